What follows belongs to an exercise in optimizing a design on an open flow for a short achievable clock period and few clock cycles; a production flow would make more cautious choices. Only simulation tests tie the RTL to the original design; equivalence was not proved. The runs stand in the order in which they began. Some may have run side by side, so a run need not build on the results above it, and the first need not be the original design. The series may have gaps, and a smaller design here may also do less where the tests do not look. Power is estimated from default activity; no workload was simulated.

--- flow/design.v ---
module multicycle_mips_cpu #(
    parameter logic [31:0] RESET_PC = 32'h0000_0000,
    parameter int          NREG_AW  = 5
) (
    input  logic        Clk,
    input  logic        Reset,
    output logic [31:0] MemAddr,
    output logic [31:0] MemWData,
    output logic        MemRd,
    output logic        MemWr,
    input  logic [31:0] MemRData,
    input  logic        MemReady,
    output logic [31:0] PC,
    output logic        Halt
);
    localparam int NREG = 1 << NREG_AW;
    localparam logic [5:0] OP_RTYPE = 6'h00;
    localparam logic [5:0] OP_J     = 6'h02;
    localparam logic [5:0] OP_BEQ   = 6'h04;
    localparam logic [5:0] OP_ADDI  = 6'h08;
    localparam logic [5:0] OP_LW    = 6'h23;
    localparam logic [5:0] OP_SW    = 6'h2B;
    localparam logic [5:0] FN_ADD = 6'h20;
    localparam logic [5:0] FN_SUB = 6'h22;
    localparam logic [5:0] FN_AND = 6'h24;
    localparam logic [5:0] FN_OR  = 6'h25;
    localparam logic [5:0] FN_SLT = 6'h2A;
    localparam logic [31:0] SYSCALL = 32'h0000_000C;
    typedef enum logic [2:0] {
        FETCH,
        DECODE,
        EXEC,
        MEM,
        WB,
        HALT
    } state_t;
    state_t      state_q, state_d;
    logic [31:0] pc_q, pc_d;
    logic [31:0] ir_q, ir_d;
    logic [31:0] a_q, a_d;
    logic [31:0] b_q, b_d;
    logic [31:0] alu_q, alu_d;
    logic [31:0] tgt_q, tgt_d;
    logic [31:0] mdr_q, mdr_d;
    logic [31:0] mem_addr_q, mem_addr_d;
    logic [31:0] mem_wdata_q, mem_wdata_d;
    logic        mem_rd_q, mem_rd_d;
    logic        mem_wr_q, mem_wr_d;
    logic        halt_q, halt_d;
    logic [31:0] rf_q [NREG];
    logic               rf_we;
    logic [NREG_AW-1:0] rf_waddr;
    logic [31:0]        rf_wdata;
    logic [5:0]         opcode;
    logic [5:0]         funct;
    logic [NREG_AW-1:0] rs_idx, rt_idx, rd_idx;
    logic [31:0]        imm_sext;
    logic [31:0]        rs_val, rt_val;
    logic [31:0]        alu_res;
    logic               alu_ok;
    logic               to_fetch;
    assign opcode   = ir_q[31:26];
    assign funct    = ir_q[5:0];
    assign rs_idx   = NREG_AW'(ir_q[25:21]);
    assign rt_idx   = NREG_AW'(ir_q[20:16]);
    assign rd_idx   = NREG_AW'(ir_q[15:11]);
    assign imm_sext = {{16{ir_q[15]}}, ir_q[15:0]};
    assign rs_val   = (rs_idx == '0) ? 32'd0 : rf_q[rs_idx];
    assign rt_val   = (rt_idx == '0) ? 32'd0 : rf_q[rt_idx];
    assign MemAddr  = mem_addr_q;
    assign MemWData = mem_wdata_q;
    assign MemRd    = mem_rd_q;
    assign MemWr    = mem_wr_q;
    assign PC       = pc_q;
    assign Halt     = halt_q;
    always_comb begin
        alu_res = 32'd0;
        alu_ok  = 1'b0;
        case (opcode)
            OP_RTYPE: begin
                alu_ok = 1'b1;
                case (funct)
                    FN_ADD:  alu_res = a_q + b_q;
                    FN_SUB:  alu_res = a_q - b_q;
                    FN_AND:  alu_res = a_q & b_q;
                    FN_OR:   alu_res = a_q | b_q;
                    FN_SLT:  alu_res = ($signed(a_q) < $signed(b_q)) ? 32'd1 : 32'd0;
                    default: alu_ok  = 1'b0;
                endcase
            end
            OP_ADDI, OP_LW, OP_SW: alu_res = a_q + imm_sext;
            OP_BEQ:                alu_res = a_q - b_q;
            default:               alu_res = 32'd0;
        endcase
    end
    always_comb begin
        state_d     = state_q;
        pc_d        = pc_q;
        ir_d        = ir_q;
        a_d         = a_q;
        b_d         = b_q;
        alu_d       = alu_q;
        tgt_d       = tgt_q;
        mdr_d       = mdr_q;
        mem_addr_d  = mem_addr_q;
        mem_wdata_d = mem_wdata_q;
        mem_rd_d    = mem_rd_q;
        mem_wr_d    = mem_wr_q;
        halt_d      = halt_q;
        rf_we       = 1'b0;
        rf_waddr    = '0;
        rf_wdata    = 32'd0;
        to_fetch    = 1'b0;
        case (state_q)
            FETCH: begin
                if (!mem_rd_q) begin
                    mem_rd_d   = 1'b1;
                    mem_addr_d = pc_q;
                end else if (MemReady) begin
                    ir_d     = MemRData;
                    pc_d     = pc_q + 32'd4;
                    mem_rd_d = 1'b0;
                    state_d  = DECODE;
                end
            end
            DECODE: begin
                a_d   = rs_val;
                b_d   = rt_val;
                tgt_d = pc_q + (imm_sext << 2);
                if (ir_q == SYSCALL) begin
                    state_d = HALT;
                    halt_d  = 1'b1;
                end else if (opcode == OP_J) begin
                    pc_d     = {pc_q[31:28], ir_q[25:0], 2'b00};
                    to_fetch = 1'b1;
                end else begin
                    state_d = EXEC;
                end
            end
            EXEC: begin
                alu_d = alu_res;
                case (opcode)
                    OP_RTYPE: begin
                        if (alu_ok) state_d  = WB;
                        else        to_fetch = 1'b1;
                    end
                    OP_ADDI: state_d = WB;
                    OP_LW: begin
                        state_d    = MEM;
                        mem_addr_d = alu_res;
                        mem_rd_d   = 1'b1;
                    end
                    OP_SW: begin
                        state_d     = MEM;
                        mem_addr_d  = alu_res;
                        mem_wdata_d = b_q;
                        mem_wr_d    = 1'b1;
                    end
                    OP_BEQ: begin
                        if (a_q == b_q) pc_d = tgt_q;
                        to_fetch = 1'b1;
                    end
                    default: to_fetch = 1'b1;
                endcase
            end
            MEM: begin
                if (MemReady) begin
                    mem_rd_d = 1'b0;
                    mem_wr_d = 1'b0;
                    if (opcode == OP_LW) begin
                        mdr_d   = MemRData;
                        state_d = WB;
                    end else begin
                        to_fetch = 1'b1;
                    end
                end
            end
            WB: begin
                rf_we = 1'b1;
                case (opcode)
                    OP_RTYPE: begin
                        rf_waddr = rd_idx;
                        rf_wdata = alu_q;
                    end
                    OP_LW: begin
                        rf_waddr = rt_idx;
                        rf_wdata = mdr_q;
                    end
                    default: begin
                        rf_waddr = rt_idx;
                        rf_wdata = alu_q;
                    end
                endcase
                to_fetch = 1'b1;
            end
            HALT: begin
                mem_rd_d = 1'b0;
                mem_wr_d = 1'b0;
            end
            default: state_d = FETCH;
        endcase
        if (to_fetch) begin
            state_d    = FETCH;
            mem_rd_d   = 1'b1;
            mem_addr_d = pc_d;
        end
    end
    always_ff @(posedge Clk or negedge Reset) begin
        if (!Reset) begin
            state_q     <= FETCH;
            pc_q        <= RESET_PC;
            ir_q        <= 32'd0;
            a_q         <= 32'd0;
            b_q         <= 32'd0;
            alu_q       <= 32'd0;
            tgt_q       <= 32'd0;
            mdr_q       <= 32'd0;
            mem_addr_q  <= 32'd0;
            mem_wdata_q <= 32'd0;
            mem_rd_q    <= 1'b0;
            mem_wr_q    <= 1'b0;
            halt_q      <= 1'b0;
        end else begin
            state_q     <= state_d;
            pc_q        <= pc_d;
            ir_q        <= ir_d;
            a_q         <= a_d;
            b_q         <= b_d;
            alu_q       <= alu_d;
            tgt_q       <= tgt_d;
            mdr_q       <= mdr_d;
            mem_addr_q  <= mem_addr_d;
            mem_wdata_q <= mem_wdata_d;
            mem_rd_q    <= mem_rd_d;
            mem_wr_q    <= mem_wr_d;
            halt_q      <= halt_d;
        end
    end
    always_ff @(posedge Clk or negedge Reset) begin
        if (!Reset) begin
            for (int i = 0; i < NREG; i++) rf_q[i] <= 32'd0;
        end else if (rf_we && (rf_waddr != '0)) begin
            rf_q[rf_waddr] <= rf_wdata;
        end
    end
endmodule
--- flow/run.sh ---
#!/bin/bash
# synth_recipe.tcl (not shown) runs the flow's synth.tcl, then flattens the netlist and writes it again
# the make line also repeats each setting of config.mk as NAME=value (left out here)
make -C /OpenROAD-flow-scripts/flow DESIGN_CONFIG=/design/flow/config.mk WORK_HOME=/design/flow/orfs CLKGATE_MAP_FILE= SYNTH_SCRIPT=/design/flow/synth_recipe.tcl finish
--- flow/config.mk ---
export PLATFORM = sky130hd
export DESIGN_NAME = multicycle_mips_cpu
export DESIGN_NICKNAME = multicycle_mips_cpu
export VERILOG_FILES = /design/flow/design.v
export SDC_FILE = /design/flow/constraint.sdc
export NUM_CORES = 4
export LEC_CHECK = 0
export CAP_MARGIN = 20
export CORE_MARGIN = 2
export CORE_UTILIZATION = 30
export PLACE_DENSITY = 0.5
export SLEW_MARGIN = 20
--- flow/constraint.sdc ---
create_clock -name core_clock -period 8.0 [get_ports {Clk}]
set_input_delay 1.6000 -clock core_clock [delete_from_list [all_inputs] [get_ports {Clk}]]
set_output_delay 1.6000 -clock core_clock [all_outputs]
set_load 0.01 [all_outputs]
==> results.sh, run 1 <==
export IMPL_clkSlewWorstSetupHoldPaths_ps=60
export IMPL_cts_hold_buf=0
export IMPL_power_switching_w=0.0102
export IMPL_rsz0062_at_grt="no"
export IMPL_critPathKind="flop to flop"
export IMPL_total_leakage_power_nw=32.4
export IMPL_grt_max_degree=163
export IMPL_relSlewSlack_pct=10.6
export IMPL_avgRoutedWirePerCell_um=33.7
export IMPL_pwr_share_clk_pct=29.7
export IMPL_cts_root_buf="clkbuf_16"
export IMPL_grtUsageTotal_pct=29.8
export IMPL_drt_iter0_markers=10900
export IMPL_gr_total_overflow=0
export IMPL_cts_buffers_inserted=149
export IMPL_ys_ff_latch=1286
export IMPL_fin_skew_ps=69.7
export IMPL_drcViolationCount=0
export IMPL_setup_worst_path_end_class="flop"
export IMPL_placed_cell_area_um2=72800
export IMPL_place_gp_congestion=0.987
export IMPL_drive_above_1_share_pct=9.76
export IMPL_start_kind="flop"
export IMPL_syn2layout_area_growth_pct=15.1
export IMPL_swShare_pct=42.9
export IMPL_power_frac_comb_pct=38.3
export IMPL_cts_resized=0
export IMPL_row_count=174
export IMPL_die_h_um=479
export IMPL_tightest_slew_ps=1330
export IMPL_fin_setup_tns_ps=0
export IMPL_ioPinCount=134
export IMPL_yosysUniqueCellTypes=83
export IMPL_synthArstFlopShare_pct=100
export IMPL_setup_viol=0
export IMPL_fillers=22900
export IMPL_seq_power_share_pct=32.0
export IMPL_largest_reg_flops=992
export IMPL_portBuffers=133
export IMPL_ctsHtreeMaxLevel=4
export IMPL_dr_pass1_iters=10
export IMPL_powerDensity_nw_per_um2=306
export IMPL_slew_viol_final=0
export IMPL_vdd_ir_drop_max_mv=0.184
export IMPL_layout_commonest_cell="nand2_1"
export IMPL_ys_warn_count=2
export IMPL_final_cell_mix="nand2_1 (1286), dfrtp_1 (1285), o21ai_0 (1246)"
export IMPL_synth_cells=7495
export IMPL_min_path_type="flop to flop"
export IMPL_cts_max_path_buffers=3
export IMPL_drv_cap=0
export IMPL_finalHoldViolCount=0
export IMPL_final_area_um2=77900
export IMPL_outcome="timing/DRC/antenna clean"
export IMPL_layout_nets=7541
export IMPL_initial_core_util_pct=30.1
export IMPL_antenna_found_initial=21
export IMPL_via_per_inst=6.31
export IMPL_intPower_w=0.0136
export IMPL_avgSynthCellArea_um2=9.03
export IMPL_postRouteAntennaNets=0
export IMPL_cp_required_ps=8660
export IMPL_synth_seq_area_share_pct=47.6
export IMPL_final_cells=10500
export IMPL_place_inst=10200
export IMPL_yosys_most_used_dff="dfrtp_1"
export IMPL_grt_pass1_wl_mm=492
export IMPL_cts_tree="done"
export IMPL_synth_edf_count=0
export IMPL_fin_util_pct=34.7
export IMPL_fin_crit_ps=4800
export IMPL_postCtsSetupBuffers=0
export IMPL_drt_total_wl_mm=352
export IMPL_grt_pass1_vias=62300
export IMPL_routed_via_count=66000
export IMPL_coreArea_um2=224000
export IMPL_clock_sinks=1286
export IMPL_syn_cell_area_um2=67700
export IMPL_dpl_hpwl_mm=217
export IMPL_fmax_mhz=208
export IMPL_syn_num_nets=7701
export IMPL_die_x_um=479
export IMPL_regMostFlops="rf_q"
export IMPL_die_area_um2=229000
export IMPL_fin_crit_sh_pct=60.0
export IMPL_critPathMaxFanout=38
export IMPL_worstPathArrival_ps=5460
export IMPL_insertion_delay_ps=850
## power groups by stage
stage	clock [W]	sequential [W]	combinational, W
4_1_cts	0.00714	0.00762	0.00873
3_5_place_dp	0	0.00774	0.00870
2_1_floorplan	0	0.00739	0.00496
5_1_grt	0.00742	0.00768	0.00945
3_3_place_gp	0	0.00773	0.00869
6_report	0.00708	0.00764	0.00913
## per-stage QoR
step / hold WS [ps] / worst slack (ps) / power [W]
finish: 474 / 3200 / 0.0238
global route: 493 / 2950 / 0.0245
CTS: 476 / 3330 / 0.0235
detailed placement: 462 / 3350 / 0.0164
global placement: 455 / 3410 / 0.0164
floorplan: 442 / 4250 / 0.0123
## cell type report
type	instances	area, um2	area share (%)
diodes	13	32.5	0.0418
clock inverters	67	753	0.967
multi-input cells	5417	33400	42.8
well taps	2992	3740	4.81
clock buffers	196	4220	5.41
repair buffers	350	3120	4.00
inverters	131	492	0.631
flip-flops and latches	1286	32200	41.3
## path summary, 6_finish.rpt
check                           from     endpoint  slack, ps  cells past startpoint
min in group asynchronous      Reset     pc_q[13]        680                      1
max in group asynchronous      Reset  rf_q[16][9]       5340                      3
max                         ir_q[29]  rf_q[2][23]       3200                     10
min                        alu_q[13]    alu_q[13]        470                      1
max reg2reg                 ir_q[29]  rf_q[2][23]       3200                     10
min reg2reg                alu_q[13]    alu_q[13]        470                      1
## synth_stat cells, types with 34 or more instances
cell type,number,area [um2]
nand2_1,1316,4940
dfrtp_1,1286,32200
o21ai_0,1246,6240
clkbuf_1,615,2310
a22oi_1,378,2840
a21oi_1,256,1280
a221oi_1,250,2190
a22o_1,244,2140
nor2_1,237,890
ha_1,167,2090
nand4_1,142,888
inv_1,127,477
nand3_1,126,631
nor3_1,108,541
mux2_2,104,1170
o22ai_1,94,588
a222oi_1,67,671
xnor2_1,67,587
a21o_1,53,398
mux2i_1,52,521
nor4_1,34,213
## critical path, stage by stage, from the launching register on
cell	delay (ps)
dfrtp_1	490
or4_1	600
or3_1	570
mux2i_1	670
nor2_1	140
nor2_1	620
inv_1	170
or3_4	640
buf_4	390
nand2_1	150
o21ai_0	90
## per-layer routing
layer | part of all wire [%] | routed length (um) | global-route usage, %
met1 | 39 | 138000 | 38.6
met2 | 42 | 148000 | 43.9
met3 | 12 | 43800 | 10.0
met4 | 6.2 | 22000 | 15.6
met5 | 0.12 | 440 | 0.476
## kinds of logic after synthesis
| group | share of synthesized area [%] |
|---|---|
| AO/OA/AOI/OAI | 27.5 |
| AND/OR/NAND/NOR | 13.5 |
| flip-flops | 47.6 |
| buffers and inverters | 4.45 |
| adder cells (fa/ha/maj) | 3.21 |
| multiplexers | 2.50 |
| XOR/XNOR | 1.27 |
Testbench counts, summed over its fixed seeds: cycles 116,927.
==> run 2, diff against run 1 <==
==> flow/design.v (replaced) <==
module multicycle_mips_cpu #(
    parameter logic [31:0] RESET_PC = 32'h0000_0000,
    parameter int          NREG_AW  = 5
) (
    input  logic        Clk,
    input  logic        Reset,
    output logic [31:0] MemAddr,
    output logic [31:0] MemWData,
    output logic        MemRd,
    output logic        MemWr,
    input  logic [31:0] MemRData,
    input  logic        MemReady,
    output logic [31:0] PC,
    output logic        Halt
);
    localparam int NREG = 1 << NREG_AW;
    localparam logic [5:0] OP_RTYPE = 6'h00;
    localparam logic [5:0] OP_J     = 6'h02;
    localparam logic [5:0] OP_BEQ   = 6'h04;
    localparam logic [5:0] OP_ADDI  = 6'h08;
    localparam logic [5:0] OP_LW    = 6'h23;
    localparam logic [5:0] OP_SW    = 6'h2B;
    localparam logic [5:0] FN_ADD = 6'h20;
    localparam logic [5:0] FN_SUB = 6'h22;
    localparam logic [5:0] FN_AND = 6'h24;
    localparam logic [5:0] FN_OR  = 6'h25;
    localparam logic [5:0] FN_SLT = 6'h2A;
    localparam logic [31:0] SYSCALL = 32'h0000_000C;
    logic        rd_q, wr_q;             
    logic [31:0] addr_q, wdata_q;        
    logic        fetch_q;                
    logic        mem_q;                  
    logic        ld_q;                   
    logic [NREG_AW-1:0] ld_dst_q;
    logic        halt_q;
    logic [31:0] pc_q;                   
    logic        x_valid_q;
    logic        x_wr_q;                 
    logic        x_add_q, x_sub_q, x_and_q, x_or_q, x_slt_q;
    logic        x_lw_q, x_sw_q, x_beq_q, x_sys_q;
    logic        x_op2r_q;               
    logic [NREG_AW-1:0] x_rs_q, x_rt_q, x_dst_q;
    logic [31:0] x_a_q, x_b_q, x_op2_q, x_tgt_q;
    logic [31:0] x_p_q, x_ga_q, x_gs_q;
    logic        w_valid_q;
    logic [NREG_AW-1:0] w_dst_q;
    logic [31:0] w_res_q;
    logic [31:0] rf_q [NREG];
    assign MemAddr  = addr_q;
    assign MemWData = wdata_q;
    assign MemRd    = rd_q;
    assign MemWr    = wr_q;
    assign PC       = pc_q;
    assign Halt     = halt_q;
    logic stall;
    assign stall = (rd_q | wr_q) & ~MemReady;
    function automatic logic [31:0] carries(input logic [31:0] g, input logic [31:0] p,
                                            input logic cin);
        logic [31:0] gg, pp, gn, pn;
        gg    = g;
        pp    = p;
        gg[0] = g[0] | (p[0] & cin);
        for (int l = 1; l < 32; l = l * 2) begin
            for (int i = 0; i < 32; i++) begin
                if (i >= l) begin
                    gn[i] = gg[i] | (pp[i] & gg[i-l]);
                    pn[i] = pp[i] & pp[i-l];
                end else begin
                    gn[i] = gg[i];
                    pn[i] = pp[i];
                end
            end
            gg = gn;
            pp = pn;
        end
        carries = {gg[30:0], cin};
    endfunction
    function automatic logic [29:0] carries30(input logic [29:0] g, input logic [29:0] p);
        logic [31:0] c;
        c = carries({2'b00, g}, {2'b00, p}, 1'b1);
        carries30 = c[29:0];
    endfunction
    logic [31:0] c_add, c_sub, sum, diff, alu_res;
    logic        slt, x_go, x_taken, x_halt, x_mem;
    assign c_add = carries(x_ga_q, x_p_q, 1'b0);
    assign c_sub = carries(x_gs_q, ~x_p_q, 1'b1);
    assign sum   = x_p_q ^ c_add;
    assign diff  = ~x_p_q ^ c_sub;
    assign slt   = x_p_q[31] ? x_gs_q[31] : ~c_sub[31];
    assign alu_res = ({32{x_add_q}} & sum)
                   | ({32{x_sub_q}} & diff)
                   | ({32{x_and_q}} & x_ga_q)
                   | ({32{x_or_q}}  & (x_p_q | x_ga_q))
                   | {31'd0, x_slt_q & slt};
    assign x_go    = x_valid_q & ~mem_q & ~stall;
    assign x_taken = x_go & x_beq_q & (x_p_q == 32'd0);
    assign x_halt  = x_go & x_sys_q;
    assign x_mem   = x_go & (x_lw_q | x_sw_q);
    logic [5:0]  f_op, f_fn;
    logic [NREG_AW-1:0] f_rs, f_rt, f_rd;
    logic [31:0] f_imm, f_pc4, f_a, f_b, f_tgt;
    logic        f_go, f_j, f_bt, f_sys, f_halt, f_rtype_ok;
    assign f_op  = MemRData[31:26];
    assign f_fn  = MemRData[5:0];
    assign f_rs  = NREG_AW'(MemRData[25:21]);
    assign f_rt  = NREG_AW'(MemRData[20:16]);
    assign f_rd  = NREG_AW'(MemRData[15:11]);
    assign f_imm = {{16{MemRData[15]}}, MemRData[15:0]};
    assign f_pc4 = pc_q + 32'd4;
    logic [29:0] t_g, t_p, t_c;
    assign t_g   = pc_q[31:2] & f_imm[29:0];
    assign t_p   = pc_q[31:2] ^ f_imm[29:0];
    assign t_c   = carries30(t_g, t_p);
    assign f_tgt = {t_p ^ t_c, 2'b00};
    assign f_rtype_ok = (f_fn == FN_ADD) || (f_fn == FN_SUB) || (f_fn == FN_AND) ||
                        (f_fn == FN_OR) || (f_fn == FN_SLT);
    assign f_go   = fetch_q & ~stall & ~x_taken;
    assign f_j    = f_op == OP_J;
    assign f_bt   = (f_op == OP_BEQ) && (f_rs == f_rt) && (MemRData[15:0] != 16'd0);
    assign f_sys  = MemRData == SYSCALL;
    assign f_halt = f_go & f_sys & ~x_mem;
    assign f_a = (x_valid_q && x_wr_q && x_dst_q == f_rs) ? alu_res :
                 (w_valid_q && w_dst_q == f_rs) ? w_res_q : rf_q[f_rs];
    assign f_b = (x_valid_q && x_wr_q && x_dst_q == f_rt) ? alu_res :
                 (w_valid_q && w_dst_q == f_rt) ? w_res_q : rf_q[f_rt];
    logic [31:0] a_n, b_n, o_n;
    logic        ref_a, ref_b;
    assign ref_a = ld_q && x_rs_q == ld_dst_q;
    assign ref_b = ld_q && x_rt_q == ld_dst_q;
    assign a_n = mem_q ? (ref_a ? MemRData : x_a_q) : f_a;
    assign b_n = mem_q ? (ref_b ? MemRData : x_b_q) : f_b;
    assign o_n = mem_q ? ((ref_b && x_op2r_q) ? MemRData : x_op2_q) :
                 ((f_op == OP_RTYPE || f_op == OP_BEQ) ? f_b : f_imm);
    logic [31:0] pc_d;
    logic        halt_d, mem_d, fetch_d, x_valid_d, x_sys_d;
    always_comb begin
        pc_d = pc_q;
        if (!stall) begin
            if (x_taken)                 pc_d = x_tgt_q;
            else if (f_go) begin
                if (f_halt)              pc_d = f_pc4;
                else if (f_j)            pc_d = {f_pc4[31:28], MemRData[25:0], 2'b00};
                else if (f_bt)           pc_d = f_tgt;
                else                     pc_d = f_pc4;
            end
        end
    end
    assign halt_d = halt_q | x_halt | f_halt;
    assign mem_d  = stall ? mem_q : x_mem;
    assign x_valid_d = (stall || mem_q) ? x_valid_q :
                       (f_go & ~f_halt & ~f_j & ~f_bt);
    assign x_sys_d   = (stall || mem_q) ? x_sys_q : f_sys;
    assign fetch_d   = ~halt_d & ~mem_d & ~(x_valid_d & x_sys_d);
    always_ff @(posedge Clk or negedge Reset) begin
        if (!Reset) begin
            rd_q      <= 1'b0;
            wr_q      <= 1'b0;
            fetch_q   <= 1'b0;
            mem_q     <= 1'b0;
            ld_q      <= 1'b0;
            halt_q    <= 1'b0;
            pc_q      <= RESET_PC;
            addr_q    <= RESET_PC;
            x_valid_q <= 1'b0;
            x_sys_q   <= 1'b0;
            w_valid_q <= 1'b0;
        end else begin
            pc_q      <= pc_d;
            halt_q    <= halt_d;
            mem_q     <= mem_d;
            fetch_q   <= fetch_d;
            x_valid_q <= x_valid_d;
            x_sys_q   <= x_sys_d;
            if (!stall) begin
                rd_q   <= x_mem ? x_lw_q : fetch_d;
                wr_q   <= x_mem & x_sw_q;
                addr_q <= x_mem ? sum : pc_d;
                if (x_mem) ld_q <= x_lw_q && (x_dst_q != '0);
                w_valid_q <= mem_q ? ld_q : (x_go & x_wr_q);
            end
        end
    end
    always_ff @(posedge Clk) begin
        if (!stall) begin
            w_dst_q <= mem_q ? ld_dst_q : x_dst_q;
            w_res_q <= mem_q ? MemRData : alu_res;
            if (x_mem) begin
                wdata_q  <= x_b_q;
                ld_dst_q <= x_dst_q;
            end
            x_a_q   <= a_n;
            x_b_q   <= b_n;
            x_op2_q <= o_n;
            x_p_q   <= a_n ^ o_n;
            x_ga_q  <= a_n & o_n;
            x_gs_q  <= a_n & ~o_n;
            if (!mem_q) begin
                x_wr_q   <= ((f_op == OP_RTYPE && f_rtype_ok && f_rd != '0) ||
                             (f_op == OP_ADDI && f_rt != '0));
                x_add_q  <= (f_op == OP_RTYPE) ? (f_fn == FN_ADD) : 1'b1;
                x_sub_q  <= (f_op == OP_RTYPE) && (f_fn == FN_SUB);
                x_and_q  <= (f_op == OP_RTYPE) && (f_fn == FN_AND);
                x_or_q   <= (f_op == OP_RTYPE) && (f_fn == FN_OR);
                x_slt_q  <= (f_op == OP_RTYPE) && (f_fn == FN_SLT);
                x_lw_q   <= f_op == OP_LW;
                x_sw_q   <= f_op == OP_SW;
                x_beq_q  <= (f_op == OP_BEQ) && (f_rs != f_rt) && (MemRData[15:0] != 16'd0);
                x_op2r_q <= (f_op == OP_RTYPE) || (f_op == OP_BEQ);
                x_rs_q   <= f_rs;
                x_rt_q   <= f_rt;
                x_dst_q  <= (f_op == OP_RTYPE) ? f_rd : f_rt;
                x_tgt_q  <= f_tgt;
            end
        end
    end
    always_ff @(posedge Clk or negedge Reset) begin
        if (!Reset) begin
            for (int i = 0; i < NREG; i++) rf_q[i] <= 32'd0;
        end else if (w_valid_q) begin
            rf_q[w_dst_q] <= w_res_q;
        end
    end
endmodule
--- a/flow/config.mk
+++ b/flow/config.mk
@@ -11,2 +11,3 @@
 export PLACE_DENSITY = 0.5
+export SETUP_SLACK_MARGIN = 5
 export SLEW_MARGIN = 20
==> run 2 against run 1 <==
  * Core utilization increased by 7.9 points
  * Setup slack improved by 570 ps
  * Cell count increased by 8.1%
  * Area after synthesis increased by 11%
  * Clock skew increased by 17 ps
  * Critical path depth increased by 6
  * Worst hold slack got worse by 73 ps
  * First-iteration DRC count increased by 17%
  * Count of clock-buffer cells in the layout increased by 37
  * Sequential power increased by 94%
  * Still clean
  * Largest power group is now registers
  * Synthesized cell count decreased by 9.3%
  * Flip-flop and latch count increased by 132
==> results.sh, run 2 <==
export IMPL_dr_pass1_iters=10
export IMPL_cts_root_buf="clkbuf_16"
export IMPL_initial_core_util_pct=30.2
export IMPL_drv_cap=0
export IMPL_avgSynthCellArea_um2=11.1
export IMPL_r2r_end="x_p_q[24]"
export IMPL_synth_top_cell_by_area="dfrtp_1"
export IMPL_synthArstFlopShare_pct=77.4
export IMPL_yosys_top_cells_count="dfrtp_1 (1097), mux2_2 (1084), a22oi_1 (910), nand2_1 (498), clkbuf_1 (469)"
export IMPL_final_cells=11300
export IMPL_drt_total_wl_mm=445
export IMPL_cpMostUsedCell="buf_6"
export IMPL_synth_cells=6798
export IMPL_setup_viol=0
export IMPL_outcome="timing/DRC/antenna clean"
export IMPL_rsz0062_at_grt="yes"
export IMPL_relSlewSlack_pct=16.5
export IMPL_tightest_slew_ps=1250
export IMPL_fin_setup_tns_ps=0
export IMPL_synth_seq_area_share_pct=49.4
export IMPL_cts_max_path_buffers=3
export IMPL_ctsHtreeMaxLevel=4
export IMPL_grt_max_degree=178
export IMPL_via_per_inst=6.59
export IMPL_fin_crit_ps=4230
export IMPL_fillers=22900
export IMPL_vdd_ir_drop_max_mv=0.220
export IMPL_fin_skew_ps=86.9
export IMPL_cp_cell_sequence="buf_16 > buf_6 > or3b_4 > buf_6 > buf_6 > nor2_4 > clkbuf_16 > a21oi_1 > nand4_1 > nor3_4 > a21oi_4 > mux2i_1 > a22o_1 > a21oi_4 > ha_4 > inv_2"
export IMPL_drive_above_1_share_pct=49.1
export IMPL_insertion_delay_ps=900
export IMPL_syn2layout_area_growth_pct=41.2
export IMPL_regMostFlops="rf_q"
export IMPL_ys_ff_latch=1418
export IMPL_dpl_hpwl_mm=251
export IMPL_cts_tree="done"
export IMPL_place_inst=9956
export IMPL_syn_cell_area_um2=75100
export IMPL_r2r_setup_slack_ps=4030
export IMPL_clkSlewWorstSetupHoldPaths_ps=90
export IMPL_crit_path_start="MemRData[25]"
export IMPL_layout_nets=7944
export IMPL_r2r_start="x_gs_q[0]"
export IMPL_critPathKind="primary input to flop"
export IMPL_ioPinCount=134
export IMPL_drcViolationCount=0
export IMPL_grt_pass1_vias=69400
export IMPL_routed_via_count=74400
export IMPL_grt_pass1_wl_mm=591
export IMPL_slew_viol_final=0
export IMPL_postRouteAntennaNets=0
export IMPL_clock_sinks=1418
export IMPL_min_path_type="flop to flop"
export IMPL_setup_slack_ps=3770
export IMPL_coreArea_um2=249000
export IMPL_critPathCapture="x_p_q[19]"
export IMPL_die_x_um=504
export IMPL_avgRoutedWirePerCell_um=39.3
export IMPL_layout_commonest_cell="dfrtp_1"
export IMPL_cpMaxStageDelayCell="or3b_4"
export IMPL_synth_edf_count=321
export IMPL_path_depth=16
export IMPL_synth_most_common_cell="dfrtp_1"
export IMPL_cp_top_family="simple AND/OR/NAND/NOR gates"
export IMPL_powerDensity_nw_per_um2=353
export IMPL_yosys_top_cells_area="dfrtp_1 (37%), mux2_2 (16%), edfxtp_1 (13%)"
export IMPL_setup_worst_path_end_class="flop"
export IMPL_antenna_found_initial=36
export IMPL_portBuffers=133
export IMPL_total_leakage_power_nw=45.5
export IMPL_grtUsageTotal_pct=33.0
export IMPL_syn_num_nets=6930
export IMPL_yosysUniqueCellTypes=93
export IMPL_worstHoldStart="x_b_q[20]"
export IMPL_worst_r2r_cell_count=15
export IMPL_cp_slowest_stage_delay_ps=440
export IMPL_worstPathArrival_ps=4820
export IMPL_synth_top_cell_area_share_pct=36.5
export IMPL_fin_crit_sh_pct=52.9
export IMPL_finalHoldViolCount=0
export IMPL_drt_iter0_markers=12800
export IMPL_cts_buffers_inserted=166
export IMPL_pre_cts_ws_ps=1100
export IMPL_die_area_um2=255000
export IMPL_place_gp_congestion=0.965
export IMPL_path_buf_inv=6
export IMPL_fmax_mhz=236
export IMPL_row_count=183
export IMPL_yosys_most_used_dff="dfrtp_1"
export IMPL_cp_required_ps=8590
export IMPL_gr_total_overflow=0
export IMPL_critPathMaxFanout=6
export IMPL_largest_reg_flops=1024
export IMPL_die_h_um=504
export IMPL_start_kind="primary input"
export IMPL_ys_warn_count=2
export IMPL_final_cell_mix="dfrtp_1 (1066), mux2_2 (1063), a22oi_1 (712)"
run 2: changes by cell type after synthesis, moves of 125 or more:
cell	before	now
mux2_2	104	1084
dfrtp_1	1286	1097
nand2_1	1316	498
a22oi_1	378	910
a221oi_1	250	42
nor2_1	237	362
clkbuf_1	615	469
a22o_1	244	35
edfxtp_1	0	321
o21ai_0	1246	147
run 2: worst min-delay path by stage:
stage / to / slack [ps] / depth (start not counted)
after floorplan: wdata_q[0] / 400 / 0
after global placement: wdata_q[28] / 410 / 0
after detailed placement: wdata_q[15] / 410 / 0
after CTS: wdata_q[20] / 410 / 0
after global routing: wdata_q[20] / 420 / 0
final: wdata_q[20] / 400 / 0
run 2: kinds of logic after synthesis:
family,count (synthesis),synth area share [%]
and+or+nand+nor,1451,9.08
AOI/OAI and AO/OA,1867,17.8
muxes,1166,17.3
buffers and inverters,685,3.48
adders and majority gates,97,1.63
DFF,1418,49.4
xor gates and xnor gates,114,1.33
run 2: area by class of cell:
cell class	instances	area [um2]	area share, %
inverter	96	413	0.389
tap	3330	4170	3.93
timing repair inverter	2	17.5	0.0165
antenna	28	70.1	0.0661
multi-input combinational	4698	42600	40.2
clock inverter	65	808	0.762
timing repair buffer	1430	16100	15.2
sequential	1418	37100	35.0
clock buffer	233	4750	4.48
run 2: per-stage QoR:
stage	hold slack [ps]	power, W	utilization (%)	instance area (um2)
floorplan	400	0.0196	-	76300
global placement	405	0.0247	32.9	81800
detailed placement	407	0.0249	32.9	82000
CTS	410	0.0353	40.3	100000
global route	418	0.0386	42.6	106000
finish	402	0.0375	42.6	106000
run 2: what timing repair did:
item | in CTS | in global routing
gates cloned | 35 | 9
hold buffers | 0 | 0
endpoints found under the setup margin | 657 | 683
setup buffers | 716 | 249
pin swaps | 498 | 493
resized for setup | 1881 | 655
run 2: per-layer routing:
metal,vias to the layer above,routed length [um],track usage [%],share of wire (%)
met4,38,41500,23.0,9.3
met2,6813,181000,47.2,41
met3,2373,61100,13.6,14
met1,37300,161000,40.1,36
met5,-,689,0.713,0.15
li1,27900,-,-,-
run 2: where the power goes:
part           internal, W  switching, W
combinational      0.00657       0.00812
clock              0.00457       0.00338
sequential          0.0109       0.00392
total               0.0221        0.0154
Testbench counts for the RTL of run 2, summed over its fixed seeds: cycles 41,273.
==> run 3, diff against run 2 <==
==> flow/design.v (replaced) <==
module multicycle_mips_cpu #(
    parameter logic [31:0] RESET_PC = 32'h0000_0000,
    parameter int          NREG_AW  = 5
) (
    input  logic        Clk,
    input  logic        Reset,
    output logic [31:0] MemAddr,
    output logic [31:0] MemWData,
    output logic        MemRd,
    output logic        MemWr,
    input  logic [31:0] MemRData,
    input  logic        MemReady,
    output logic [31:0] PC,
    output logic        Halt
);
    localparam int NREG = 1 << NREG_AW;
    localparam logic [5:0] OP_RTYPE = 6'h00;
    localparam logic [5:0] OP_J     = 6'h02;
    localparam logic [5:0] OP_BEQ   = 6'h04;
    localparam logic [5:0] OP_ADDI  = 6'h08;
    localparam logic [5:0] OP_LW    = 6'h23;
    localparam logic [5:0] OP_SW    = 6'h2B;
    localparam logic [5:0] FN_ADD = 6'h20;
    localparam logic [5:0] FN_SUB = 6'h22;
    localparam logic [5:0] FN_AND = 6'h24;
    localparam logic [5:0] FN_OR  = 6'h25;
    localparam logic [5:0] FN_SLT = 6'h2A;
    localparam logic [31:0] SYSCALL = 32'h0000_000C;
    logic        rd_q, wr_q;             
    logic [31:0] addr_q, wdata_q;        
    logic        fetch_q;                
    logic        mem_q;                  
    logic        ld_q;                   
    logic [NREG_AW-1:0] ld_dst_q;
    logic        halt_q;
    logic [31:0] pc_q;                   
    logic        d_valid_q;
    logic [31:0] d_ir_q, d_pc4_q, d_tgt_q;
    logic        d_pt_q;                 
    logic [5:0]  d_bix_q;                
    localparam int NBHT = 64;
    logic [1:0]  bht_q [NBHT];           
    logic        x_valid_q;
    logic        x_wr_q;                 
    logic        x_add_q, x_sub_q, x_and_q, x_or_q, x_slt_q;
    logic        x_lw_q, x_sw_q, x_beq_q, x_sys_q;
    logic [NREG_AW-1:0] x_dst_q;
    logic [31:0] x_b_q, x_tgt_q;          
    logic        x_pt_q;
    logic [5:0]  x_bix_q;
    logic [31:0] x_ga_q, x_ta_q, x_gs_q, x_ts_q;
    logic [NREG-1:0] w_we_q;            
    logic [31:0] w_res_q;
    logic [31:0] rf_q [NREG];
    assign MemAddr  = addr_q;
    assign MemWData = wdata_q;
    assign MemRd    = rd_q;
    assign MemWr    = wr_q;
    assign PC       = pc_q;
    assign Halt     = halt_q;
    logic stall;
    assign stall = (rd_q | wr_q) & ~MemReady;
    function automatic logic [31:0] carries(input logic [31:0] g, input logic [31:0] p,
                                            input logic cin);
        logic [31:0] gg, pp, gn, pn;
        gg    = g;
        pp    = p;
        gg[0] = g[0] | (p[0] & cin);
        for (int l = 1; l < 32; l = l * 2) begin
            for (int i = 0; i < 32; i++) begin
                if (i >= l) begin
                    gn[i] = gg[i] | (pp[i] & gg[i-l]);
                    pn[i] = pp[i] & pp[i-l];
                end else begin
                    gn[i] = gg[i];
                    pn[i] = pp[i];
                end
            end
            gg = gn;
            pp = pn;
        end
        carries = {gg[30:0], cin};
    endfunction
    function automatic logic [29:0] carries30(input logic [29:0] g, input logic [29:0] p);
        logic [31:0] c;
        c = carries({2'b00, g}, {2'b00, p}, 1'b1);
        carries30 = c[29:0];
    endfunction
    logic [31:0] c_add, c_sub, sum, diff, alu_res;
    logic        slt, x_go, x_taken, x_halt, x_mem;
    logic [31:0] p_add, p_sub;
    assign p_add = x_ta_q & ~x_ga_q;        
    assign p_sub = x_ts_q & ~x_gs_q;        
    assign c_add = carries(x_ga_q, x_ta_q, 1'b0);
    assign c_sub = carries(x_gs_q, x_ts_q, 1'b1);
    assign sum   = p_add ^ c_add;
    assign diff  = p_sub ^ c_sub;
    assign slt   = p_add[31] ? x_gs_q[31] : ~c_sub[31];
    assign alu_res = ({32{x_add_q}} & sum)
                   | ({32{x_sub_q}} & diff)
                   | ({32{x_and_q}} & x_ga_q)
                   | ({32{x_or_q}}  & x_ta_q)
                   | {31'd0, x_slt_q & slt};
    assign x_go    = x_valid_q & ~mem_q & ~stall;
    logic x_eq;
    assign x_eq    = x_ta_q == x_ga_q;
    assign x_taken = x_go & x_beq_q & (x_eq != x_pt_q);
    assign x_halt  = x_go & x_sys_q;
    assign x_mem   = x_go & (x_lw_q | x_sw_q);
    logic [5:0]  f_op;
    logic [31:0] f_imm, f_pc4, f_tgt;
    logic        f_go, f_j, f_bt, f_pt;
    assign f_op  = MemRData[31:26];
    assign f_imm = {{16{MemRData[15]}}, MemRData[15:0]};
    assign f_pc4 = pc_q + 32'd4;
    logic [29:0] t_g, t_p, t_c;
    assign t_g   = pc_q[31:2] & f_imm[29:0];
    assign t_p   = pc_q[31:2] ^ f_imm[29:0];
    assign t_c   = carries30(t_g, t_p);
    assign f_tgt = {t_p ^ t_c, 2'b00};
    assign f_j   = f_op == OP_J;
    assign f_bt  = (f_op == OP_BEQ) && (MemRData[25:21] == MemRData[20:16]) &&
                   (MemRData[15:0] != 16'd0);
    assign f_pt  = (f_op == OP_BEQ) && (MemRData[25:21] != MemRData[20:16]) &&
                   (MemRData[15:0] != 16'd0) && bht_q[pc_q[7:2]][1];
    logic [5:0]  d_op, d_fn;
    logic [NREG_AW-1:0] d_rs, d_rt, d_rd;
    logic [31:0] d_imm, d_a, d_b, d_op2;
    logic        d_go, d_lu, d_sys, d_halt, d_rtype_ok, adv;
    assign d_op  = d_ir_q[31:26];
    assign d_fn  = d_ir_q[5:0];
    assign d_rs  = NREG_AW'(d_ir_q[25:21]);
    assign d_rt  = NREG_AW'(d_ir_q[20:16]);
    assign d_rd  = NREG_AW'(d_ir_q[15:11]);
    assign d_imm = {{16{d_ir_q[15]}}, d_ir_q[15:0]};
    assign d_rtype_ok = (d_fn == FN_ADD) || (d_fn == FN_SUB) || (d_fn == FN_AND) ||
                        (d_fn == FN_OR) || (d_fn == FN_SLT);
    assign adv    = ~stall & ~mem_q;
    assign d_lu   = x_valid_q & x_lw_q & (x_dst_q != '0) & ((x_dst_q == d_rs) | (x_dst_q == d_rt));
    assign d_go   = d_valid_q & adv & ~x_taken & ~d_lu;
    assign d_sys  = d_ir_q == SYSCALL;
    assign d_halt = d_go & d_sys & ~x_mem;
    assign d_a   = (x_valid_q && x_wr_q && x_dst_q == d_rs) ? alu_res :
                   w_we_q[d_rs] ? w_res_q : rf_q[d_rs];
    assign d_b   = (x_valid_q && x_wr_q && x_dst_q == d_rt) ? alu_res :
                   w_we_q[d_rt] ? w_res_q : rf_q[d_rt];
    assign d_op2 = (d_op == OP_RTYPE || d_op == OP_BEQ) ? d_b : d_imm;
    assign f_go  = fetch_q & ~stall & ~x_taken & ~x_halt & ~d_halt &
                   ~(d_valid_q & d_lu);
    logic [31:0] pc_d;
    logic        halt_d, mem_d, fetch_d, d_valid_d, x_valid_d, x_sys_d;
    always_comb begin
        pc_d = pc_q;
        if (!stall) begin
            if (x_halt)                  pc_d = x_tgt_q;
            else if (x_taken)            pc_d = x_tgt_q;
            else if (d_halt)             pc_d = d_pc4_q;
            else if (f_go) begin
                if (f_j)                 pc_d = {f_pc4[31:28], MemRData[25:0], 2'b00};
                else if (f_bt || f_pt)   pc_d = f_tgt;
                else                     pc_d = f_pc4;
            end
        end
    end
    assign halt_d = halt_q | x_halt | d_halt;
    assign mem_d  = stall ? mem_q : x_mem;
    assign x_valid_d = adv ? (d_go & ~d_halt & ~x_halt) : x_valid_q;
    assign x_sys_d   = adv ? d_sys : x_sys_q;
    assign d_valid_d = !adv ? d_valid_q :
                       (x_taken | x_halt | d_halt) ? 1'b0 :
                       (d_valid_q & d_lu) ? 1'b1 :
                       (f_go & ~f_j & ~f_bt);
    assign fetch_d   = ~halt_d & ~mem_d & ~(x_valid_d & x_sys_d);
    always_ff @(posedge Clk or negedge Reset) begin
        if (!Reset) begin
            rd_q      <= 1'b0;
            wr_q      <= 1'b0;
            fetch_q   <= 1'b0;
            mem_q     <= 1'b0;
            ld_q      <= 1'b0;
            halt_q    <= 1'b0;
            pc_q      <= RESET_PC;
            addr_q    <= RESET_PC;
            d_valid_q <= 1'b0;
            x_valid_q <= 1'b0;
            x_sys_q   <= 1'b0;
            w_we_q    <= '0;
        end else begin
            pc_q      <= pc_d;
            halt_q    <= halt_d;
            mem_q     <= mem_d;
            fetch_q   <= fetch_d;
            d_valid_q <= d_valid_d;
            x_valid_q <= x_valid_d;
            x_sys_q   <= x_sys_d;
            if (!stall) begin
                rd_q   <= x_mem ? x_lw_q : fetch_d;
                wr_q   <= x_mem & x_sw_q;
                addr_q <= x_mem ? sum : pc_d;
                if (x_mem) ld_q <= x_lw_q && (x_dst_q != '0);
                for (int i = 1; i < NREG; i++)
                    w_we_q[i] <= mem_q ? (ld_q && ld_dst_q == NREG_AW'(i))
                                       : (x_go && x_wr_q && x_dst_q == NREG_AW'(i));
            end
        end
    end
    always_ff @(posedge Clk) begin
        if (!stall) begin
            w_res_q <= mem_q ? MemRData : alu_res;
            if (x_mem) begin
                wdata_q  <= x_b_q;
                ld_dst_q <= x_dst_q;
            end
            if (adv && !(d_valid_q && d_lu)) begin
                d_ir_q  <= MemRData;
                d_pc4_q <= f_pc4;
                d_tgt_q <= f_tgt;
                d_pt_q  <= f_pt;
                d_bix_q <= pc_q[7:2];
            end
            if (adv) begin
                x_b_q    <= d_b;
                x_ga_q   <= d_a & d_op2;
                x_ta_q   <= d_a | d_op2;
                x_gs_q   <= d_a & ~d_op2;
                x_ts_q   <= d_a | ~d_op2;
                x_wr_q   <= ((d_op == OP_RTYPE && d_rtype_ok && d_rd != '0) ||
                             (d_op == OP_ADDI && d_rt != '0));
                x_add_q  <= (d_op == OP_RTYPE) ? (d_fn == FN_ADD) : 1'b1;
                x_sub_q  <= (d_op == OP_RTYPE) && (d_fn == FN_SUB);
                x_and_q  <= (d_op == OP_RTYPE) && (d_fn == FN_AND);
                x_or_q   <= (d_op == OP_RTYPE) && (d_fn == FN_OR);
                x_slt_q  <= (d_op == OP_RTYPE) && (d_fn == FN_SLT);
                x_lw_q   <= d_op == OP_LW;
                x_sw_q   <= d_op == OP_SW;
                x_beq_q  <= (d_op == OP_BEQ) && (d_rs != d_rt) && (d_ir_q[15:0] != 16'd0);
                x_dst_q  <= (d_op == OP_RTYPE) ? d_rd : d_rt;
                x_tgt_q  <= (d_sys || d_pt_q) ? d_pc4_q : d_tgt_q;
                x_pt_q   <= d_pt_q;
                x_bix_q  <= d_bix_q;
            end
        end
    end
    always_ff @(posedge Clk or negedge Reset) begin
        if (!Reset) begin
            for (int i = 0; i < NBHT; i++) bht_q[i] <= 2'd1;
        end else if (x_go && x_beq_q) begin
            if (x_eq && bht_q[x_bix_q] != 2'd3) bht_q[x_bix_q] <= bht_q[x_bix_q] + 2'd1;
            if (!x_eq && bht_q[x_bix_q] != 2'd0) bht_q[x_bix_q] <= bht_q[x_bix_q] - 2'd1;
        end
    end
    always_ff @(posedge Clk or negedge Reset) begin
        if (!Reset) begin
            for (int i = 0; i < NREG; i++) rf_q[i] <= 32'd0;
        end else begin
            for (int i = 1; i < NREG; i++)
                if (w_we_q[i]) rf_q[i] <= w_res_q;
        end
    end
endmodule
--- a/flow/config.mk
+++ b/flow/config.mk
@@ -9,5 +9,6 @@
 export CORE_MARGIN = 2
-export CORE_UTILIZATION = 30
-export PLACE_DENSITY = 0.5
+export CORE_UTILIZATION = 45
+export PLACE_DENSITY = 0.65
 export SETUP_SLACK_MARGIN = 5
 export SLEW_MARGIN = 20
+export TNS_END_PERCENT = 20
==> run 3 against run 2 <==
  * Via count increased by 1.9%
  * Non-clock buffer count decreased by 602
  * Clock power is 7.5% higher
  * Critical endpoint is now x_ta_q[4]
  * Count of clock-buffer cells in the layout is 4 higher
  * Design area is 3.6% lower
  * Synthesized cell count grew 7.9%
  * Area after synthesis rose by 10%
  * Die area fell by 26%
  * Largest cell class is now flip-flops and latches
  * Fmax grew 7.0%
  * Flip-flop and latch count up 189
  * Sequential power is 13% higher
  * Sequential share of layout area up 6.3 points
==> results.sh, run 3 <==
export IMPL_grtUsageTotal_pct=40.6
export IMPL_coreArea_um2=183000
export IMPL_yosys_area_share_simple_pct=9.64
export IMPL_place_gp_congestion=0.974
export IMPL_syn_cell_area_um2=82700
export IMPL_final_cell_mix="dfrtp_1 (1116), mux2_2 (1079), a22oi_1 (944)"
export IMPL_die_area_um2=187000
export IMPL_start_kind="flop"
export IMPL_vdd_ir_drop_max_mv=0.364
export IMPL_fmax_mhz=253
export IMPL_syn_num_nets=7435
export IMPL_layout_nets=7817
export IMPL_die_h_um=433
export IMPL_total_leakage_power_nw=39.3
export IMPL_clkSlewWorstSetupHoldPaths_ps=70
export IMPL_r2r_setup_slack_ps=4050
export IMPL_r2r_start="w_we_q[8]"
export IMPL_drt_iter0_markers=15200
export IMPL_yosys_top_cells_area="dfrtp_1 (35%), mux2_2 (15%), edfxtp_1 (14%)"
export IMPL_setup_worst_path_end_class="flop"
export IMPL_dr_pass1_iters=11
export IMPL_worstPathArrival_ps=4560
export IMPL_yosys_top_cells_count="dfrtp_1 (1160), mux2_2 (1115), a22oi_1 (954), nand2_1 (577), clkbuf_1 (473)"
export IMPL_cts_tree="done"
export IMPL_cp_required_ps=8610
export IMPL_synth_edf_count=383
export IMPL_ys_warn_count=3
export IMPL_synth_comb_area_leader="compound AO/OA/AOI/OAI gates"
export IMPL_critPathMaxFanout=13
export IMPL_ys_ff_latch=1607
export IMPL_antenna_found_initial=30
export IMPL_powerDensity_nw_per_um2=498
export IMPL_synth_cells=7332
export IMPL_synthAdderAreaFrac_pct=1.04
export IMPL_drt_total_wl_mm=392
export IMPL_ioPinCount=134
export IMPL_grt_max_degree=182
export IMPL_min_path_type="flop to flop"
export IMPL_yosys_most_used_dff="dfrtp_1"
export IMPL_avgSynthCellArea_um2=11.3
export IMPL_die_x_um=433
export IMPL_place_inst=9515
export IMPL_grt_pass1_vias=71500
export IMPL_synth_seq_area_share_pct=51.1
export IMPL_cts_hold_buf=0
export IMPL_relSlewSlack_pct=14.5
export IMPL_total_power_w=0.0509
export IMPL_avgRoutedWirePerCell_um=37.9
export IMPL_whs_endpoint="wdata_q[17]"
export IMPL_insertion_delay_ps=890
export IMPL_layout_commonest_cell="dfrtp_1"
export IMPL_r2r_end="x_ta_q[4]"
export IMPL_cts_max_path_buffers=3
export IMPL_synth_xor_area_share_pct=1.38
export IMPL_drv_cap=0
export IMPL_portBuffers=133
export IMPL_worst_r2r_cell_count=10
export IMPL_drcViolationCount=0
export IMPL_worstHoldStart="x_b_q[17]"
export IMPL_synth_top_cell_area_share_pct=35.1
export IMPL_initial_core_util_pct=45.2
export IMPL_setup_viol=0
export IMPL_slew_viol_final=0
export IMPL_rsz0062_at_grt="yes"
export IMPL_yosysUniqueCellTypes=101
export IMPL_fin_crit_ps=3950
export IMPL_fin_skew_ps=43.2
export IMPL_routed_via_count=75900
export IMPL_finalHoldViolCount=0
export IMPL_synth_compound_area_share_pct=17.4
export IMPL_postRouteAntennaNets=0
export IMPL_synth_most_common_cell="dfrtp_1"
export IMPL_holdPathStages=0
export IMPL_outcome="timing/DRC/antenna clean"
export IMPL_cts_buffers_inserted=168
export IMPL_fin_crit_sh_pct=49.4
export IMPL_fin_setup_tns_ps=0
export IMPL_grt_pass1_wl_mm=540
export IMPL_synth_top_cell_by_area="dfrtp_1"
export IMPL_via_per_inst=7.34
export IMPL_drive_above_1_share_pct=35.4
export IMPL_synthArstFlopShare_pct=76.2
export IMPL_syn2layout_area_growth_pct=23.7
export IMPL_final_cells=10300
export IMPL_largest_reg_flops=992
export IMPL_dpl_hpwl_mm=214
export IMPL_ctsHtreeMaxLevel=4
export IMPL_top_regs="rf_q (992), bht_q (65)"
export IMPL_tightest_slew_ps=1280
export IMPL_regMostFlops="rf_q"
export IMPL_critPathKind="flop to flop"
export IMPL_clock_sinks=1607
export IMPL_row_count=157
export IMPL_cts_root_buf="clkbuf_16"
export IMPL_gr_total_overflow=0
export IMPL_muxShareOfSynthArea_pct=16.0
-- run 3: final cells by class --
class | instances | area (um2)
diodes | 21 | 52.6
clock buffers | 237 | 4750
clock inverters | 77 | 1180
fillers | 14800 | 80600
inverters | 103 | 418
multi-input cells | 5005 | 41600
flip-flops and latches | 1607 | 42300
well taps | 2464 | 3080
repair buffers | 828 | 8910
repair inverters | 1 | 8.76
-- run 3: what timing repair did --
item,4_1_cts,5_1_grt
gates cloned,31,11
setup buffers,371,66
hold endpoints to repair,0,0
resized for setup,775,265
setup endpoints to repair,916,758
pin swaps,216,80
-- run 3: worst max-delay path, stage by stage (launching register included) --
cell and delay, ps:
dfrtp_2 680, mux4_2 550, mux4_2 510, mux2i_4 190, buf_12 150, buf_12 130
nand4_1 510, o211ai_1 360, o21ai_2 100, mux2_4 290, or2_1 210
-- run 3: cell families after synthesis --
family | Yosys count
AO/OA/AOI/OAI | 1960
AND/OR/NAND/NOR | 1681
flip-flops | 1607
multiplexers | 1160
buffers and inverters | 726
XOR/XNOR | 130
adder cells (fa/ha/maj) | 68
-- run 3: how the worst max path moves through the flow --
stage                startpoint    endpoint  cells past startpoint
floorplan              MemReady  addr_q[19]                     14
global placement    MemRData[1]  addr_q[27]                     13
detailed placement     MemReady  addr_q[31]                     14
CTS                    pc_q[21]      PC[21]                      1
global route         d_ir_q[16]   x_ta_q[4]                     12
finish                w_we_q[8]   x_ta_q[4]                     10
-- run 3: metrics by stage --
stage	cell area, um2	setup slack, ps	hold WS [ps]	util, %
after global placement	87000	2490	404	47.6
after CTS	100000	4300	419	54.8
after detailed placement	87000	2440	405	47.6
after global routing	102000	4070	425	55.9
after floorplan	82800	1210	400	-
final	102000	4050	411	55.9
-- run 3: per-layer routing --
metal  GRT usage (%)  share of wire [%]  vias to the layer above
li1                -                  -                    28700
met1            48.8                 34                    37000
met2            55.2                 40                     7603
met3            19.5                 16                     2489
met4            31.5                 10                       40
met5           0.338               0.12                        -
-- run 3: report_power, final --
group          total (W)  switching, W  internal [W]
Combinational     0.0256        0.0149        0.0108
Clock            0.00855       0.00367       0.00488
Sequential        0.0167       0.00391        0.0128
Total             0.0509        0.0224        0.0285
Testbench counts for the RTL of run 3, summed over its fixed seeds: cycles 42,061.
==> run 4, diff against run 3 <==
--- a/flow/design.v
+++ b/flow/design.v
@@ -36,2 +36,4 @@
     logic [31:0] pc_q;                   
+    logic [31:0] pc2_q;                  
+    logic [31:0] pc3_q;                  
     logic        d_valid_q;
@@ -39,3 +41,5 @@
     logic        d_pt_q;                 
+    logic [NREG-1:0] d_rsoh_q, d_rtoh_q;  
     logic [5:0]  d_bix_q;                
+    logic [1:0]  d_ctr_q;                
     localparam int NBHT = 64;
@@ -50,4 +54,11 @@
     logic [5:0]  x_bix_q;
+    logic [1:0]  x_ctr_q;
+    logic        u_we_q;
+    logic [5:0]  u_bix_q;
+    logic [1:0]  u_ctr_q;
     logic [31:0] x_ga_q, x_ta_q, x_gs_q, x_ts_q;
+    logic [31:0] x_a2_q, x_o2_q;         
     logic [NREG-1:0] w_we_q;            
+    logic        w_valid_q;              
+    logic [NREG_AW-1:0] w_dst_q;
     logic [31:0] w_res_q;
@@ -91,4 +102,4 @@
     logic [31:0] p_add, p_sub;
-    assign p_add = x_ta_q & ~x_ga_q;        
-    assign p_sub = x_ts_q & ~x_gs_q;        
+    assign p_add = x_a2_q ^ x_o2_q;
+    assign p_sub = ~p_add;
     assign c_add = carries(x_ga_q, x_ta_q, 1'b0);
@@ -103,3 +114,3 @@
                    | {31'd0, x_slt_q & slt};
-    assign x_go    = x_valid_q & ~mem_q & ~stall;
+    assign x_go    = x_valid_q & ~mem_q & ~halt_q;
     logic x_eq;
@@ -107,3 +118,3 @@
     assign x_taken = x_go & x_beq_q & (x_eq != x_pt_q);
-    assign x_halt  = x_go & x_sys_q;
+    assign x_halt  = x_valid_q & x_sys_q & ~halt_q;
     assign x_mem   = x_go & (x_lw_q | x_sw_q);
@@ -112,8 +123,10 @@
     logic        f_go, f_j, f_bt, f_pt;
+    logic [1:0]  f_ctr;
+    assign f_ctr = bht_q[pc_q[7:2]];
     assign f_op  = MemRData[31:26];
     assign f_imm = {{16{MemRData[15]}}, MemRData[15:0]};
-    assign f_pc4 = pc_q + 32'd4;
+    assign f_pc4 = pc3_q + 32'd4;
     logic [29:0] t_g, t_p, t_c;
     assign t_g   = pc_q[31:2] & f_imm[29:0];
-    assign t_p   = pc_q[31:2] ^ f_imm[29:0];
+    assign t_p   = pc2_q[31:2] ^ f_imm[29:0];
     assign t_c   = carries30(t_g, t_p);
@@ -124,3 +137,3 @@
     assign f_pt  = (f_op == OP_BEQ) && (MemRData[25:21] != MemRData[20:16]) &&
-                   (MemRData[15:0] != 16'd0) && bht_q[pc_q[7:2]][1];
+                   (MemRData[15:0] != 16'd0) && f_ctr[1];
     logic [5:0]  d_op, d_fn;
@@ -137,3 +150,3 @@
                         (d_fn == FN_OR) || (d_fn == FN_SLT);
-    assign adv    = ~stall & ~mem_q;
+    assign adv    = ~mem_q & ~halt_q;
     assign d_lu   = x_valid_q & x_lw_q & (x_dst_q != '0) & ((x_dst_q == d_rs) | (x_dst_q == d_rt));
@@ -142,26 +155,37 @@
     assign d_halt = d_go & d_sys & ~x_mem;
+    logic [31:0] d_rfa, d_rfb;
+    always_comb begin
+        d_rfa = 32'd0;
+        d_rfb = 32'd0;
+        for (int i = 1; i < NREG; i++) begin
+            d_rfa = d_rfa | ({32{d_rsoh_q[i]}} & rf_q[i]);
+            d_rfb = d_rfb | ({32{d_rtoh_q[i]}} & rf_q[i]);
+        end
+    end
     assign d_a   = (x_valid_q && x_wr_q && x_dst_q == d_rs) ? alu_res :
-                   w_we_q[d_rs] ? w_res_q : rf_q[d_rs];
+                   (w_valid_q && w_dst_q == d_rs) ? w_res_q : d_rfa;
     assign d_b   = (x_valid_q && x_wr_q && x_dst_q == d_rt) ? alu_res :
-                   w_we_q[d_rt] ? w_res_q : rf_q[d_rt];
+                   (w_valid_q && w_dst_q == d_rt) ? w_res_q : d_rfb;
     assign d_op2 = (d_op == OP_RTYPE || d_op == OP_BEQ) ? d_b : d_imm;
-    assign f_go  = fetch_q & ~stall & ~x_taken & ~x_halt & ~d_halt &
+    assign f_go  = fetch_q & ~x_taken & ~x_halt & ~d_halt &
                    ~(d_valid_q & d_lu);
-    logic [31:0] pc_d;
+    logic [31:0] pc_d, pc_nt, addr_d;
+    logic        take_tgt;
     logic        halt_d, mem_d, fetch_d, d_valid_d, x_valid_d, x_sys_d;
     always_comb begin
-        pc_d = pc_q;
-        if (!stall) begin
-            if (x_halt)                  pc_d = x_tgt_q;
-            else if (x_taken)            pc_d = x_tgt_q;
-            else if (d_halt)             pc_d = d_pc4_q;
-            else if (f_go) begin
-                if (f_j)                 pc_d = {f_pc4[31:28], MemRData[25:0], 2'b00};
-                else if (f_bt || f_pt)   pc_d = f_tgt;
-                else                     pc_d = f_pc4;
-            end
-        end
-    end
+        pc_nt = pc_q;
+        if (x_halt)                  pc_nt = x_tgt_q;
+        else if (x_taken)            pc_nt = x_tgt_q;
+        else if (d_halt)             pc_nt = d_pc4_q;
+        else if (f_go) begin
+            if (f_j)                 pc_nt = {f_pc4[31:28], MemRData[25:0], 2'b00};
+            else                     pc_nt = f_pc4;
+        end
+    end
+    assign take_tgt = ~x_halt & ~x_taken & ~d_halt & f_go & ~f_j & (f_bt | f_pt);
+    assign pc_d     = take_tgt ? f_tgt : pc_nt;
+    assign addr_d   = ({32{x_mem}} & sum) | ({32{~x_mem & take_tgt}} & f_tgt) |
+                      ({32{~x_mem & ~take_tgt}} & pc_nt);
     assign halt_d = halt_q | x_halt | d_halt;
-    assign mem_d  = stall ? mem_q : x_mem;
+    assign mem_d  = x_mem;
     assign x_valid_d = adv ? (d_go & ~d_halt & ~x_halt) : x_valid_q;
@@ -187,3 +211,5 @@
             w_we_q    <= '0;
-        end else begin
+            w_valid_q <= 1'b0;
+            w_dst_q   <= '0;
+        end else if (!stall) begin
             pc_q      <= pc_d;
@@ -195,6 +221,6 @@
             x_sys_q   <= x_sys_d;
-            if (!stall) begin
+            begin
                 rd_q   <= x_mem ? x_lw_q : fetch_d;
                 wr_q   <= x_mem & x_sw_q;
-                addr_q <= x_mem ? sum : pc_d;
+                addr_q <= addr_d;
                 if (x_mem) ld_q <= x_lw_q && (x_dst_q != '0);
@@ -203,2 +229,4 @@
                                        : (x_go && x_wr_q && x_dst_q == NREG_AW'(i));
+                w_valid_q <= mem_q ? ld_q : (x_go && x_wr_q);
+                w_dst_q   <= mem_q ? ld_dst_q : x_dst_q;
             end
@@ -209,2 +237,6 @@
             w_res_q <= mem_q ? MemRData : alu_res;
+            pc2_q   <= pc_d;
+        end
+        pc3_q <= stall ? pc_q : pc_d;
+        if (!stall) begin
             if (x_mem) begin
@@ -218,3 +250,8 @@
                 d_pt_q  <= f_pt;
+                for (int i = 0; i < NREG; i++) begin
+                    d_rsoh_q[i] <= MemRData[25:21] == NREG_AW'(i);
+                    d_rtoh_q[i] <= MemRData[20:16] == NREG_AW'(i);
+                end
                 d_bix_q <= pc_q[7:2];
+                d_ctr_q <= f_ctr;
             end
@@ -226,2 +263,4 @@
                 x_ts_q   <= d_a | ~d_op2;
+                x_a2_q   <= d_a;
+                x_o2_q   <= d_op2;
                 x_wr_q   <= ((d_op == OP_RTYPE && d_rtype_ok && d_rd != '0) ||
@@ -240,2 +279,3 @@
                 x_bix_q  <= d_bix_q;
+                x_ctr_q  <= d_ctr_q;
             end
@@ -246,5 +286,11 @@
             for (int i = 0; i < NBHT; i++) bht_q[i] <= 2'd1;
-        end else if (x_go && x_beq_q) begin
-            if (x_eq && bht_q[x_bix_q] != 2'd3) bht_q[x_bix_q] <= bht_q[x_bix_q] + 2'd1;
-            if (!x_eq && bht_q[x_bix_q] != 2'd0) bht_q[x_bix_q] <= bht_q[x_bix_q] - 2'd1;
+            u_we_q  <= 1'b0;
+            u_bix_q <= '0;
+            u_ctr_q <= 2'd0;
+        end else if (!stall) begin
+            u_we_q  <= x_go && x_beq_q;
+            u_bix_q <= x_bix_q;
+            u_ctr_q <= x_eq ? ((x_ctr_q == 2'd3) ? 2'd3 : x_ctr_q + 2'd1)
+                            : ((x_ctr_q == 2'd0) ? 2'd0 : x_ctr_q - 2'd1);
+            if (u_we_q) bht_q[u_bix_q] <= u_ctr_q;
         end
==> run 4 against run 3 <==
  * Still clean on timing, DRC and antenna
  * First-iteration DRC count shrank 0.45%
  * Clock skew grew 16 ps
  * Via count grew 0.86%
  * Sequential share of layout area grew 3.7 points
  * Critical path depth grew 1
  * Design area grew 4.3%
  * Sequential power grew 11%
  * Worst hold slack lost 7.1 ps
  * Fmax grew 6.7%
  * Core utilization shrank 1.2 points
  * Routed wire length grew 2.9%
  * Largest power group unchanged
  * Highest routed layer unchanged
==> results.sh, run 4 <==
export IMPL_synth_top_cell_area_share_pct=33.3
export IMPL_clkSlewWorstSetupHoldPaths_ps=60
export IMPL_setup_viol=0
export IMPL_die_h_um=447
export IMPL_yosys_most_used_dff="dfrtp_1"
export IMPL_avgSynthCellArea_um2=12.1
export IMPL_synthArstFlopShare_pct=68.3
export IMPL_cts_tree="done"
export IMPL_ys_warn_count=3
export IMPL_layout_commonest_cell="mux2_2"
export IMPL_clock_sinks=1813
export IMPL_syn2layout_area_growth_pct=20.7
export IMPL_synth_edf_count=542
export IMPL_coreArea_um2=195000
export IMPL_rsz0062_at_grt="yes"
export IMPL_worstPathArrival_ps=4450
export IMPL_cp_required_ps=8750
export IMPL_critPathMaxFanout=8
export IMPL_layout_nets=7622
export IMPL_antenna_found_initial=46
export IMPL_slew_viol_final=0
export IMPL_top_layer="met5"
export IMPL_yosys_top_cells_count="mux2_2 (1186), dfrtp_1 (1175), clkbuf_1 (554), edfxtp_1 (542), a22oi_1 (386)"
export IMPL_cts_hold_buf=0
export IMPL_syn_cell_area_um2=88300
export IMPL_drcViolationCount=0
export IMPL_ys_ff_latch=1813
export IMPL_top_regs="rf_q (992), bht_q (128)"
export IMPL_fin_crit_sh_pct=46.3
export IMPL_total_leakage_power_nw=39.9
export IMPL_via_per_inst=7.36
export IMPL_setup_worst_path_end_class="flop"
export IMPL_cts_max_path_buffers=3
export IMPL_postRouteAntennaNets=0
export IMPL_outcome="timing/DRC/antenna clean"
export IMPL_ioPinCount=134
export IMPL_place_gp_congestion=0.960
export IMPL_drive_above_1_share_pct=35.1
export IMPL_drv_cap=0
export IMPL_yosys_top_cells_area="dfrtp_1 (33%), edfxtp_1 (18%), mux2_2 (15%)"
export IMPL_grt_max_degree=177
export IMPL_yosysUniqueCellTypes=100
export IMPL_fin_crit_ps=3700
export IMPL_vdd_ir_drop_max_mv=0.337
export IMPL_cp_top_family="simple AND/OR/NAND/NOR gates"
export IMPL_fin_skew_ps=59.3
export IMPL_grt_pass1_wl_mm=552
export IMPL_initial_core_util_pct=45.3
export IMPL_fmax_mhz=270
export IMPL_die_x_um=447
export IMPL_dr_pass1_iters=14
export IMPL_dpl_hpwl_mm=226
export IMPL_insertion_delay_ps=880
export IMPL_routed_via_count=76500
export IMPL_relSlewSlack_pct=6.22
export IMPL_cp_slowest_stage_delay_ps=610
export IMPL_ctsHtreeMaxLevel=4
export IMPL_tightest_slew_ps=1400
export IMPL_synth_top_cell_by_area="dfrtp_1"
export IMPL_route_met2_wl_mm=158
export IMPL_wl_met1_mm=141
export IMPL_avgRoutedWirePerCell_um=38.8
export IMPL_wl_met3_mm=68.5
export IMPL_placed_cell_area_um2=92300
export IMPL_syn_num_nets=7341
export IMPL_portBuffers=133
export IMPL_synth_most_common_cell="mux2_2"
export IMPL_synth_cells=7304
export IMPL_gr_total_overflow=0
export IMPL_die_area_um2=200000
export IMPL_cts_root_buf="clkbuf_16"
export IMPL_powerDensity_nw_per_um2=464
export IMPL_critPathKind="flop to flop"
export IMPL_drt_iter0_markers=15100
export IMPL_regMostFlops="rf_q"
export IMPL_final_cell_mix="mux2_2 (1177), dfrtp_1 (1118), edfxtp_1 (542)"
export IMPL_largest_reg_flops=992
export IMPL_fin_setup_tns_ps=0
export IMPL_row_count=162
export IMPL_cpMaxStageDelayCell="or4_4"
export IMPL_grt_pass1_vias=72000
export IMPL_synth_seq_area_share_pct=54.3
export IMPL_finalHoldViolCount=0
export IMPL_start_kind="flop"
export IMPL_min_path_type="flop to flop"
export IMPL_cp_cell_sequence="or4_4 > or3_4 > or3_4 > or3_4 > or3_4 > buf_12 > buf_12 > buf_6 > a211oi_4 > a211oi_4 > o31ai_4"
export IMPL_final_area_um2=107000
export IMPL_worst_hold_slack_ps=404
export IMPL_cpMostUsedCell="or3_4"
export IMPL_drt_total_wl_mm=403
export IMPL_path_buf_inv=3
export IMPL_cts_buffers_inserted=185
export IMPL_total_power_w=0.0495
export IMPL_grtUsageTotal_pct=39.0
==> run 4: stage by stage <==
| stage | worst slack, ps | cells | util (%) |
|---|---|---|---|
| floorplan | 1470 | 7304 | - |
| global placement | 2160 | 9651 | 47.4 |
| detailed placement | 2230 | 9652 | 47.4 |
| CTS | 4440 | 10200 | 53.1 |
| global route | 4290 | 10400 | 54.7 |
| finish | 4300 | 10400 | 54.7 |
==> run 4: path summary, 6_finish.rpt <==
kind	start	to	slack, ps	cells past startpoint
min in group asynchronous	Reset	rf_q[12][9]	730	1
hold / removal	x_b_q[22]	wdata_q[22]	400	0
setup reg to reg	d_ir_q[31]	pc_q[11]	4300	11
setup / recovery	d_ir_q[31]	pc_q[11]	4300	11
max in group asynchronous	Reset	rf_q[21][30]	5330	3
hold reg to reg	x_b_q[22]	wdata_q[22]	400	0
==> run 4: repair_timing <==
action / CTS / global route
pin swaps: 123 / 128
setup endpoints to repair: 1165 / 886
gates resized for setup: 620 / 376
setup buffers: 198 / 134
cloned: 28 / 4
==> run 4: layout make-up <==
type,instances,area [um2]
multi-input combinational,4755,41000
inverter,127,526
fill,16100,88300
timing repair buffer,702,7260
sequential,1813,48100
clock buffer,273,5520
timing repair inverter,1,8.76
tap,2624,3280
clock inverter,75,900
antenna,26,65.1
==> run 4: power by group <==
group,internal [W],switching [W]
logic,0.00876,0.0129
clock network,0.00528,0.00398
registers,0.0140,0.00452
total,0.0281,0.0214
==> run 4: cell families after synthesis <==
family | after synthesis | synth area share, %
flops | 1813 | 54.3
simple gates | 1463 | 8.27
mux | 1267 | 16.1
compound gates | 1787 | 15.8
xor+xnor | 224 | 2.22
fa+ha+maj | 3 | 0.0397
buf+inv | 747 | 3.31
==> run 4: layer usage <==
layer	track usage (%)	vias to the layer above
met1	49.7	38100
li1	-	28700
met3	18.6	2252
met5	0.611	-
met2	52.2	7430
met4	25.2	38
Testbench counts for the RTL of run 4, summed over its fixed seeds: cycles 41,933.
==> run 5, diff against run 4 <==
--- a/flow/design.v
+++ b/flow/design.v
@@ -140,3 +140,3 @@
     logic [NREG_AW-1:0] d_rs, d_rt, d_rd;
-    logic [31:0] d_imm, d_a, d_b, d_op2;
+    logic [31:0] d_imm;
     logic        d_go, d_lu, d_sys, d_halt, d_rtype_ok, adv;
@@ -164,7 +164,24 @@
     end
-    assign d_a   = (x_valid_q && x_wr_q && x_dst_q == d_rs) ? alu_res :
-                   (w_valid_q && w_dst_q == d_rs) ? w_res_q : d_rfa;
-    assign d_b   = (x_valid_q && x_wr_q && x_dst_q == d_rt) ? alu_res :
-                   (w_valid_q && w_dst_q == d_rt) ? w_res_q : d_rfb;
-    assign d_op2 = (d_op == OP_RTYPE || d_op == OP_BEQ) ? d_b : d_imm;
+    logic [31:0] a_nb, b_nb, o_nb;
+    logic        byp_a, byp_b, byp_o;
+    assign a_nb  = (w_valid_q && w_dst_q == d_rs) ? w_res_q : d_rfa;
+    assign b_nb  = (w_valid_q && w_dst_q == d_rt) ? w_res_q : d_rfb;
+    assign o_nb  = (d_op == OP_RTYPE || d_op == OP_BEQ) ? b_nb : d_imm;
+    assign byp_a = x_valid_q && x_wr_q && x_dst_q == d_rs;
+    assign byp_b = x_valid_q && x_wr_q && x_dst_q == d_rt;
+    assign byp_o = byp_b && (d_op == OP_RTYPE || d_op == OP_BEQ);
+    logic [31:0] m_aa, m_a, m_o, m_n, d_ga, d_ta, d_gs, d_ts, d_a, d_b, d_op2;
+    assign m_aa  = {32{byp_a & byp_o}};
+    assign m_a   = {32{byp_a & ~byp_o}};
+    assign m_o   = {32{~byp_a & byp_o}};
+    assign m_n   = {32{~byp_a & ~byp_o}};
+    assign d_ga  = (alu_res & (m_aa | (m_a & o_nb) | (m_o & a_nb))) | (m_n & a_nb & o_nb);
+    assign d_ta  = (alu_res & (m_aa | m_a | m_o)) | (m_a & o_nb) | (m_o & a_nb) |
+                   (m_n & (a_nb | o_nb));
+    assign d_gs  = (alu_res & m_a & ~o_nb) | (~alu_res & m_o & a_nb) | (m_n & a_nb & ~o_nb);
+    assign d_ts  = m_aa | (alu_res & m_a) | (~alu_res & m_o) |
+                   (m_a & ~o_nb) | (m_o & a_nb) | (m_n & (a_nb | ~o_nb));
+    assign d_a   = byp_a ? alu_res : a_nb;
+    assign d_b   = byp_b ? alu_res : b_nb;
+    assign d_op2 = byp_o ? alu_res : o_nb;
     assign f_go  = fetch_q & ~x_taken & ~x_halt & ~d_halt &
@@ -259,6 +276,6 @@
                 x_b_q    <= d_b;
-                x_ga_q   <= d_a & d_op2;
-                x_ta_q   <= d_a | d_op2;
-                x_gs_q   <= d_a & ~d_op2;
-                x_ts_q   <= d_a | ~d_op2;
+                x_ga_q   <= d_ga;
+                x_ta_q   <= d_ta;
+                x_gs_q   <= d_gs;
+                x_ts_q   <= d_ts;
                 x_a2_q   <= d_a;
==> flow/flow/run.sh (new file) <==
#!/bin/bash
# The standard layout, with the input and output ports buffered by buf_4
# cells (ORFS's buffer_ports otherwise picks a delay buffer for them).
set -euo pipefail
export BUFFER_PORTS_ARGS="-buffer_cell sky130_fd_sc_hd__buf_4"
bash standard.sh > standard.log 2>&1
==> flow/standard.sh (new file) <==
#!/bin/bash
# synth_recipe.tcl (not shown) runs the flow's synth.tcl, then flattens the netlist and writes it again
# the make line also repeats each setting of config.mk as NAME=value (left out here)
make -C /OpenROAD-flow-scripts/flow DESIGN_CONFIG=/design/flow/config.mk WORK_HOME=/design/flow/orfs CLKGATE_MAP_FILE= SYNTH_SCRIPT=/design/flow/synth_recipe.tcl "${@:-finish}"
removed: flow/run.sh
==> run 5 against run 4 <==
  * Still clean on timing, DRC and antenna
  * Clock power down 3.0%
  * Global-route usage down 0.55 points
  * First-iteration DRC count up 7.7%
  * Register-to-register slack better by 190 ps
  * Count of clock-buffer cells in the layout up 4
  * Worst hold slack better by 14 ps
  * Sequential share of layout area down 0.77 points
  * Critical path type is now primary input to flop
  * Largest cell class unchanged
  * Largest power group unchanged
  * Highest routed layer unchanged
==> results.sh, run 5 <==
export IMPL_outcome="timing/DRC/antenna clean"
export IMPL_initial_core_util_pct=45.4
export IMPL_die_area_um2=203000
export IMPL_dpl_hpwl_mm=227
export IMPL_clock_sinks=1813
export IMPL_syn_num_nets=7681
export IMPL_worstPathArrival_ps=4160
export IMPL_yosys_most_used_dff="dfrtp_1"
export IMPL_avgRoutedWirePerCell_um=38.0
export IMPL_synthArstFlopShare_pct=68.3
export IMPL_antenna_found_initial=40
export IMPL_top_regs="rf_q (992), bht_q (128)"
export IMPL_syn_cell_area_um2=89800
export IMPL_via_per_inst=7.35
export IMPL_row_count=163
export IMPL_setup_viol=0
export IMPL_worst_hold_slack_ps=418
export IMPL_postRouteAntennaNets=0
export IMPL_dr_pass1_iters=27
export IMPL_drt_iter0_markers=16200
export IMPL_cpMostUsedCell="a21oi_4"
export IMPL_avgSynthCellArea_um2=11.7
export IMPL_drv_cap=0
export IMPL_cts_buffers_inserted=189
export IMPL_cp_required_ps=8620
export IMPL_layout_nets=7966
export IMPL_layout_commonest_cell="mux2_2"
export IMPL_fin_skew_ps=58.0
export IMPL_fmax_mhz=282
export IMPL_synth_top_cell_area_share_pct=32.7
export IMPL_final_cell_mix="mux2_2 (1165), dfrtp_1 (1135), edfxtp_1 (542)"
export IMPL_intPower_w=0.0279
export IMPL_tightest_slew_ps=1220
export IMPL_pwr_share_clk_pct=18.4
export IMPL_cts_max_path_buffers=3
export IMPL_portBuffers=133
export IMPL_rsz0062_at_grt="yes"
export IMPL_cts_root_buf="clkbuf_16"
export IMPL_ctsHtreeMaxLevel=4
export IMPL_largest_reg_flops=992
export IMPL_grt_max_degree=185
export IMPL_swShare_pct=43.0
export IMPL_cpMaxStageDelayCell="o32a_1"
export IMPL_ys_ff_latch=1813
export IMPL_power_frac_comb_pct=44.3
export IMPL_pre_cts_ws_ps=2410
export IMPL_insertion_delay_ps=880
export IMPL_vdd_ir_drop_max_mv=0.376
export IMPL_die_h_um=451
export IMPL_power_switching_w=0.0210
export IMPL_place_gp_congestion=0.990
export IMPL_ys_warn_count=3
export IMPL_ioPinCount=134
export IMPL_cp_top_family="compound AO/OA/AOI/OAI gates"
export IMPL_total_leakage_power_nw=41.1
export IMPL_grt_pass1_wl_mm=561
export IMPL_regMostFlops="rf_q"
export IMPL_critPathMaxFanout=8
export IMPL_cp_cell_sequence="buf_6 > xor2_1 > ha_2 > a21oi_4 > o311ai_4 > nand3_2 > a21oi_4 > nor3_4 > o32a_1 > o31a_1 > xnor2_2 > a21oi_2 > inv_1"
export IMPL_coreArea_um2=198000
export IMPL_seq_power_share_pct=37.4
export IMPL_relSlewSlack_pct=18.5
export IMPL_routed_via_count=79100
export IMPL_path_buf_inv=2
export IMPL_critPathKind="primary input to flop"
export IMPL_fin_util_pct=54.8
export IMPL_die_x_um=451
export IMPL_yosys_top_cells_count="mux2_2 (1182), dfrtp_1 (1175), clkbuf_1 (574), edfxtp_1 (542), nor2_1 (425)"
export IMPL_fin_crit_ps=3540
export IMPL_yosys_top_cells_area="dfrtp_1 (33%), edfxtp_1 (18%), mux2_2 (15%)"
export IMPL_powerDensity_nw_per_um2=451
export IMPL_cts_tree="done"
export IMPL_fin_crit_sh_pct=44.3
export IMPL_synth_edf_count=542
export IMPL_drt_total_wl_mm=408
export IMPL_gr_total_overflow=0
export IMPL_synth_cells=7644
export IMPL_finalHoldViolCount=0
export IMPL_min_path_type="flop to flop"
export IMPL_drcViolationCount=0
export IMPL_setup_slack_ps=4460
export IMPL_drive_above_1_share_pct=36.1
export IMPL_setup_worst_path_end_class="flop"
export IMPL_slew_viol_final=0
export IMPL_clkSlewWorstSetupHoldPaths_ps=60
export IMPL_synth_seq_area_share_pct=53.5
export IMPL_synth_top_cell_by_area="dfrtp_1"
export IMPL_syn2layout_area_growth_pct=20.8
export IMPL_cp_slowest_stage_delay_ps=370
export IMPL_grt_pass1_vias=74600
export IMPL_synth_most_common_cell="mux2_2"
export IMPL_grtUsageTotal_pct=38.4
export IMPL_start_kind="primary input"
export IMPL_yosysUniqueCellTypes=109
-- run 5: cell types whose count changed after synthesis, sizes merged, moves of 28 or more --
cell    delta
nand2     +41
nor2     +110
a22oi     +29
o21ai     +65
a21oi    +166
and3      -28
nand2b    -41
-- run 5: kinds of logic (layout without fill, tap and decap cells) --
| family | count (synthesis) | count (layout) | share of synthesized area, % |
|---|---|---|---|
| AOI/OAI and AO/OA | 2020 | 2021 | 16.9 |
| xor gates and xnor gates | 226 | 226 | 2.20 |
| adders and majority gates | 3 | 3 | 0.0390 |
| buffers and inverters | 772 | 1205 | 3.31 |
| DFF | 1813 | 1813 | 53.5 |
| muxes | 1264 | 1264 | 15.7 |
| other | 0 | 21 | 0 |
| and+or+nand+nor | 1546 | 1559 | 8.36 |
-- run 5: what timing repair did --
item                                    in CTS  in global routing
hold buffers                                 0                  0
setup buffers                              256                112
gates cloned                                20                  6
resized for setup                          704                345
pin swaps                                  180                130
endpoints found under the setup margin    1028                990
-- run 5: worst reg2reg max path: cells and delay by family, from the launching register on --
family                    cells  cell delay (ps)
buffers and inverters         2              280
DFF                           1              440
xor gates and xnor gates      1              430
and+or+nand+nor               2              510
AOI/OAI and AO/OA             7             1580
-- run 5: layout make-up --
type                       count  area (um2)
antenna                       21        52.6
multi-input combinational   5073       43400
timing repair buffer         735        7040
sequential                  1813       48100
tap                         2640        3300
clock buffer                 277        5450
inverter                     117         482
clock inverter                76         712
fill                       16300       89300
-- run 5: final timing paths --
check,startpoint,end,slack (ps),cells after the start
setup / recovery,MemRData[1],pc2_q[26],4460,13
hold / removal,x_b_q[17],wdata_q[17],420,0
setup reg to reg,x_ga_q[8],w_res_q[17],4490,12
hold reg to reg,x_b_q[17],wdata_q[17],420,0
max in group asynchronous,Reset,bht_q[2][0],5340,3
min in group asynchronous,Reset,rf_q[21][0],800,1
-- run 5: power groups by stage --
stage / Combinational (W) / Clock, W / Sequential [W]
floorplan: 0.0113 / 0 / 0.0164
global placement: 0.0166 / 0 / 0.0181
detailed placement: 0.0168 / 0 / 0.0182
CTS: 0.0193 / 0.00896 / 0.0179
global route: 0.0220 / 0.00935 / 0.0185
finish: 0.0216 / 0.00898 / 0.0183
-- run 5: through the flow --
step                total power [W]  area (um2)  std cells  setup TNS [ps]
finish                       0.0489      108000      10800               0
global route                 0.0498      108000      10700               0
CTS                          0.0462      106000      10600               0
detailed placement           0.0351       93500       9981               0
global placement             0.0347       93500       9981               0
floorplan                    0.0277       89800       7644            -450
-- run 5: routing by layer --
metal	up-vias	GRT usage (%)	share of wire [%]	wire, um
met5	-	0.0710	0.068	277
met4	34	24.8	8.3	34000
met3	2213	18.6	17	71100
met2	7744	51.9	40	162000
met1	39100	48.6	35	141000
li1	30000	-	-	-
Testbench counts for the RTL of run 5, summed over its fixed seeds: cycles 41,933.
==> run 6, diff against run 5 <==
--- a/flow/config.mk
+++ b/flow/config.mk
@@ -13,2 +13,2 @@
 export SLEW_MARGIN = 20
-export TNS_END_PERCENT = 20
+export TNS_END_PERCENT = 5
==> run 6 against run 5 <==
  * Still clean
  * Synthesized cell count unchanged
  * Clock power about the same
  * Via count down 1.7%
  * Flip-flop and latch count unchanged
  * Routed wire length down 1.1%
  * First-iteration DRC count down 4.1%
  * Global-route usage down 0.26 points
  * Sequential share of layout area up 1.0 points
  * Largest power group unchanged
==> results.sh, run 6 <==
export IMPL_r2r_end="x_ts_q[18]"
export IMPL_place_gp_congestion=0.990
export IMPL_worst_r2r_cell_count=10
export IMPL_start_kind="flop"
export IMPL_die_x_um=451
export IMPL_cp_required_ps=8610
export IMPL_layout_nets=7860
export IMPL_total_leakage_power_nw=40.1
export IMPL_coreArea_um2=198000
export IMPL_routed_via_count=77700
export IMPL_grtUsageTotal_pct=38.2
export IMPL_critPathKind="flop to flop"
export IMPL_ioPinCount=134
export IMPL_path_buf_inv=1
export IMPL_relSlewSlack_pct=17.8
export IMPL_min_path_type="flop to flop"
export IMPL_fin_skew_ps=59.4
export IMPL_die_area_um2=203000
export IMPL_cp_top_family="compound AO/OA/AOI/OAI gates"
export IMPL_regMostFlops="rf_q"
export IMPL_drv_cap=0
export IMPL_r2r_setup_slack_ps=4430
export IMPL_ys_warn_count=3
export IMPL_cts_max_path_buffers=3
export IMPL_row_count=163
export IMPL_ctsHtreeMaxLevel=4
export IMPL_fin_crit_ps=3570
export IMPL_setup_viol=0
export IMPL_setup_worst_path_end_class="flop"
export IMPL_cp_cell_sequence="a211o_1 > a221oi_4 > buf_6 > o22a_4 > o21ai_4 > a221o_2 > xor2_4 > a221o_2 > mux2_2 > or2_1"
export IMPL_portBuffers=133
export IMPL_worstPathArrival_ps=4170
export IMPL_antenna_found_initial=38
export IMPL_drive_above_1_share_pct=33.1
export IMPL_final_cell_mix="mux2_2 (1178), dfrtp_1 (1135), edfxtp_1 (542)"
export IMPL_dr_pass1_iters=13
export IMPL_worst_hold_slack_ps=419
export IMPL_cts_buffers_inserted=189
export IMPL_clock_sinks=1813
export IMPL_powerDensity_nw_per_um2=450
export IMPL_syn_num_nets=7681
export IMPL_postRouteAntennaNets=0
export IMPL_drt_iter0_markers=15600
export IMPL_synth_cells=7644
export IMPL_fin_crit_sh_pct=44.6
export IMPL_syn_cell_area_um2=89800
export IMPL_top_regs="rf_q (992), bht_q (128)"
export IMPL_largest_reg_flops=992
export IMPL_r2r_start="x_ta_q[9]"
export IMPL_fin_util_pct=53.6
export IMPL_tightest_slew_ps=1230
export IMPL_rsz0062_at_grt="yes"
export IMPL_initial_core_util_pct=45.4
export IMPL_vdd_ir_drop_max_mv=0.376
export IMPL_worstHoldStart="x_b_q[17]"
export IMPL_cpMaxStageDelayCell="edfxtp_1"
export IMPL_avgSynthCellArea_um2=11.7
export IMPL_synth_seq_area_share_pct=53.5
export IMPL_avgRoutedWirePerCell_um=38.0
export IMPL_via_per_inst=7.31
export IMPL_yosys_most_used_dff="dfrtp_1"
export IMPL_critPathMaxFanout=5
export IMPL_synth_top_cell_by_area="dfrtp_1"
export IMPL_cts_root_buf="clkbuf_16"
export IMPL_cp_slowest_stage_delay_ps=480
export IMPL_slew_viol_final=0
export IMPL_yosys_top_cells_count="mux2_2 (1182), dfrtp_1 (1175), clkbuf_1 (574), edfxtp_1 (542), nor2_1 (425)"
export IMPL_yosys_top_cells_area="dfrtp_1 (33%), edfxtp_1 (18%), mux2_2 (15%)"
export IMPL_ys_ff_latch=1813
export IMPL_crit_path_start="x_ta_q[9]"
export IMPL_drt_total_wl_mm=404
export IMPL_cts_tree="done"
export IMPL_synth_top_cell_area_share_pct=32.7
export IMPL_finalHoldViolCount=0
export IMPL_synth_most_common_cell="mux2_2"
export IMPL_yosysUniqueCellTypes=109
export IMPL_whs_endpoint="wdata_q[17]"
export IMPL_drcViolationCount=0
export IMPL_layout_commonest_cell="mux2_2"
export IMPL_synthArstFlopShare_pct=68.3
export IMPL_cts_hold_buf=0
export IMPL_fmax_mhz=280
export IMPL_cpMostUsedCell="a221o_2"
export IMPL_holdPathStages=0
export IMPL_die_h_um=451
export IMPL_clkSlewWorstSetupHoldPaths_ps=60
export IMPL_outcome="timing/DRC/antenna clean"
export IMPL_synth_edf_count=542
export IMPL_grt_pass1_wl_mm=556
export IMPL_grt_max_degree=185
export IMPL_grt_pass1_vias=73600
export IMPL_gr_total_overflow=0
export IMPL_insertion_delay_ps=880
export IMPL_dpl_hpwl_mm=227
export IMPL_syn2layout_area_growth_pct=18.1
## run 6: worst max-delay path by stage
stage                               to  cells past startpoint  slack, ps
after floorplan             d_bix_q[0]                      6         -3
after global placement        pc_q[30]                      9       2550
after detailed placement      pc_q[30]                      9       2410
after CTS                 bht_q[10][1]                      8       4570
after global routing        x_ts_q[18]                     10       4450
final                       x_ts_q[18]                     10       4430
## run 6: through the flow
stage | instance area [um2] | setup TNS, ps | total power (W) | cells | setup slack [ps]
floorplan | 89800 | -450 | 0.0277 | 7644 | -2.73
global placement | 93500 | 0 | 0.0347 | 9981 | 2550
detailed placement | 93500 | 0 | 0.0351 | 9981 | 2410
CTS | 104000 | 0 | 0.0454 | 10500 | 4570
global route | 106000 | 0 | 0.0486 | 10600 | 4450
finish | 106000 | 0 | 0.0477 | 10600 | 4430
## run 6: cell type report
type,count,area (um2)
fill,16700,91800
clock inverter,76,712
clock buffer,277,5450
antenna,14,35.0
tap,2640,3300
timing repair buffer,629,5890
multi-input combinational,5073,42100
sequential,1813,48100
inverter,117,468
## run 6: cells by family after synthesis
logic type	Yosys count	synth area share (%)
xor gates and xnor gates	226	2.20
buffers and inverters	772	3.31
adders and majority gates	3	0.0390
AOI/OAI and AO/OA	2020	16.9
and+or+nand+nor	1546	8.36
muxes	1264	15.7
DFF	1813	53.5
## run 6: what timing repair did
action,4_1_cts,5_1_grt
resized for setup,408,318
endpoints found under the setup margin,1028,1019
cloned,19,5
setup buffers,165,99
pin swaps,94,99
## run 6: power by group
part	switching, W	internal [W]	total (W)
registers	0.00420	0.0141	0.0183
logic	0.0123	0.00809	0.0204
clock network	0.00399	0.00499	0.00898
total	0.0205	0.0271	0.0477
## run 6: routing by layer
layer	track usage, %	part of all wire [%]	vias up
met1	48.5	35	38600
met4	23.9	7.9	38
met5	0.758	0.11	-
met3	18.2	17	1994
li1	-	-	29800
met2	51.7	40	7335
==> run 7, diff against run 6 <==
--- a/flow/config.mk
+++ b/flow/config.mk
@@ -9,6 +9,6 @@
 export CORE_MARGIN = 2
-export CORE_UTILIZATION = 45
-export PLACE_DENSITY = 0.65
+export CORE_UTILIZATION = 40
+export PLACE_DENSITY = 0.6
 export SETUP_SLACK_MARGIN = 5
 export SLEW_MARGIN = 20
-export TNS_END_PERCENT = 5
+export TNS_END_PERCENT = 20
==> run 7 against run 6 <==
  * Still clean
  * Setup slack worse by 12 ps
  * Core utilization down 4.4 points
  * Routed wire length is 4.1% higher
  * Flip-flop and latch count did not move
  * Critical path depth grew 1
  * Sequential power about the same
  * Synthesized cell count unchanged
  * Fmax fell by 0.34%
  * Area after synthesis did not move
  * Worst hold slack worse by 0.93 ps
  * Critical endpoint is now x_ta_q[20]
==> results.sh, run 7 <==
export IMPL_place_gp_congestion=0.970
export IMPL_layout_commonest_cell="mux2_2"
export IMPL_grt_pass1_wl_mm=574
export IMPL_placed_cell_area_um2=94100
export IMPL_largest_reg_flops=992
export IMPL_clkSlewWorstSetupHoldPaths_ps=60
export IMPL_yosys_top_cells_area="dfrtp_1 (33%), edfxtp_1 (18%), mux2_2 (15%)"
export IMPL_postRouteAntennaNets=0
export IMPL_cts_max_path_buffers=3
export IMPL_syn2layout_area_growth_pct=21.9
export IMPL_cpMaxStageDelayCell="edfxtp_1"
export IMPL_synth_top_cell_by_area="dfrtp_1"
export IMPL_die_area_um2=228000
export IMPL_yosysUniqueCellTypes=109
export IMPL_ctsHtreeMaxLevel=4
export IMPL_synth_edf_count=542
export IMPL_fin_crit_sh_pct=44.7
export IMPL_initial_core_util_pct=40.3
export IMPL_synthAdderAreaFrac_pct=0.0390
export IMPL_cts_buffers_inserted=191
export IMPL_fin_crit_ps=3580
export IMPL_drv_cap=0
export IMPL_avgRoutedWirePerCell_um=38.0
export IMPL_rsz0062_at_grt="yes"
export IMPL_setup_viol=0
export IMPL_fmax_mhz=279
export IMPL_cts_tree="done"
export IMPL_die_h_um=478
export IMPL_worstPathArrival_ps=4210
export IMPL_synth_top_cell_area_share_pct=32.7
export IMPL_yosys_top_cells_count="mux2_2 (1182), dfrtp_1 (1175), clkbuf_1 (574), edfxtp_1 (542), nor2_1 (425)"
export IMPL_crit_path_start="x_ta_q[1]"
export IMPL_start_kind="flop"
export IMPL_final_area_um2=109000
export IMPL_fin_skew_ps=77.6
export IMPL_tightest_slew_ps=1250
export IMPL_intPower_w=0.0281
export IMPL_clock_sinks=1813
export IMPL_avgSynthCellArea_um2=11.7
export IMPL_finalHoldViolCount=0
export IMPL_syn_cell_area_um2=89800
export IMPL_synth_cells=7644
export IMPL_synthArstFlopShare_pct=68.3
export IMPL_power_switching_w=0.0211
export IMPL_worstHoldStart="d_bix_q[5]"
export IMPL_yosys_most_used_dff="dfrtp_1"
export IMPL_r2r_start="x_ta_q[1]"
export IMPL_setup_worst_path_end_class="flop"
export IMPL_dpl_hpwl_mm=237
export IMPL_cp_required_ps=8630
export IMPL_final_cells=11100
export IMPL_slew_viol_final=0
export IMPL_relSlewSlack_pct=16.1
export IMPL_drt_total_wl_mm=421
export IMPL_top_regs="rf_q (992), bht_q (128)"
export IMPL_grt_pass1_vias=73500
export IMPL_routed_via_count=78500
export IMPL_synth_compound_area_share_pct=16.9
export IMPL_place_inst=10300
export IMPL_cts_root_buf="clkbuf_16"
export IMPL_cts_hold_buf=0
export IMPL_cp_slowest_stage_delay_ps=480
export IMPL_syn_num_nets=7681
export IMPL_critPathKind="flop to flop"
export IMPL_fin_util_pct=49.2
export IMPL_grt_max_degree=176
export IMPL_total_leakage_power_nw=41.5
export IMPL_outcome="timing/DRC/antenna clean"
export IMPL_row_count=173
export IMPL_ioPinCount=134
export IMPL_pwr_share_clk_pct=19.1
export IMPL_coreArea_um2=223000
export IMPL_vdd_ir_drop_max_mv=0.298
export IMPL_die_x_um=478
export IMPL_drive_above_1_share_pct=36.0
export IMPL_seq_power_share_pct=36.8
export IMPL_powerDensity_nw_per_um2=450
export IMPL_gr_total_overflow=0
export IMPL_ys_ff_latch=1813
export IMPL_portBuffers=133
export IMPL_critPathMaxFanout=5
export IMPL_cpMostUsedCell="o21ai_2"
export IMPL_synth_most_common_cell="mux2_2"
export IMPL_regMostFlops="rf_q"
export IMPL_yosys_area_share_simple_pct=8.36
export IMPL_cp_cell_sequence="a211oi_4 > o21ai_2 > a221oi_4 > o22a_4 > o21ai_4 > a221o_2 > buf_4 > a2111oi_4 > o21ai_2 > and2_4 > o211ai_1"
export IMPL_ys_warn_count=3
export IMPL_grtUsageTotal_pct=35.1
export IMPL_via_per_inst=7.09
export IMPL_muxShareOfSynthArea_pct=15.7
export IMPL_drcViolationCount=0
export IMPL_drt_iter0_markers=15600
export IMPL_final_cell_mix="mux2_2 (1164), dfrtp_1 (1135), edfxtp_1 (542)"
export IMPL_insertion_delay_ps=890
export IMPL_synth_seq_area_share_pct=53.5
export IMPL_power_frac_comb_pct=44.1
export IMPL_total_power_w=0.0492
export IMPL_antenna_found_initial=22
export IMPL_layout_nets=7974
export IMPL_dr_pass1_iters=14
export IMPL_swShare_pct=42.9
export IMPL_synth_xor_area_share_pct=2.20
export IMPL_min_path_type="flop to flop"
export IMPL_synth_comb_area_leader="compound AO/OA/AOI/OAI gates"
==> run 7: cell counts after synthesis <==
No cell type changed its count.
==> run 7: final timing paths <==
path / endpoint / slack, ps / depth (start not counted)
min reg2reg: x_bix_q[5] / 420 / 0
min in group asynchronous: rf_q[4][1] / 780 / 1
max reg2reg: x_ta_q[20] / 4420 / 11
min: x_bix_q[5] / 420 / 0
max: x_ta_q[20] / 4420 / 11
max in group asynchronous: rf_q[16][10] / 5320 / 3
==> run 7: cell families (layout without fill, tap and decap cells) <==
| group | count (synthesis) | after routing |
|---|---|---|
| buffers and inverters | 772 | 1210 |
| AOI/OAI and AO/OA | 2020 | 2025 |
| muxes | 1264 | 1264 |
| xor gates and xnor gates | 226 | 226 |
| and+or+nand+nor | 1546 | 1551 |
| DFF | 1813 | 1813 |
| adders and majority gates | 3 | 3 |
| other | 0 | 13 |
==> run 7: power by group through the flow <==
stage | logic, W | clock network, W | registers (W)
floorplan | 0.0113 | 0 | 0.0164
global placement | 0.0169 | 0 | 0.0181
detailed placement | 0.0172 | 0 | 0.0182
CTS | 0.0192 | 0.00942 | 0.0180
global route | 0.0220 | 0.00980 | 0.0184
finish | 0.0217 | 0.00941 | 0.0181
==> run 7: layer usage <==
metal | track usage, % | up-vias | part of all wire, %
met5 | 0 | - | 0.045
met1 | 46.2 | 39300 | 36
met3 | 15.3 | 1847 | 16
li1 | - | 30000 | -
met2 | 47.9 | 7308 | 40
met4 | 19.5 | 24 | 7.3
==> run 7: layout make-up <==
type | instances | area (um2)
clock buffer | 271 | 5570
antenna | 13 | 32.5
clock inverter | 77 | 933
fill | 19200 | 113000
sequential | 1813 | 48100
inverter | 117 | 473
timing repair buffer | 745 | 7640
multi-input combinational | 5069 | 43100
tap | 2975 | 3720
==> run 7: through the flow <==
step / worst slack, ps / hold slack (ps) / setup TNS, ps
floorplan: -2.73 / 400 / -450
global placement: 2840 / 401 / 0
detailed placement: 2790 / 405 / 0
CTS: 4560 / 419 / 0
global route: 4380 / 427 / 0
finish: 4420 / 418 / 0
==> run 7: what timing repair did <==
item,in CTS,in global routing
cloned,26,16
setup endpoints to repair,1047,967
setup buffers,207,127
pin swaps,186,128
gates resized for setup,650,401
==> run 7: worst max-delay path, delay by kind of cell, from the launching register on <==
family,cells,cell delay [ps]
AOI/OAI and AO/OA,9,2440
DFF,1,480
and+or+nand+nor,1,240
buffers and inverters,1,170

[separate check: timing with driven ports]
No port has a modelled driver above. Below, the same layouts with a new extraction and two added sets of constraints.
Step 1 sets driving cells, clkbuf_16 on the clock port and buf_2 on the other inputs (assumed; they add their load-dependent delay and slew).
Step 2 also shifts input and output timing later by t, the mid clock arrival at the registers, as if the neighbouring blocks saw the same clock.
Slacks: no drivers / after step 1 / after step 2; pairs: no drivers / after step 1.
| run | shift t [ns] | setup slack, ns | worst setup path at the end | latest minus earliest clock arrival (ns) | worst data-port slew with drivers (ns) |
|---|---|---|---|---|---|
| run 1 | 0.901 | 3.197 / 3.197 / 3.197 | register to register | 0.072 / 0.073 | 0.10 |
| run 2 | 0.957 | 3.771 / 3.646 / 2.689 | input to register | 0.090 / 0.090 | 0.32 |
| run 3 | 0.956 | 4.047 / 4.047 / 3.470 | input to register | 0.045 / 0.045 | 0.06 |
| run 4 | 0.944 | 4.297 / 4.289 / 3.465 | input to register | 0.061 / 0.060 | 0.14 |
| run 5 | 0.941 | 4.460 / 4.448 / 3.508 | input to register | 0.059 / 0.059 | 0.21 |
| run 6 | 0.947 | 4.433 / 4.433 / 3.555 | input to register | 0.060 / 0.060 | 0.21 |
| run 7 | 0.942 | 4.421 / 4.421 / 3.517 | input to register | 0.078 / 0.078 | 0.24 |
After both steps every run listed still meets setup and hold. For run 2, which loses most, drivers alone change the setup slack by -0.125 ns; drivers and shift together by -1.082 ns.
